Context: an optimization exercise on an open-source flow, tuned for small area and a short achievable clock period. The choices shown serve that exercise and are no tape-out recipe.
The RTL was checked by simulation tests, not by an equivalence proof against the original design.
The runs stand in the order in which they began. Some may have run side by side, so a run need not build on the results above it, and the first need not be the original design.
The series may have gaps, and a smaller design here may also do less where the tests do not look.
No driver is modelled on the clock port, so clocking that relies on it looks cheaper here than on a real chip.
Power is estimated from default activity; no workload was simulated.

==> design/flow/design.v <==
package pcpu;
    localparam int REG_XLEN = 32;
    localparam int REG_NUM  = 32;
    typedef logic [4:0] reg_addr_t;
    typedef struct packed {
        logic [31:0] x0,  x1,  x2,  x3,  x4,  x5,  x6,  x7;
        logic [31:0] x8,  x9,  x10, x11, x12, x13, x14, x15;
        logic [31:0] x16, x17, x18, x19, x20, x21, x22, x23;
        logic [31:0] x24, x25, x26, x27, x28, x29, x30, x31;
    } RV32_Regs_t;
endpackage
module regfile_scoreboard #(
    parameter int NREGS = pcpu::REG_NUM,
    parameter int NWR   = 1,
    parameter int AW    = $clog2(NREGS)
) (
    input  logic                   clk,
    input  logic                   rst_n,
    input  logic                   sb_set,
    input  logic [AW-1:0]          sb_addr,
    input  logic [NWR-1:0]         wr_en,
    input  logic [NWR-1:0][AW-1:0] wr_addr,
    output logic [NREGS-1:0]       sb_busy
);
    logic [NREGS-1:0] r_busy;
    always_ff @(posedge clk) begin
        if (!rst_n) begin
            r_busy <= '0;
        end else begin
            for (int i = 0; i < NWR; i++)
                if (wr_en[i]) r_busy[wr_addr[i]] <= 1'b0;
            if (sb_set && sb_addr != '0) r_busy[sb_addr] <= 1'b1;
            r_busy[0] <= 1'b0;
        end
    end
    assign sb_busy = r_busy;
endmodule
module regfile_mp #(
    parameter int XLEN  = pcpu::REG_XLEN,
    parameter int NREGS = pcpu::REG_NUM,
    parameter int NRD   = 2,
    parameter int NWR   = 2,
    parameter int AW    = $clog2(NREGS)
) (
    input  logic                   clk,
    input  logic                   rst_n,
    input  logic [NRD-1:0][AW-1:0] rd_addr,
    output logic [NRD-1:0][XLEN-1:0] rd_data,
    output logic [NRD-1:0]         rd_busy,
    input  logic [NWR-1:0]         wr_en,
    input  logic [NWR-1:0][AW-1:0] wr_addr,
    input  logic [NWR-1:0][XLEN-1:0] wr_data,
    input  logic                   sb_set,
    input  logic [AW-1:0]          sb_addr,
    output logic [NREGS-1:0]       sb_busy
);
    logic [XLEN-1:0]          r_regs [NREGS];
    logic [NRD-1:0][XLEN-1:0] r_rd_data, w_rd_data;
    logic [NRD-1:0]           r_rd_busy, w_rd_busy;
    logic [NREGS-1:0]         w_sb_busy;
    always_ff @(posedge clk) begin
        if (!rst_n) begin
            for (int k = 0; k < NREGS; k++) r_regs[k] <= '0;
        end else begin
            for (int i = 0; i < NWR; i++)
                if (wr_en[i] && wr_addr[i] != '0) r_regs[wr_addr[i]] <= wr_data[i];
        end
    end
    always_comb begin
        w_rd_data = '0;
        w_rd_busy = '0;
        for (int j = 0; j < NRD; j++) begin
            w_rd_data[j] = r_regs[rd_addr[j]];
            w_rd_busy[j] = w_sb_busy[rd_addr[j]];
            for (int i = 0; i < NWR; i++)
                if (wr_en[i] && wr_addr[i] == rd_addr[j]) begin
                    w_rd_data[j] = wr_data[i];
                    w_rd_busy[j] = 1'b0;
                end
            if (rd_addr[j] == '0) begin
                w_rd_data[j] = '0;
                w_rd_busy[j] = 1'b0;
            end
        end
    end
    always_ff @(negedge clk) begin
        if (!rst_n) begin
            r_rd_data <= '0;
            r_rd_busy <= '0;
        end else begin
            r_rd_data <= w_rd_data;
            r_rd_busy <= w_rd_busy;
        end
    end
    regfile_scoreboard #(.NREGS(NREGS), .NWR(NWR), .AW(AW)) u_sb (
        .clk     (clk),
        .rst_n   (rst_n),
        .sb_set  (sb_set),
        .sb_addr (sb_addr),
        .wr_en   (wr_en),
        .wr_addr (wr_addr),
        .sb_busy (w_sb_busy)
    );
    assign rd_data = r_rd_data;
    assign rd_busy = r_rd_busy;
    assign sb_busy = w_sb_busy;
endmodule
==> design/flow/run.sh <==
#!/bin/bash
# synth_recipe.tcl (not shown) runs the flow's synth.tcl, then flattens the netlist and writes it again
# the make line also repeats each setting of config.mk as NAME=value (left out here)
make -C /OpenROAD-flow-scripts/flow DESIGN_CONFIG=/design/flow/config.mk WORK_HOME=/design/flow/orfs CLKGATE_MAP_FILE= SYNTH_SCRIPT=/design/flow/synth_recipe.tcl finish
==> design/flow/config.mk <==
export PLATFORM = sky130hd
export DESIGN_NAME = regfile_mp
export DESIGN_NICKNAME = regfile_mp
export VERILOG_FILES = /design/flow/design.v
export SDC_FILE = /design/flow/constraint.sdc
export NUM_CORES = 4
export LEC_CHECK = 0
export CAP_MARGIN = 20
export CORE_MARGIN = 2
export CORE_UTILIZATION = 40
export SLEW_MARGIN = 20
==> design/flow/constraint.sdc <==
create_clock -name core_clock -period 10.0 [get_ports {clk}]
set_input_delay 2.0000 -clock core_clock [delete_from_list [all_inputs] [get_ports {clk}]]
set_output_delay 2.0000 -clock core_clock [all_outputs]
set_load 0.01 [all_outputs]
==> results of run 1 <==
through the flow:
step | power, mW | hold slack [ns] | area (um^2)
after floorplan | 6.60 | 0.503 | 65400
final | 12.2 | 0.558 | 74600
after global placement | 7.35 | 0.525 | 70100
after detailed placement | 7.36 | 0.543 | 70100
after CTS | 12.1 | 0.555 | 74500
after global routing | 12.5 | 0.566 | 74500
cell type report:
cell class	instances	area share
Clock inverter	141	0.0147
Inverter	12	0.000604
Tap cell	2175	0.0365
Multi-Input combinational cell	3450	0.401
Clock buffer	151	0.0446
Antenna cell	10	0.000336
Timing Repair Buffer	520	0.0634
Sequential cell	1121	0.438
logic make-up (layout without fill, tap and decap cells):
group	Yosys count	in the layout	synth area share
compound gates	1674	1674	0.193
xor+xnor	32	32	0.00428
fa+ha+maj	15	15	0.00287
buf+inv	765	824	0.0522
flops	1121	1121	0.500
mux	721	721	0.181
other cells	1	11	0.0000573
simple gates	1007	1007	0.0669
power by group through the flow:
stage	Clock (mW)	Combinational [mW]	Sequential (mW)
2_1_floorplan	0.0407	0.962	5.60
3_3_place_gp	0.0407	1.63	5.68
3_5_place_dp	0.0407	1.64	5.69
4_1_cts	4.91	1.64	5.59
5_1_grt	5.11	1.73	5.62
6_report	4.94	1.71	5.61
critical path, stage by stage:
cell             delay, ns
clkdlybuf4s50_1       0.44
xor2_1                0.17
nor4_1                0.82
a31oi_4               0.39
buf_4                 0.38
and2_1                0.32
a221o_1               0.32
layer usage:
layer / share of wire / vias to the layer above
met5: 0.00027 / -
met4: 0.083 / 12
met3: 0.15 / 1229
met2: 0.41 / 5258
met1: 0.35 / 26900
li1: - / 21100
sequential cells by signal, summed over array words and instances (netlist names):
| signal | count |
|---|---|
| r_regs | 1024 |
| r_rd_data | 64 |
| r_rd_busy | 2 |
| u_sb.r_busy | 31 |
final timing paths:
check        slack (ns)              end            start  cells after the start
min reg2reg        0.56  u_sb.r_busy[10]  u_sb.r_busy[10]                      2
max reg2reg        2.55    r_rd_data[52]   r_regs[20][20]                      6
min                0.56  u_sb.r_busy[10]  u_sb.r_busy[10]                      2
max                0.77     r_rd_data[0]       wr_addr[5]                      7
synth_stat cells, drive strengths merged, types with 17 or more instances:
library cell | number | area [um^2]
a211oi | 59 | 443
a21boi | 24 | 180
nor4 | 20 | 125
mux2i | 243 | 2430
clkbuf | 525 | 1980
a221o | 23 | 230
mux2 | 130 | 1460
dfxtp | 97 | 1940
a22oi | 153 | 1150
nor2b | 40 | 250
nand2 | 668 | 2510
o211ai | 27 | 203
a22o | 807 | 7070
a21oi | 72 | 360
nand2b | 17 | 106
nor2 | 123 | 462
buf | 227 | 1390
xor2 | 18 | 158
nor3 | 29 | 150
o21ai | 318 | 1600
o22ai | 94 | 588
edfxtp | 1024 | 30700
o221ai | 50 | 438
nand3 | 26 | 130
mux4 | 348 | 7950
nand3b | 18 | 139
==> flow_metrics.env, run 1 <==
export IMPL_ff_latch_area_um2=32700
export IMPL_finalNetCount=5399
export IMPL_pwr_share_seq=0.458
export IMPL_boundaryPins=192
export IMPL_grt_max_degree=75
export IMPL_setup_violations=0
export IMPL_htreeDepth=3
export IMPL_sw_frac_of_total=0.277
export IMPL_cap_viol_max_count=0
export IMPL_grt_pass1_wl_um=408000
export IMPL_hold_viol_final=0
export IMPL_cts_buffers=119
export IMPL_die_h_um=409
export IMPL_pwr_share_comb=0.139
export IMPL_ant_nets=0
export IMPL_post_cts_buffers=0
export IMPL_crit_path_end_kind="flop"
export IMPL_multiInputGateArea_um2=29900
export IMPL_top_usage_layer="met2"
export IMPL_core_um2=163000
export IMPL_final_common_cell="edfxtp_1"
export IMPL_fin_skew_ns=0.0595
export IMPL_rows=148
export IMPL_area_delta_synth_final_pct=13.9
export IMPL_synth_seq_cells=1121
export IMPL_die_w_um=409
export IMPL_start_kind="input port"
export IMPL_yosys_warnings=2
export IMPL_drt_pass1_iterations=8
export IMPL_grt_pass1_vias=51900
export IMPL_internal_power_mw=8.85
export IMPL_drtIter0Drc=9419
export IMPL_slew_headroom=0.193
export IMPL_root_buffer="clkbuf_16"
export IMPL_status="timing/DRC/antenna clean"
export IMPL_clock_sinks=1121
export IMPL_synth_main_ff_cell="edfxtp_1"
export IMPL_rsz0062_at_grt="no"
export IMPL_clk_pin_slew_worst_paths_ns=0.06
export IMPL_power_switching_mw=3.39
export IMPL_avgSynthCellArea_um2=12.3
export IMPL_gp_congestion=0.967
export IMPL_drive_gt1_frac=0.201
export IMPL_clockPowerShare=0.403
export IMPL_cts_buffer_depth=3
export IMPL_fin_tns_setup_ns=0
export IMPL_dieArea_um2=167000
export IMPL_wl_um=299000
export IMPL_hold_class="reg -> reg"
export IMPL_seq_area_frac_synth=0.500
export IMPL_critPathKind="in -> reg"
export IMPL_cts_resized=0
export IMPL_layout_common_cells="1024 x edfxtp_1, 807 x a22o_1, 667 x nand2_1"
export IMPL_met1_usage=0.444
export IMPL_antenna_found_initial=16
export IMPL_syn_nets=5445
export IMPL_start_util=0.403
export IMPL_final_util=0.459
export IMPL_layout_cells_non_filler=7580
export IMPL_arrival_ns=4.88
export IMPL_setup_slack_ns=0.774
export IMPL_ys_async_sr_fraction=0
export IMPL_hold_buffers=0
export IMPL_io_buffers=190
export IMPL_hpwl_um=173000
export IMPL_place_inst=7277
export IMPL_ir_drop_mv=0.151
export IMPL_n_fill_cell=14600
export IMPL_syn_area_um2=65400
export IMPL_worstMarginPinSlew_ns=1.21
export IMPL_pre_cts_slack_ns=0.0939
export IMPL_syn_inst=5336
export IMPL_grt_overflow_total=0
export IMPL_slew_viol_final=0
export IMPL_vias=54500
export IMPL_grt_use_met3=0.127
export IMPL_drc=0
export IMPL_routedWlPerCell_um=39.4
export IMPL_grt_usage=0.347
export IMPL_synthDistinctLibCells=71
export IMPL_clock_latency_ns=0.82
export IMPL_cts_tree="built"
export IMPL_power_per_cell_area_nw_per_um2=164
export IMPL_p_leak_nw=25.4
export IMPL_via_per_inst=7.19
export IMPL_synth_edf_count=1024
export IMPL_required_ns=5.65
export IMPL_critPathMaxFanout=18
export IMPL_grt_met2_usage=0.486
==> run 2, diff against run 1 <==
--- a/design/flow/design.v
+++ b/design/flow/design.v
@@ -55,40 +55,68 @@
     output logic [NREGS-1:0]       sb_busy
 );
-    logic [XLEN-1:0]          r_regs [NREGS];
-    logic [NRD-1:0][XLEN-1:0] r_rd_data, w_rd_data;
-    logic [NRD-1:0]           r_rd_busy, w_rd_busy;
+    localparam int NR = NREGS - 1;    
     logic [NREGS-1:0]         w_sb_busy;
-    always_ff @(posedge clk) begin
-        if (!rst_n) begin
-            for (int k = 0; k < NREGS; k++) r_regs[k] <= '0;
-        end else begin
-            for (int i = 0; i < NWR; i++)
-                if (wr_en[i] && wr_addr[i] != '0) r_regs[wr_addr[i]] <= wr_data[i];
+    logic [NRD-1:0][XLEN-1:0] r_rd_data;
+    logic [NRD-1:0]           r_rd_busy;
+    logic [XLEN-1:0] w_wd1n;
+    assign w_wd1n = ~(wr_data[1] & {XLEN{rst_n}});
+    logic [NR*XLEN-1:0] w_q;      
+    for (genvar k = 0; k < NR; k++) begin : g_reg
+        logic s1, s0;
+        assign s1 = !rst_n || (wr_en[1] && wr_addr[1] == AW'(k+1));
+        assign s0 = !s1 && wr_en[0] && wr_addr[0] == AW'(k+1);
+        regfile_word #(.XLEN(XLEN)) u_word (
+            .clk   (clk),
+            .s1_n  (!s1),
+            .s0    (s0),
+            .hold  (!(s1 || s0)),
+            .wd1_n (w_wd1n),
+            .wd0   (wr_data[0]),
+            .q     (w_q[k*XLEN +: XLEN])
+        );
+    end
+    for (genvar j = 0; j < NRD; j++) begin : g_rd
+        logic          h1, h0, nz, b1, b0, g;
+        logic [NR-1:0] sel;
+        assign h1 = wr_en[1] && wr_addr[1] == rd_addr[j];
+        assign h0 = wr_en[0] && wr_addr[0] == rd_addr[j];
+        assign nz = rst_n && rd_addr[j] != '0;
+        assign b1 = nz && h1;
+        assign b0 = nz && !h1 && h0;
+        assign g  = rst_n && !h1 && !h0;
+        for (genvar k = 0; k < NR; k++) begin : g_sel
+            assign sel[k] = rd_addr[j] == AW'(k+1);
         end
-    end
-    always_comb begin
-        w_rd_data = '0;
-        w_rd_busy = '0;
-        for (int j = 0; j < NRD; j++) begin
-            w_rd_data[j] = r_regs[rd_addr[j]];
-            w_rd_busy[j] = w_sb_busy[rd_addr[j]];
-            for (int i = 0; i < NWR; i++)
-                if (wr_en[i] && wr_addr[i] == rd_addr[j]) begin
-                    w_rd_data[j] = wr_data[i];
-                    w_rd_busy[j] = 1'b0;
-                end
-            if (rd_addr[j] == '0) begin
-                w_rd_data[j] = '0;
-                w_rd_busy[j] = 1'b0;
+        logic [XLEN-1:0] d;
+        for (genvar b = 0; b < XLEN; b++) begin : g_bit
+            logic [NR-1:0] col;
+            for (genvar k = 0; k < NR; k++) begin : g_col
+                assign col[k] = w_q[k*XLEN + b];
             end
+            regfile_rdbit #(.N(NR), .BYP(1)) u_bit (
+                .sel (sel),
+                .d   (col),
+                .g   (g),
+                .b1  (b1),
+                .b0  (b0),
+                .bd1 (wr_data[1][b]),
+                .bd0 (wr_data[0][b]),
+                .y   (d[b])
+            );
         end
-    end
-    always_ff @(negedge clk) begin
-        if (!rst_n) begin
-            r_rd_data <= '0;
-            r_rd_busy <= '0;
-        end else begin
-            r_rd_data <= w_rd_data;
-            r_rd_busy <= w_rd_busy;
+        logic busy;
+        regfile_rdbit #(.N(NR), .BYP(0)) u_busy (
+            .sel (sel),
+            .d   (w_sb_busy[NREGS-1:1]),
+            .g   (g),
+            .b1  (1'b0),
+            .b0  (1'b0),
+            .bd1 (1'b0),
+            .bd0 (1'b0),
+            .y   (busy)
+        );
+        always_ff @(negedge clk) begin
+            r_rd_data[j] <= d;
+            r_rd_busy[j] <= busy;
         end
     end
@@ -106,2 +134,37 @@
     assign sb_busy = w_sb_busy;
 endmodule
+module regfile_word #(
+    parameter int XLEN = 32
+) (
+    input  logic            clk,
+    input  logic            s1_n,
+    input  logic            s0,
+    input  logic            hold,
+    input  logic [XLEN-1:0] wd1_n,
+    input  logic [XLEN-1:0] wd0,
+    output logic [XLEN-1:0] q
+);
+    always_ff @(posedge clk)
+        q <= ~(({XLEN{s1_n}} | wd1_n) & ~(({XLEN{s0}} & wd0) | ({XLEN{hold}} & q)));
+endmodule
+module regfile_rdbit #(
+    parameter int N   = 31,
+    parameter int BYP = 1
+) (
+    input  logic [N-1:0] sel,
+    input  logic [N-1:0] d,
+    input  logic         g,
+    input  logic         b1,
+    input  logic         b0,
+    input  logic         bd1,
+    input  logic         bd0,
+    output logic         y
+);
+    logic r;
+    assign r = |(sel & d);
+    if (BYP != 0) begin : g_byp
+        assign y = (r && g) || (b1 && bd1) || (b0 && bd0);
+    end else begin : g_nobyp
+        assign y = r && g;
+    end
+endmodule
--- a/design/flow/config.mk
+++ b/design/flow/config.mk
@@ -10,2 +10,3 @@
 export CORE_UTILIZATION = 40
 export SLEW_MARGIN = 20
+export SYNTH_HIERARCHICAL = 1
==> flow_metrics.env, run 2 <==
export IMPL_status="timing/DRC/antenna clean"
export IMPL_via_per_inst=7.73
export IMPL_pwr_share_comb=0.121
export IMPL_hold_viol_final=0
export IMPL_reg_top3="g.u_word.q (992), r_rd_data (64), u_sb.r_busy (31)"
export IMPL_clockPowerShare=0.422
export IMPL_cts_buffer_depth=3
export IMPL_hold_buffers=0
export IMPL_root_buffer="clkbuf_16"
export IMPL_ir_drop_mv=0.155
export IMPL_final_common_cell="a22oi_1"
export IMPL_cts_buffers=116
export IMPL_cts_tree="built"
export IMPL_r2r_slack_ns=3.05
export IMPL_clk_pin_slew_worst_paths_ns=0.06
export IMPL_antenna_found_initial=12
export IMPL_core_um2=126000
export IMPL_clock_latency_ns=0.78
export IMPL_ant_nets=0
export IMPL_cap_viol_max_count=0
export IMPL_syn_area_um2=50700
export IMPL_pre_cts_slack_ns=0.127
export IMPL_grt_overflow_total=0
export IMPL_vias=57900
export IMPL_worstRegToRegCells=4
export IMPL_avgSynthCellArea_um2=9.36
export IMPL_critPathKind="in -> reg"
export IMPL_grt_pass1_vias=53600
export IMPL_htreeDepth=3
export IMPL_hold_class="reg -> reg"
export IMPL_arrival_ns=4.97
export IMPL_fin_area_um2=60400
export IMPL_critPathMaxFanout=15
export IMPL_fin_tns_setup_ns=0
export IMPL_dieArea_um2=130000
export IMPL_grt_max_degree=61
export IMPL_drtIter0Drc=10300
export IMPL_power_switching_mw=3.28
export IMPL_hpwl_um=173000
export IMPL_worstMarginPinSlew_ns=1.29
export IMPL_drt_pass1_iterations=14
export IMPL_grt_usage=0.427
export IMPL_syn_inst=5417
export IMPL_start_util=0.403
export IMPL_io_buffers=190
export IMPL_die_h_um=360
export IMPL_clock_sinks=1089
export IMPL_layout_common_cells="1811 x a22oi_1, 1089 x dfxtp_1, 886 x o21ai_0"
export IMPL_largest_register_ffs=992
export IMPL_top_register="g.u_word.q"
export IMPL_slew_viol_final=0
export IMPL_wl_um=290000
export IMPL_internal_power_mw=7.80
export IMPL_grt_pass1_wl_um=402000
export IMPL_p_leak_nw=20.7
export IMPL_boundaryPins=192
export IMPL_drive_gt1_frac=0.124
export IMPL_power_per_cell_area_nw_per_um2=184
export IMPL_setup_slack_ns=0.659
export IMPL_cts_resized=0
export IMPL_hold_start="g_reg[14].u_word.q[29]"
export IMPL_worstSetupStartpoint="rd_addr[2]"
export IMPL_rows=130
export IMPL_rr_startpoint="g_reg[6].u_word.q[19]"
export IMPL_crit_path_end_kind="flop"
export IMPL_totalPowerFinal_mw=11.1
export IMPL_setup_violations=0
export IMPL_post_cts_buffers=0
export IMPL_sw_frac_of_total=0.296
export IMPL_slew_headroom=0.137
export IMPL_fin_skew_ns=0.0415
export IMPL_regToRegEndpoint="r_rd_data[19]"
export IMPL_gp_congestion=1.00
export IMPL_min_path_cells=2
export IMPL_drc=0
export IMPL_hold_end="g_reg[14].u_word.q[29]"
export IMPL_rsz0062_at_grt="no"
export IMPL_start_kind="input port"
export IMPL_die_w_um=360
export IMPL_area_delta_synth_final_pct=19.1
export IMPL_syn_nets=5521
export IMPL_final_util=0.480
export IMPL_required_ns=5.62
export IMPL_routedWlPerCell_um=38.7
export IMPL_yosys_warnings=9
export IMPL_pwr_share_seq=0.457
export IMPL_post_dp_cell_area_um2=56000
export IMPL_finalNetCount=5848
## run 2: critical path: stages
cell,delay [ns]
clkdlybuf4s50_1,0.56
buf_4,0.26
nand3_1,0.17
buf_4,0.18
nor2_4,0.17
buf_4,0.26
a222oi_1,0.68
nand3_1,0.20
o41ai_1,0.37
nand2_1,0.08
## run 2: layout make-up
cell class              instances  area (um^2)
multi-input cells            3955        27500
fillers                     11900        65400
well taps                    1650         2060
inverters                      38          143
diodes                          6         15.0
flip-flops and latches       1089        21800
clock buffers                 168         3420
clock inverters               116          778
repair buffers                478         4630
## run 2: how the worst max path moves through the flow
| stage | cells past startpoint | end | slack [ns] |
|---|---|---|---|
| final | 10 | r_rd_data[19] | 0.66 |
| after global routing | 10 | r_rd_data[19] | 0.58 |
| after CTS | 10 | r_rd_data[18] | 0.87 |
| after detailed placement | 10 | r_rd_data[29] | 0.13 |
| after global placement | 10 | r_rd_data[29] | 0.14 |
| after floorplan | 8 | r_rd_data[32] | 0.15 |
## run 2: metrics by stage
stage          std cells  hold slack [ns]
4_1_cts             7488            0.505
6_report            7500            0.503
3_5_place_dp        7205            0.490
5_1_grt             7495            0.524
3_3_place_gp        7203            0.479
2_1_floorplan       5417            0.465
## run 2: per-layer routing
layer,up-vias,GRT usage,part of all wire
met5,-,0.00592,0.00053
met3,1718,0.190,0.16
li1,23100,-,-
met1,27500,0.506,0.35
met2,5607,0.592,0.39
met4,12,0.341,0.099
## run 2: power by group through the flow
stage,Clock (mW),Sequential [mW],Combinational (mW)
floorplan,0.0407,5.05,0.619
global placement,0.0407,5.13,1.24
detailed placement,0.0407,5.13,1.26
CTS,4.65,5.04,1.26
global route,4.87,5.10,1.38
finish,4.68,5.06,1.35
==> run 3, diff against run 2 <==
==> design/flow/design.v (replaced) <==
package pcpu;
    localparam int REG_XLEN = 32;
    localparam int REG_NUM  = 32;
    typedef logic [4:0] reg_addr_t;
    typedef struct packed {
        logic [31:0] x0,  x1,  x2,  x3,  x4,  x5,  x6,  x7;
        logic [31:0] x8,  x9,  x10, x11, x12, x13, x14, x15;
        logic [31:0] x16, x17, x18, x19, x20, x21, x22, x23;
        logic [31:0] x24, x25, x26, x27, x28, x29, x30, x31;
    } RV32_Regs_t;
endpackage
module regfile_scoreboard #(
    parameter int NREGS = pcpu::REG_NUM
) (
    input  logic             clk,
    input  logic [NREGS-1:1] set,
    input  logic [NREGS-1:1] keep,
    output logic [NREGS-1:0] sb_busy
);
    logic [NREGS-1:1] r_busy;
    always_ff @(posedge clk)
        r_busy <= set | (r_busy & keep);
    assign sb_busy = {r_busy, 1'b0};
endmodule
module regfile_mp #(
    parameter int XLEN  = pcpu::REG_XLEN,
    parameter int NREGS = pcpu::REG_NUM,
    parameter int NRD   = 2,
    parameter int NWR   = 2,
    parameter int AW    = $clog2(NREGS)
) (
    input  logic                   clk,
    input  logic                   rst_n,
    input  logic [NRD-1:0][AW-1:0] rd_addr,
    output logic [NRD-1:0][XLEN-1:0] rd_data,
    output logic [NRD-1:0]         rd_busy,
    input  logic [NWR-1:0]         wr_en,
    input  logic [NWR-1:0][AW-1:0] wr_addr,
    input  logic [NWR-1:0][XLEN-1:0] wr_data,
    input  logic                   sb_set,
    input  logic [AW-1:0]          sb_addr,
    output logic [NREGS-1:0]       sb_busy
);
    localparam int NR = NREGS - 1;    
    logic [NREGS-1:0]         w_sb_busy;
    logic [NRD-1:0][XLEN-1:0] r_rd_data;
    logic [NRD-1:0]           r_rd_busy;
    logic [XLEN-1:0] w_wd1n;
    assign w_wd1n = ~(wr_data[1] & {XLEN{rst_n}});
    logic [NR*XLEN-1:0] w_q;      
    logic [NREGS-1:1]   w_sb_set, w_sb_keep;
    for (genvar k = 0; k < NR; k++) begin : g_reg
        logic w1, w0, s1, s0;
        assign w1 = wr_en[1] && wr_addr[1] == AW'(k+1);
        assign w0 = wr_en[0] && wr_addr[0] == AW'(k+1);
        assign s1 = !rst_n || w1;
        assign s0 = !s1 && w0;
        assign w_sb_set[k+1]  = rst_n && sb_set && sb_addr == AW'(k+1);
        assign w_sb_keep[k+1] = rst_n && !w1 && !w0;
        regfile_word #(.XLEN(XLEN)) u_word (
            .clk   (clk),
            .s1_n  (!s1),
            .s0    (s0),
            .hold  (!(s1 || s0)),
            .wd1_n (w_wd1n),
            .wd0   (wr_data[0]),
            .q     (w_q[k*XLEN +: XLEN])
        );
    end
    regfile_scoreboard #(.NREGS(NREGS)) u_sb (
        .clk     (clk),
        .set     (w_sb_set),
        .keep    (w_sb_keep),
        .sb_busy (w_sb_busy)
    );
    for (genvar j = 0; j < NRD; j++) begin : g_rd
        logic          h1, h0, nz, b1, b0, g;
        logic [NR-1:0] sel;
        assign h1 = wr_en[1] && wr_addr[1] == rd_addr[j];
        assign h0 = wr_en[0] && wr_addr[0] == rd_addr[j];
        assign nz = rst_n && rd_addr[j] != '0;
        assign b1 = nz && h1;
        assign b0 = nz && !h1 && h0;
        assign g  = rst_n && !h1 && !h0;
        for (genvar k = 0; k < NR; k++) begin : g_sel
            assign sel[k] = rd_addr[j] == AW'(k+1);
        end
        logic [XLEN-1:0] d;
        for (genvar b = 0; b < XLEN; b++) begin : g_bit
            logic [NR-1:0] col;
            for (genvar k = 0; k < NR; k++) begin : g_col
                assign col[k] = w_q[k*XLEN + b];
            end
            logic nb;
            logic [2:0] q;
            regfile_or31_q u_or  (.sel(sel), .d(col), .g(g), .q(q));
            regfile_aoi22  u_byp (.a1(b1), .a2(wr_data[1][b]), .b1(b0), .b2(wr_data[0][b]), .y(nb));
            regfile_nand4  u_out (.a(q[0]), .b(q[1]), .c(q[2]), .d(nb), .y(d[b]));
        end
        logic busy;
        logic [2:0] busy_q;
        regfile_or31_q u_busy (.sel(sel), .d(w_sb_busy[NREGS-1:1]), .g(g), .q(busy_q));
        regfile_nand3  u_busy_out (.a(busy_q[0]), .b(busy_q[1]), .c(busy_q[2]), .y(busy));
        always_ff @(negedge clk) begin
            r_rd_data[j] <= d;
            r_rd_busy[j] <= busy;
        end
    end
    assign rd_data = r_rd_data;
    assign rd_busy = r_rd_busy;
    assign sb_busy = w_sb_busy;
endmodule
module regfile_or31_q (
    input  logic [30:0] sel,
    input  logic [30:0] d,
    input  logic        g,
    output logic [2:0]  q
);
    logic [10:0] n;
    logic [2:0]  p;
    for (genvar i = 0; i < 10; i++) begin : g_aoi
        regfile_aoi222 u_aoi (
            .a1(sel[3*i]),   .a2(d[3*i]),
            .b1(sel[3*i+1]), .b2(d[3*i+1]),
            .c1(sel[3*i+2]), .c2(d[3*i+2]),
            .y (n[i])
        );
    end
    regfile_nand2 u_n30 (.a(sel[30]), .b(d[30]), .y(n[10]));
    regfile_nand4 u_p0 (.a(n[0]), .b(n[1]), .c(n[2]), .d(n[3]), .y(p[0]));
    regfile_nand4 u_p1 (.a(n[4]), .b(n[5]), .c(n[6]), .d(n[7]), .y(p[1]));
    regfile_nand3 u_p2 (.a(n[8]), .b(n[9]), .c(n[10]), .y(p[2]));
    for (genvar i = 0; i < 3; i++) begin : g_q
        regfile_nand2 u_q (.a(p[i]), .b(g), .y(q[i]));
    end
endmodule
module regfile_aoi222 (
    input  logic a1, a2, b1, b2, c1, c2,
    output logic y
);
    assign y = !((a1 && a2) || (b1 && b2) || (c1 && c2));
endmodule
module regfile_aoi22 (
    input  logic a1, a2, b1, b2,
    output logic y
);
    assign y = !((a1 && a2) || (b1 && b2));
endmodule
module regfile_nand2 (
    input  logic a, b,
    output logic y
);
    assign y = !(a && b);
endmodule
module regfile_nand3 (
    input  logic a, b, c,
    output logic y
);
    assign y = !(a && b && c);
endmodule
module regfile_nand4 (
    input  logic a, b, c, d,
    output logic y
);
    assign y = !(a && b && c && d);
endmodule
module regfile_word #(
    parameter int XLEN = 32
) (
    input  logic            clk,
    input  logic            s1_n,
    input  logic            s0,
    input  logic            hold,
    input  logic [XLEN-1:0] wd1_n,
    input  logic [XLEN-1:0] wd0,
    output logic [XLEN-1:0] q
);
    always_ff @(posedge clk)
        q <= ~(({XLEN{s1_n}} | wd1_n) & ~(({XLEN{s0}} & wd0) | ({XLEN{hold}} & q)));
endmodule
==> design/flow/flow/run.sh (new file) <==
#!/bin/bash
# Standard ORFS layout (standard.sh, standard synthesis unchanged) with:
#  - port buffers from the plain buf family (sizable by repair) instead of the
#    default delay-buffer cell;
#  - before CTS (flow/pre_cts.tcl), stronger drive on the falling-edge read
#    registers and the output buffers they feed;
#  - clock tree from clkbuf_8 cells in small sink clusters, without dummy loads.
# ORFS writes each step's full log under orfs/logs/; make's own output goes to flow.log.
set -euo pipefail
here=$(pwd)
bash standard.sh \
  "BUFFER_PORTS_ARGS=-buffer_cell sky130_fd_sc_hd__buf_2" \
  "PRE_CTS_TCL=$here/flow/pre_cts.tcl" \
  "CTS_ARGS=-sink_clustering_enable -repair_clock_nets -dont_use_dummy_load -buf_list sky130_fd_sc_hd__clkbuf_8 -sink_clustering_size 14 -sink_clustering_max_diameter 60" \
  finish > flow.log 2>&1
==> design/flow/flow/pre_cts.tcl (new file) <==
# Output paths run from the falling-edge read registers through the output port
# buffers to rd_data / rd_busy: give those registers and buffers a stronger drive.
set n_ff 0
set n_buf 0
foreach port [get_ports {rd_data[*] rd_busy[*]}] {
  foreach pin [get_pins -of_objects [get_nets [get_full_name $port]] -filter "direction==output"] {
    set buf [get_cells -of_objects $pin]
    if {[string match "*__buf_*" [get_property $buf ref_name]]} {
      replace_cell $buf sky130_fd_sc_hd__buf_4
      incr n_buf
    }
    foreach in [get_pins -of_objects $buf -filter "direction==input"] {
      foreach dpin [get_pins -of_objects [get_nets -of_objects $in] -filter "direction==output"] {
        set ff [get_cells -of_objects $dpin]
        if {[string match "*__dfxtp_*" [get_property $ff ref_name]]} {
          replace_cell $ff sky130_fd_sc_hd__dfxtp_4
          incr n_ff
        }
      }
    }
  }
}
puts "pre_cts: resized $n_buf output buffers and $n_ff output registers"
==> design/flow/standard.sh (new file) <==
#!/bin/bash
# synth_recipe.tcl (not shown) runs the flow's synth.tcl, then flattens the netlist and writes it again
# the make line also repeats each setting of config.mk as NAME=value (left out here)
make -C /OpenROAD-flow-scripts/flow DESIGN_CONFIG=/design/flow/config.mk WORK_HOME=/design/flow/orfs CLKGATE_MAP_FILE= SYNTH_SCRIPT=/design/flow/synth_recipe.tcl "${@:-finish}"
--- a/design/flow/config.mk
+++ b/design/flow/config.mk
@@ -9,4 +9,6 @@
 export CORE_MARGIN = 2
 export CORE_UTILIZATION = 40
+export SETUP_SLACK_MARGIN = 1.6
 export SLEW_MARGIN = 20
 export SYNTH_HIERARCHICAL = 1
+export TNS_END_PERCENT = 5
removed: design/flow/run.sh
==> flow_metrics.env, run 3 <==
export IMPL_drt_pass1_iterations=14
export IMPL_synth_adder_area_share=0
export IMPL_reg_top3="g.u_word.q (992), r_rd_data (64), u_sb.r_busy (31)"
export IMPL_max_stage_delay_ns=0.63
export IMPL_io_buffers=190
export IMPL_synth_edf_count=0
export IMPL_critPathBufInv=2
export IMPL_top_usage_layer="met2"
export IMPL_cts_buffers=97
export IMPL_synth_xor_area_share=0.00361
export IMPL_synth_compound_area_frac=0.419
export IMPL_status="timing/DRC/antenna clean"
export IMPL_hpwl_um=153000
export IMPL_syn_area_um2=48500
export IMPL_die_w_um=352
export IMPL_avgSynthCellArea_um2=9.60
export IMPL_synthMuxAreaShare=0
export IMPL_critPathMaxFanout=33
export IMPL_syn_nets=5152
export IMPL_yosys_area_top_type_share=0.449
export IMPL_pwr_share_comb=0.143
export IMPL_grt_pass1_wl_um=372000
export IMPL_critPathSlowestCell="or3b_2"
export IMPL_worstMarginPinSlew_ns=1.23
export IMPL_clockPowerShare=0.284
export IMPL_path_delay_family="simple AND/OR/NAND/NOR gates"
export IMPL_grt_usage=0.404
export IMPL_power_per_cell_area_nw_per_um2=160
export IMPL_top_register="g.u_word.q"
export IMPL_largest_register_ffs=992
export IMPL_clock_sinks=1089
export IMPL_arrival_ns=4.20
export IMPL_hold_class="reg -> reg"
export IMPL_via_per_inst=7.97
export IMPL_slew_headroom=0.178
export IMPL_crit_path_frequent_cell="nand4_1"
export IMPL_antenna_found_initial=7
export IMPL_synthSimpleGateAreaFrac=0.0813
export IMPL_finalNetCount=5425
export IMPL_rsz0062_at_grt="yes"
export IMPL_critPathKind="in -> reg"
export IMPL_ir_drop_mv=0.125
export IMPL_hold_viol_final=0
export IMPL_cap_viol_max_count=0
export IMPL_layout_common_cells="1023 x dfxtp_1, 961 x a22oi_1, 899 x o21ai_0"
export IMPL_vias=55400
export IMPL_drc=0
export IMPL_seq_area_frac_synth=0.449
export IMPL_clock_latency_ns=0.81
export IMPL_pwr_share_seq=0.573
export IMPL_grt_overflow_total=0
export IMPL_cts_tree="built"
export IMPL_fin_skew_ns=0.0924
export IMPL_grt_met2_usage=0.557
export IMPL_start_util=0.404
export IMPL_grt_pass1_vias=51900
export IMPL_drtIter0Drc=12600
export IMPL_dieArea_um2=124000
export IMPL_setup_violations=0
export IMPL_start_kind="input port"
export IMPL_drive_gt1_frac=0.159
export IMPL_internal_power_mw=5.99
export IMPL_crit_path_end_kind="flop"
export IMPL_grt_max_degree=51
export IMPL_path_cells="buf_2 > or3b_2 > nor2_4 > buf_4 > a222oi_1 > nand4_1 > nand2_1 > nand4_1"
export IMPL_sw_frac_of_total=0.321
export IMPL_power_switching_mw=2.83
export IMPL_slew_viol_final=0
export IMPL_n_fill_cell=11800
export IMPL_synth_main_ff_cell="dfxtp_1"
export IMPL_synth_seq_cells=1089
export IMPL_gp_congestion=0.980
export IMPL_p_leak_nw=18.8
export IMPL_boundaryPins=192
export IMPL_required_ns=5.63
export IMPL_core_um2=120000
export IMPL_layout_cells_non_filler=6950
export IMPL_yosys_warnings=9
export IMPL_wl_um=266000
export IMPL_routedWlPerCell_um=38.3
export IMPL_synthDistinctLibCells=40
export IMPL_totalPowerFinal_mw=8.83
export IMPL_hold_buffers=0
export IMPL_ant_nets=0
export IMPL_clk_pin_slew_worst_paths_ns=0.06
export IMPL_area_delta_synth_final_pct=13.4
export IMPL_synth_comb_area_leader="compound AO/OA/AOI/OAI gates"
export IMPL_synth_top_cell_by_area="dfxtp_1"
export IMPL_rows=127
export IMPL_yosysMostFrequentCell="dfxtp_1"
export IMPL_met1_usage=0.499
export IMPL_place_inst=6749
export IMPL_synthTopCellsByArea="dfxtp_1 45%, a22oi_1 15%, a222oi_1 14%"
export IMPL_die_h_um=352
export IMPL_final_common_cell="dfxtp_1"
export IMPL_ys_async_sr_fraction=0
export IMPL_grt_use_met3=0.165
export IMPL_synth_common_cells="1089 x dfxtp_1, 961 x a22oi_1, 899 x o21ai_0, 660 x a222oi_1, 318 x nand2_1"
export IMPL_syn_inst=5058
export IMPL_fin_tns_setup_ns=0
-- run 3: path summary, 6_finish.rpt --
path | from | end | slack, ns | cells after the start
worst max-delay path | rd_addr[2] | r_rd_data[22] | 1.42 | 8
worst min-delay path | g_reg[16].u_word.q[7] | g_reg[16].u_word.q[7] | 0.51 | 2
worst max register to register | g_reg[3].u_word.q[26] | r_rd_data[26] | 3.25 | 4
worst min register to register | g_reg[16].u_word.q[7] | g_reg[16].u_word.q[7] | 0.51 | 2
-- run 3: per-module statistics from Yosys, one instance, submodules excluded, excerpt --
module | cell area, um^2 | times used | cells inside | flops+latches
regfile_aoi22 | 12.5 | 64 | 1 | 0
regfile_aoi222 | 10.0 | 660 | 1 | 0
regfile_mp | 3420 | 1 | 487 | 66
regfile_nand2 | 3.75 | 264 | 1 | 0
regfile_nand3 | 5.00 | 68 | 1 | 0
regfile_nand4 | 6.26 | 196 | 1 | 0
-- run 3: per-stage QoR --
step	setup slack (ns)	util	hold WS [ns]	instance area [um^2]
after CTS	1.51	0.456	0.508	54800
after floorplan	0.925	-	0.465	48800
after detailed placement	0.489	0.438	0.489	52600
final	1.42	0.458	0.505	55000
after global routing	1.49	0.458	0.529	55000
after global placement	0.543	0.438	0.476	52600
-- run 3: routing by layer --
| metal | routed length [um] | up-vias |
|---|---|---|
| met5 | 126 | - |
| met2 | 104000 | 5601 |
| li1 | - | 21900 |
| met4 | 24100 | 8 |
| met3 | 44500 | 1417 |
| met1 | 93300 | 26500 |
-- run 3: kinds of logic after synthesis --
kind of cell	after synthesis
AOI/OAI and AO/OA	2772
xor gates and xnor gates	20
buffers and inverters	352
DFF	1089
other	1
and+or+nand+nor	824
-- run 3: layout make-up --
type	count	area, um^2	share of cell area
Antenna cell	9	22.5	0.000409
Clock inverter	66	248	0.00450
Tap cell	1612	2020	0.0366
Sequential cell	1089	22000	0.401
Clock buffer	97	1340	0.0243
Inverter	31	116	0.00211
Multi-Input combinational cell	3618	25600	0.465
Timing Repair Buffer	428	3660	0.0664
-- run 3: power groups by stage --
stage	logic [mW]	clock network, mW	registers, mW
4_1_cts	1.18	2.49	5.03
3_5_place_dp	1.16	0.0407	5.12
2_1_floorplan	0.593	0.0407	5.04
6_report	1.26	2.51	5.05
5_1_grt	1.30	2.69	5.09
3_3_place_gp	1.14	0.0407	5.11
-- run 3: what timing repair did --
action	in CTS	in global routing
resized for setup	12	16
setup buffers	15	14
cloned	1	0
endpoints found under the setup margin	61	63
pin swaps	6	2
-- run 3: worst register-to-register path: stages, from the launching register on --
cell,delay [ns]
dfxtp_1,0.34
a222oi_1,0.51
nand4_1,0.47
nand2_1,0.20
nand4_1,0.10
==> run 4, diff against run 3 <==
--- a/design/flow/design.v
+++ b/design/flow/design.v
@@ -46,6 +46,6 @@
     logic [NRD-1:0][XLEN-1:0] r_rd_data;
     logic [NRD-1:0]           r_rd_busy;
-    logic [XLEN-1:0] w_wd1n;
-    assign w_wd1n = ~(wr_data[1] & {XLEN{rst_n}});
+    logic [XLEN-1:0] w_wd0n;
+    assign w_wd0n = ~(wr_data[0] & {XLEN{rst_n}});
     logic [NR*XLEN-1:0] w_q;      
     logic [NREGS-1:1]   w_sb_set, w_sb_keep;
@@ -54,15 +54,15 @@
         assign w1 = wr_en[1] && wr_addr[1] == AW'(k+1);
         assign w0 = wr_en[0] && wr_addr[0] == AW'(k+1);
-        assign s1 = !rst_n || w1;
-        assign s0 = !s1 && w0;
+        assign s1 = rst_n && w1;
+        assign s0 = !s1 && (!rst_n || w0);
         assign w_sb_set[k+1]  = rst_n && sb_set && sb_addr == AW'(k+1);
         assign w_sb_keep[k+1] = rst_n && !w1 && !w0;
         regfile_word #(.XLEN(XLEN)) u_word (
             .clk   (clk),
+            .we    (s1 || s0),
             .s1_n  (!s1),
             .s0    (s0),
-            .hold  (!(s1 || s0)),
-            .wd1_n (w_wd1n),
-            .wd0   (wr_data[0]),
+            .wd1   (wr_data[1]),
+            .wd0_n (w_wd0n),
             .q     (w_q[k*XLEN +: XLEN])
         );
@@ -169,12 +169,29 @@
 ) (
     input  logic            clk,
+    input  logic            we,
     input  logic            s1_n,
     input  logic            s0,
-    input  logic            hold,
-    input  logic [XLEN-1:0] wd1_n,
-    input  logic [XLEN-1:0] wd0,
+    input  logic [XLEN-1:0] wd1,
+    input  logic [XLEN-1:0] wd0_n,
     output logic [XLEN-1:0] q
 );
+    logic [XLEN-1:0] y, d;
+    for (genvar b = 0; b < XLEN; b++) begin : g_bit
+        regfile_oai22 u_y (.a1(q[b]), .a2(we), .b1(wd1[b]), .b2(s1_n), .y(y[b]));
+        regfile_aoi21 u_d (.a1(wd0_n[b]), .a2(s0), .b1(y[b]), .y(d[b]));
+    end
     always_ff @(posedge clk)
-        q <= ~(({XLEN{s1_n}} | wd1_n) & ~(({XLEN{s0}} & wd0) | ({XLEN{hold}} & q)));
+        q <= d;
 endmodule
+module regfile_oai22 (
+    input  logic a1, a2, b1, b2,
+    output logic y
+);
+    assign y = !((a1 || a2) && (b1 || b2));
+endmodule
+module regfile_aoi21 (
+    input  logic a1, a2, b1,
+    output logic y
+);
+    assign y = !((a1 && a2) || b1);
+endmodule
--- a/design/flow/flow/run.sh
+++ b/design/flow/flow/run.sh
@@ -5,4 +5,6 @@
 #  - before CTS (flow/pre_cts.tcl), stronger drive on the falling-edge read
 #    registers and the output buffers they feed;
+#  - after floorplan (flow/post_floorplan.tcl), the _1 size for the gates that
+#    only drive a storage flip-flop;
 #  - clock tree from clkbuf_8 cells in small sink clusters, without dummy loads.
 # ORFS writes each step's full log under orfs/logs/; make's own output goes to flow.log.
@@ -11,4 +13,5 @@
 bash standard.sh \
   "BUFFER_PORTS_ARGS=-buffer_cell sky130_fd_sc_hd__buf_2" \
+  "POST_FLOORPLAN_TCL=$here/flow/post_floorplan.tcl" \
   "PRE_CTS_TCL=$here/flow/pre_cts.tcl" \
   "CTS_ARGS=-sink_clustering_enable -repair_clock_nets -dont_use_dummy_load -buf_list sky130_fd_sc_hd__clkbuf_8 -sink_clustering_size 14 -sink_clustering_max_diameter 60" \
==> design/flow/flow/post_floorplan.tcl (new file) <==
# Synthesis maps the storage bits' AOI21 gates to the _2 drive strength; each only
# drives its own flip-flop's D pin, so use the _1 size there.
set n 0
foreach inst [get_cells -filter "ref_name==sky130_fd_sc_hd__a21oi_2"] {
  set out [get_pins -of_objects $inst -filter "direction==output"]
  set loads [get_pins -of_objects [get_nets -of_objects $out] -filter "direction==input"]
  if {[llength $loads] == 1 && [string match "*__dfxtp_*" [get_property [get_cells -of_objects $loads] ref_name]]} {
    replace_cell $inst sky130_fd_sc_hd__a21oi_1
    incr n
  }
}
puts "post_floorplan: resized $n flip-flop input gates to a21oi_1"
==> flow_metrics.env, run 4 <==
export IMPL_status="timing/DRC/antenna clean"
export IMPL_seq_area_frac_synth=0.442
export IMPL_clk_pin_slew_worst_paths_ns=0.06
export IMPL_multiInputGateArea_um2=24900
export IMPL_required_ns=5.62
export IMPL_fin_tns_setup_ns=0
export IMPL_arrival_ns=4.19
export IMPL_hold_buffers=0
export IMPL_final_util=0.447
export IMPL_drt_pass1_iterations=15
export IMPL_start_util=0.404
export IMPL_slew_viol_final=0
export IMPL_drive_gt1_frac=0.158
export IMPL_synth_main_ff_cell="dfxtp_1"
export IMPL_ant_nets=0
export IMPL_finalNetCount=5496
export IMPL_synth_seq_cells=1089
export IMPL_io_buffers=190
export IMPL_setup_violations=0
export IMPL_p_leak_nw=19.4
export IMPL_drtIter0Drc=14500
export IMPL_synthDistinctLibCells=39
export IMPL_totalPowerFinal_mw=9.40
export IMPL_clock_sinks=1089
export IMPL_antenna_found_initial=12
export IMPL_reg_top3="g.u_word.q (992), r_rd_data (64), u_sb.r_busy (31)"
export IMPL_die_w_um=355
export IMPL_fin_skew_ns=0.100
export IMPL_boundaryPins=192
export IMPL_grt_pass1_vias=52300
export IMPL_worstMarginPinSlew_ns=1.26
export IMPL_final_common_cell="dfxtp_1"
export IMPL_drc=0
export IMPL_yosysMostFrequentCell="dfxtp_1"
export IMPL_clock_latency_ns=0.83
export IMPL_gp_congestion=0.985
export IMPL_power_per_cell_area_nw_per_um2=172
export IMPL_start_kind="input port"
export IMPL_cts_buffers=100
export IMPL_layout_common_cells="1023 x dfxtp_1, 992 x a21oi_1, 992 x o22ai_1"
export IMPL_avgSynthCellArea_um2=10.2
export IMPL_synthTopCellsByArea="dfxtp_1 44%, a21oi_2 18%, a222oi_1 13%"
export IMPL_cts_tree="built"
export IMPL_crit_path_end_kind="flop"
export IMPL_grt_pass1_wl_um=367000
export IMPL_die_h_um=355
export IMPL_via_per_inst=7.99
export IMPL_grt_max_degree=54
export IMPL_rsz0062_at_grt="yes"
export IMPL_yosys_warnings=9
export IMPL_largest_register_ffs=992
export IMPL_syn_nets=4933
export IMPL_cap_viol_max_count=0
export IMPL_vias=56200
export IMPL_syn_inst=4839
export IMPL_slew_headroom=0.159
export IMPL_synth_common_cells="1089 x dfxtp_1, 992 x a21oi_2, 992 x o22ai_1, 660 x a222oi_1, 358 x nand2_1"
export IMPL_critPathKind="in -> reg"
export IMPL_rows=128
export IMPL_ff_latch_area_um2=22000
export IMPL_critPathMaxFanout=32
export IMPL_area_delta_synth_final_pct=10.7
export IMPL_ys_async_sr_fraction=0
export IMPL_wl_um=263000
export IMPL_yosys_area_top_type_share=0.442
export IMPL_hpwl_um=151000
export IMPL_core_um2=122000
export IMPL_grt_usage=0.392
export IMPL_top_register="g.u_word.q"
export IMPL_syn_area_um2=49400
export IMPL_hold_viol_final=0
export IMPL_grt_overflow_total=0
export IMPL_hold_class="reg -> reg"
export IMPL_ir_drop_mv=0.103
export IMPL_synth_edf_count=0
export IMPL_dieArea_um2=126000
export IMPL_synth_top_cell_by_area="dfxtp_1"
export IMPL_n_fill_cell=11800
export IMPL_routedWlPerCell_um=37.5
run 4: report_power, final:
| part | switching (mW) | internal, mW | leakage [nW] |
|---|---|---|---|
| clock network | 1.63 | 0.921 | 1.07 |
| registers | 0.413 | 4.83 | 9.20 |
| logic | 1.05 | 0.551 | 9.16 |
run 4: per-stage QoR:
stage	setup slack, ns	cell area (um^2)	std cells	hold WS, ns
3_3_place_gp	0.507	52000	6818	0.530
6_report	1.42	54600	7031	0.561
3_5_place_dp	0.708	52100	6822	0.544
5_1_grt	1.51	54600	7027	0.573
2_1_floorplan	0.923	49700	4839	0.522
4_1_cts	1.52	54200	6992	0.560
run 4: area by class of cell:
cell class | instances | area share
Clock inverter | 66 | 0.00454
Tap cell | 1625 | 0.0372
Antenna cell | 6 | 0.000275
Clock buffer | 100 | 0.0252
Timing Repair Buffer | 444 | 0.0725
Inverter | 3 | 0.000206
Sequential cell | 1089 | 0.404
Multi-Input combinational cell | 3698 | 0.456
run 4: repair_timing:
item | in CTS | in global routing
gates resized for setup | 2 | 19
pin swaps | 3 | 12
setup buffers | 4 | 31
cloned | 1 | 0
endpoints found under the setup margin | 60 | 61
run 4: cell families (layout without fill, tap and decap cells):
kind of cell	count (synthesis)	count (layout)	share of synthesized area
simple gates	835	836	0.0806
xor+xnor	20	20	0.00355
compound gates	2841	2841	0.469
flops	1089	1089	0.442
buf+inv	53	613	0.00487
other cells	1	7	0.0000760
run 4: worst paths after layout:
check | cells past startpoint | end | slack, ns | start
worst min-delay path | 2 | g_reg[16].u_word.q[15] | 0.56 | g_reg[16].u_word.q[15]
worst min register to register | 2 | g_reg[16].u_word.q[15] | 0.56 | g_reg[16].u_word.q[15]
worst max register to register | 4 | r_rd_data[34] | 3.31 | g_reg[12].u_word.q[2]
worst max-delay path | 9 | r_rd_data[18] | 1.42 | rd_addr[0]
run 4: Yosys stat by module (local to each module, per instance), excerpt:
module / copies in the design / cell area, um^2 / flops+latches / cells inside
regfile_oai22: 992 / 6.26 / 0 / 1
regfile_aoi21: 992 / 8.76 / 0 / 1
regfile_nand3: 68 / 5.00 / 0 / 1
regfile_nand2: 264 / 3.75 / 0 / 1
regfile_aoi22: 64 / 12.5 / 0 / 1
regfile_nand4: 196 / 6.26 / 0 / 1
regfile_mp: 1 / 3780 / 66 / 547
regfile_aoi222: 660 / 10.0 / 0 / 1
run 4: worst max-delay path, stage by stage:
cell and delay [ns]:
buf_2 0.16, nand2_1 0.10, buf_4 0.37, nor2_4 0.07, buf_4 0.33, a222oi_1 0.40
nand4_1 0.42, nand2_1 0.18, nand4_1 0.11
run 4: metal layers:
| metal | share of wire | track usage | wire (um) | vias to the layer above |
|---|---|---|---|---|
| li1 | - | - | - | 22200 |
| met1 | 0.34 | 0.477 | 89300 | 26600 |
| met2 | 0.41 | 0.568 | 108000 | 5753 |
| met3 | 0.17 | 0.152 | 44500 | 1652 |
| met4 | 0.083 | 0.265 | 21700 | 16 |
| met5 | 0.0011 | 0.0125 | 288 | - |
==> run 5, diff against run 4 <==
--- a/design/flow/flow/run.sh
+++ b/design/flow/flow/run.sh
@@ -4,5 +4,6 @@
 #    default delay-buffer cell;
 #  - before CTS (flow/pre_cts.tcl), stronger drive on the falling-edge read
-#    registers and the output buffers they feed;
+#    registers and the output buffers they feed, and a timing repair of the
+#    read paths' shared logic (decode, select and bypass fanout);
 #  - after floorplan (flow/post_floorplan.tcl), the _1 size for the gates that
 #    only drive a storage flip-flop;
--- a/design/flow/flow/pre_cts.tcl
+++ b/design/flow/flow/pre_cts.tcl
@@ -22,2 +22,19 @@
 }
 puts "pre_cts: resized $n_buf output buffers and $n_ff output registers"
+# Read paths: the shared logic (input buffers, address decode, select and bypass
+# fanout) sets their delay; let repair work on it alone, holding every gate that
+# drives a single load (the per-bit read trees and the registers) as it is.
+estimate_parasitics -placement
+set held {}
+foreach inst [get_cells *] {
+  set outs [get_pins -of_objects $inst -filter "direction==output"]
+  if {[llength $outs] != 1} continue
+  set loads [get_pins -quiet -of_objects [get_nets -of_objects $outs] -filter "direction==input"]
+  if {[llength $loads] <= 1} { lappend held $inst }
+}
+puts "pre_cts: holding [llength $held] single-load cells"
+set_dont_touch $held
+report_worst_slack -max
+repair_timing -setup -setup_margin 2.2 -repair_tns 100 -skip_last_gasp -skip_buffering
+report_worst_slack -max
+unset_dont_touch $held
==> flow_metrics.env, run 5 <==
export IMPL_status="timing/DRC/antenna clean"
export IMPL_worstRegToRegCells=4
export IMPL_multiInputGateArea_um2=24900
export IMPL_power_switching_mw=3.10
export IMPL_arrival_ns=4.18
export IMPL_core_um2=122000
export IMPL_p_leak_nw=19.4
export IMPL_pre_cts_slack_ns=0.708
export IMPL_start_util=0.404
export IMPL_regToRegEndpoint="r_rd_data[34]"
export IMPL_setup_violations=0
export IMPL_worstMarginPinSlew_ns=1.28
export IMPL_r2r_slack_ns=3.28
export IMPL_grt_overflow_total=0
export IMPL_clk_pin_slew_worst_paths_ns=0.05
export IMPL_layout_common_cells="1023 x dfxtp_1, 992 x a21oi_1, 992 x o22ai_1"
export IMPL_final_common_cell="dfxtp_1"
export IMPL_fin_tns_setup_ns=0
export IMPL_slew_viol_final=0
export IMPL_power_per_cell_area_nw_per_um2=172
export IMPL_seq_area_frac_synth=0.442
export IMPL_yosys_area_top_type_share=0.442
export IMPL_reg_top3="g.u_word.q (992), r_rd_data (64), u_sb.r_busy (31)"
export IMPL_yosysMostFrequentCell="dfxtp_1"
export IMPL_yosys_warnings=9
export IMPL_routedWlPerCell_um=37.5
export IMPL_hpwl_um=151000
export IMPL_die_h_um=355
export IMPL_sw_frac_of_total=0.329
export IMPL_clock_latency_ns=0.83
export IMPL_finalNetCount=5473
export IMPL_drc=0
export IMPL_via_per_inst=7.98
export IMPL_clock_sinks=1089
export IMPL_required_ns=5.64
export IMPL_io_buffers=190
export IMPL_pwr_share_comb=0.172
export IMPL_synth_common_cells="1089 x dfxtp_1, 992 x a21oi_2, 992 x o22ai_1, 660 x a222oi_1, 358 x nand2_1"
export IMPL_critPathKind="in -> reg"
export IMPL_worstSetupStartpoint="rd_addr[0]"
export IMPL_setup_slack_ns=1.45
export IMPL_boundaryPins=192
export IMPL_synth_top_cell_by_area="dfxtp_1"
export IMPL_synth_main_ff_cell="dfxtp_1"
export IMPL_synthTopCellsByArea="dfxtp_1 44%, a21oi_2 18%, a222oi_1 13%"
export IMPL_vias=55900
export IMPL_syn_nets=4933
export IMPL_ys_async_sr_fraction=0
export IMPL_ant_nets=0
export IMPL_top_register="g.u_word.q"
export IMPL_avgSynthCellArea_um2=10.2
export IMPL_clockPowerShare=0.271
export IMPL_synth_seq_cells=1089
export IMPL_rows=128
export IMPL_hold_start="u_sb.r_busy[23]"
export IMPL_start_kind="input port"
export IMPL_rr_startpoint="g_reg[12].u_word.q[2]"
export IMPL_drive_gt1_frac=0.153
export IMPL_crit_path_end_kind="flop"
export IMPL_slew_headroom=0.144
export IMPL_grt_pass1_wl_um=368000
export IMPL_synth_edf_count=0
export IMPL_rsz0062_at_grt="yes"
export IMPL_largest_register_ffs=992
export IMPL_grt_usage=0.393
export IMPL_wl_um=263000
export IMPL_grt_pass1_vias=52500
export IMPL_grt_max_degree=54
export IMPL_crit_end="r_rd_data[0]"
export IMPL_ff_latch_area_um2=22000
export IMPL_totalPowerFinal_mw=9.40
export IMPL_area_delta_synth_final_pct=10.7
export IMPL_hold_class="reg -> reg"
export IMPL_dieArea_um2=126000
export IMPL_gp_congestion=0.985
export IMPL_n_fill_cell=11800
export IMPL_drt_pass1_iterations=14
export IMPL_critPathMaxFanout=14
export IMPL_hold_viol_final=0
export IMPL_cap_viol_max_count=0
export IMPL_ir_drop_mv=0.104
export IMPL_fin_skew_ns=0.116
export IMPL_syn_area_um2=49400
export IMPL_cts_buffers=100
export IMPL_pwr_share_seq=0.557
export IMPL_internal_power_mw=6.31
export IMPL_drtIter0Drc=14100
export IMPL_antenna_found_initial=12
export IMPL_synthDistinctLibCells=39
export IMPL_syn_inst=4839
export IMPL_die_w_um=355
export IMPL_cts_tree="built"
[run 5: cell counts after synthesis]
No cell type changed its count.
[run 5: final cells by class]
class | count | area share
Sequential cell | 1089 | 0.403
Inverter | 3 | 0.000206
Timing Repair Buffer | 421 | 0.0735
Clock inverter | 66 | 0.00453
Multi-Input combinational cell | 3698 | 0.456
Antenna cell | 6 | 0.000275
Clock buffer | 100 | 0.0252
Tap cell | 1625 | 0.0372
[run 5: timing repair]
action                     4_1_cts  5_1_grt
cloned                           9        0
pin swaps                       15        2
setup endpoints to repair       66       16
resized for setup               75        3
setup buffers                    2        1
hold buffers                     0        0
[run 5: cell families after synthesis]
group                  count (synthesis)  share of synthesized area
flip-flops                          1089                      0.442
AO/OA/AOI/OAI                       2841                      0.469
other                                  1                  0.0000760
XOR/XNOR                              20                    0.00355
AND/OR/NAND/NOR                      835                     0.0806
buffers and inverters                 53                    0.00487
[run 5: per-module statistics from Yosys (local to each module, per instance), a selection]
| module | cells inside | times used | cell area (um^2) |
|---|---|---|---|
| regfile_aoi21 | 1 | 992 | 8.76 |
| regfile_nand2 | 1 | 264 | 3.75 |
| regfile_nand4 | 1 | 196 | 6.26 |
| regfile_oai22 | 1 | 992 | 6.26 |
| regfile_mp | 547 | 1 | 3780 |
| regfile_aoi222 | 1 | 660 | 10.0 |
| regfile_nand3 | 1 | 68 | 5.00 |
| regfile_aoi22 | 1 | 64 | 12.5 |
[run 5: power groups by stage]
stage	Sequential (mW)	Combinational, mW	Clock, mW
after global routing	5.28	1.66	2.70
final	5.24	1.61	2.55
after CTS	5.21	1.51	2.52
after detailed placement	5.29	1.47	0.0407
after floorplan	5.18	1.06	0.0407
after global placement	5.27	1.44	0.0407
[run 5: metrics by stage]
stage                     area [um^2]  cells  utilization  hold slack (ns)
after floorplan                 49700   4839            -            0.522
after global placement          52000   6818        0.425            0.530
after detailed placement        52100   6822        0.426            0.544
after CTS                       54500   6998        0.446            0.560
after global routing            54600   7004        0.447            0.573
final                           54700   7008        0.447            0.555
[run 5: how the worst min path moves through the flow]
stage | end | slack (ns) | depth (start not counted)
floorplan | g_reg[0].u_word.q[0] | 0.52 | 2
global placement | g_reg[21].u_word.q[19] | 0.53 | 2
detailed placement | g_reg[28].u_word.q[12] | 0.54 | 2
CTS | g_reg[13].u_word.q[27] | 0.56 | 2
global route | g_reg[19].u_word.q[20] | 0.57 | 2
finish | u_sb.r_busy[23] | 0.55 | 1
[run 5: layer usage]
metal	GRT usage	vias up	share of wire
met5	0.0109	-	0.0014
met4	0.262	18	0.083
met3	0.158	1652	0.17
met2	0.569	5670	0.41
met1	0.476	26400	0.34
li1	-	22200	-
[run 5: critical path, stage by stage]
cell      delay, ns
buf_2          0.19
nand2b_1       0.13
buf_4          0.30
nor2_4         0.19
buf_4          0.23
a222oi_1       0.45
nand4_1        0.39
nand2_1        0.17
nand4_1        0.10
==> run 6, diff against run 5 <==
--- a/design/flow/config.mk
+++ b/design/flow/config.mk
@@ -8,5 +8,5 @@
 export CAP_MARGIN = 20
 export CORE_MARGIN = 2
-export CORE_UTILIZATION = 40
+export CORE_UTILIZATION = 50
 export SETUP_SLACK_MARGIN = 1.6
 export SLEW_MARGIN = 20
==> flow_metrics.env, run 6 <==
export IMPL_wl_um=261000
export IMPL_boundaryPins=192
export IMPL_grt_overflow_total=0
export IMPL_stop_stage="final report (6_report)"
export IMPL_cts_buffers=107
export IMPL_clock_sinks=1089
export IMPL_synth_common_cells="1089 x dfxtp_1, 992 x a21oi_2, 992 x o22ai_1, 660 x a222oi_1, 358 x nand2_1"
export IMPL_die_w_um=318
export IMPL_yosys_warnings=9
export IMPL_synth_main_ff_cell="dfxtp_1"
export IMPL_io_buffers=190
export IMPL_synthTopCellsByArea="dfxtp_1 44%, a21oi_2 18%, a222oi_1 13%"
export IMPL_synth_seq_cells=1089
export IMPL_yosys_area_top_type_share=0.442
export IMPL_worst_path_end_type="register data pin"
export IMPL_grt_usage=0.484
export IMPL_worstEndpointGrtRepair="r_rd_data[58]$_DFF_N_/D"
export IMPL_die_h_um=318
export IMPL_place_inst=6488
export IMPL_avgSynthCellArea_um2=10.2
export IMPL_ant_nets=0
export IMPL_grt_pass1_vias=52300
export IMPL_drtIter0Drc=13300
export IMPL_rows=115
export IMPL_synth_edf_count=0
export IMPL_firstError="[ERROR PSM-0069] Check connectivity failed on VDD."
export IMPL_syn_nets=4933
export IMPL_synth_top_cell_by_area="dfxtp_1"
export IMPL_drt_pass1_iterations=12
export IMPL_synthDistinctLibCells=39
export IMPL_syn_area_um2=49400
export IMPL_gp_congestion=0.987
export IMPL_pre_cts_slack_ns=0.527
export IMPL_vias=56200
export IMPL_antenna_found_initial=5
export IMPL_start_util=0.503
export IMPL_hpwl_um=146000
export IMPL_yosysMostFrequentCell="dfxtp_1"
export IMPL_grt_max_degree=60
export IMPL_syn_inst=4839
export IMPL_hold_buffers=0
export IMPL_seq_area_frac_synth=0.442
export IMPL_status="stopped before the end"
export IMPL_grt_pass1_wl_um=365000
export IMPL_ys_async_sr_fraction=0
## run 6: modules after synthesis (local to each module, per instance), a selection
module | cell area, um^2 | flip-flops and latches | copies in the design | cells
regfile_nand4 | 6.26 | 0 | 196 | 1
regfile_aoi21 | 8.76 | 0 | 992 | 1
regfile_aoi22 | 12.5 | 0 | 64 | 1
regfile_oai22 | 6.26 | 0 | 992 | 1
regfile_nand3 | 5.00 | 0 | 68 | 1
regfile_mp | 3780 | 66 | 1 | 547
regfile_aoi222 | 10.0 | 0 | 660 | 1
regfile_nand2 | 3.75 | 0 | 264 | 1
## run 6: kinds of logic after synthesis
kind of cell              Yosys count  share of synthesized area
and+or+nand+nor                   835                     0.0806
xor gates and xnor gates           20                    0.00355
DFF                              1089                      0.442
buffers and inverters              53                    0.00487
other                               1                  0.0000760
AOI/OAI and AO/OA                2841                      0.469
## run 6: metrics by stage
stage | util | area [um^2] | power [mW] | hold WS [ns]
2_1_floorplan | - | 49700 | 6.27 | 0.522
3_3_place_gp | 0.524 | 51500 | 6.75 | 0.533
3_5_place_dp | 0.526 | 51600 | 6.79 | 0.538
4_1_cts | 0.553 | 54300 | 9.32 | 0.558
5_1_grt | 0.553 | 54300 | 9.71 | 0.560
## run 6: what timing repair did
action | 4_1_cts | 5_1_grt
setup buffers | 1 | 0
cloned | 7 | 1
pin swaps | 16 | 1
setup endpoints to repair | 66 | 33
gates resized for setup | 121 | 0
## run 6: power by group through the flow
stage               registers, mW  clock network, mW  logic, mW
global route                 5.27               2.79       1.66
CTS                          5.20               2.60       1.52
detailed placement           5.27             0.0407       1.47
global placement             5.27             0.0407       1.44
floorplan                    5.18             0.0407       1.06
## run 6: worst max-delay path by stage
stage	endpoint	slack, ns	cells after the start	start
global placement	r_rd_data[11]	0.42	8	rd_addr[1]
CTS	r_rd_data[55]	1.61	8	rd_addr[5]
floorplan	r_rd_data[0]	0.92	7	wr_addr[2]
global route	r_rd_data[58]	1.53	9	rd_addr[6]
detailed placement	r_rd_data[33]	0.53	9	rd_addr[9]
## run 6: per-layer routing
layer  GRT usage  vias up  wire length [um]
met1       0.603    26600             89800
met2       0.682     5719            103000
met5      0.0109        -               163
met3       0.190     1670             45200
met4       0.334        8             22500
li1            -    22200                 -
==> run 7, diff against run 6 <==
--- a/design/flow/flow/post_floorplan.tcl
+++ b/design/flow/flow/post_floorplan.tcl
@@ -11,2 +11,9 @@
 }
 puts "post_floorplan: resized $n flip-flop input gates to a21oi_1"
+# Likewise the bypass AOI22 gates of the read bits (each drives one gate).
+set n 0
+foreach inst [get_cells -filter "ref_name==sky130_fd_sc_hd__a22oi_2"] {
+  replace_cell $inst sky130_fd_sc_hd__a22oi_1
+  incr n
+}
+puts "post_floorplan: resized $n gates to a22oi_1"
--- a/design/flow/flow/pre_cts.tcl
+++ b/design/flow/flow/pre_cts.tcl
@@ -23,6 +23,7 @@
 puts "pre_cts: resized $n_buf output buffers and $n_ff output registers"
 # Read paths: the shared logic (input buffers, address decode, select and bypass
-# fanout) sets their delay; let repair work on it alone, holding every gate that
-# drives a single load (the per-bit read trees and the registers) as it is.
+# fanout) sets their delay; let repair work on it, holding as they are the gates
+# that drive a single load and are fed only by low-fanout nets (the inner part
+# of the per-bit read trees, and the registers).
 estimate_parasitics -placement
 set held {}
@@ -31,10 +32,17 @@
   if {[llength $outs] != 1} continue
   set loads [get_pins -quiet -of_objects [get_nets -of_objects $outs] -filter "direction==input"]
-  if {[llength $loads] <= 1} { lappend held $inst }
+  if {[llength $loads] > 1} continue
+  set fed_wide 0
+  foreach in [get_pins -of_objects $inst -filter "direction==input"] {
+    set net [get_nets -quiet -of_objects $in]
+    if {$net eq ""} continue
+    if {[llength [get_pins -quiet -of_objects $net -filter "direction==input"]] > 2} { set fed_wide 1; break }
+  }
+  if {!$fed_wide} { lappend held $inst }
 }
-puts "pre_cts: holding [llength $held] single-load cells"
+puts "pre_cts: holding [llength $held] cells"
 set_dont_touch $held
 report_worst_slack -max
-repair_timing -setup -setup_margin 2.2 -repair_tns 100 -skip_last_gasp -skip_buffering
+repair_timing -setup -setup_margin 1.0 -repair_tns 100 -skip_last_gasp
 report_worst_slack -max
 unset_dont_touch $held
--- a/design/flow/config.mk
+++ b/design/flow/config.mk
@@ -8,5 +8,5 @@
 export CAP_MARGIN = 20
 export CORE_MARGIN = 2
-export CORE_UTILIZATION = 50
+export CORE_UTILIZATION = 40
 export SETUP_SLACK_MARGIN = 1.6
 export SLEW_MARGIN = 20
==> flow_metrics.env, run 7 <==
export IMPL_reg_top3="g.u_word.q (992), r_rd_data (64), u_sb.r_busy (31)"
export IMPL_critPathKind="in -> reg"
export IMPL_core_um2=122000
export IMPL_synthTopCellsByArea="dfxtp_1 44%, a21oi_2 18%, a222oi_1 13%"
export IMPL_final_common_cell="dfxtp_1"
export IMPL_slew_headroom=0.148
export IMPL_worstSetupStartpoint="rd_addr[7]"
export IMPL_drt_pass1_iterations=13
export IMPL_top_register="g.u_word.q"
export IMPL_synth_common_cells="1089 x dfxtp_1, 992 x a21oi_2, 992 x o22ai_1, 660 x a222oi_1, 358 x nand2_1"
export IMPL_synth_edf_count=0
export IMPL_synthDistinctLibCells=39
export IMPL_r2r_slack_ns=3.33
export IMPL_die_w_um=355
export IMPL_ir_drop_mv=0.110
export IMPL_syn_area_um2=49400
export IMPL_ys_async_sr_fraction=0
export IMPL_dieArea_um2=126000
export IMPL_worstMarginPinSlew_ns=1.28
export IMPL_critPathBufInv=2
export IMPL_routedWlPerCell_um=37.6
export IMPL_required_ns=5.63
export IMPL_antenna_found_initial=9
export IMPL_io_buffers=190
export IMPL_grt_overflow_total=0
export IMPL_clk_pin_slew_worst_paths_ns=0.07
export IMPL_drive_gt1_frac=0.149
export IMPL_drtIter0Drc=13700
export IMPL_synthMuxAreaShare=0
export IMPL_avgSynthCellArea_um2=10.2
export IMPL_start_kind="input port"
export IMPL_p_leak_nw=19.4
export IMPL_n_fill_cell=11800
export IMPL_synth_seq_cells=1089
export IMPL_final_util=0.445
export IMPL_status="timing/DRC/antenna clean"
export IMPL_synth_main_ff_cell="dfxtp_1"
export IMPL_path_cells="clkbuf_4 > nor2_1 > nand2_2 > nor3_4 > buf_12 > a222oi_1 > nand4_1 > nand2_1 > nand4_1"
export IMPL_post_dp_cell_area_um2=51600
export IMPL_power_per_cell_area_nw_per_um2=173
export IMPL_via_per_inst=8.00
export IMPL_cts_buffers=99
export IMPL_critPathMaxFanout=33
export IMPL_largest_register_ffs=992
export IMPL_cap_viol_max_count=0
export IMPL_synth_comb_area_leader="compound AO/OA/AOI/OAI gates"
export IMPL_yosys_warnings=9
export IMPL_arrival_ns=4.08
export IMPL_setup_slack_ns=1.56
export IMPL_crit_path_frequent_cell="nand4_1"
export IMPL_path_delay_family="simple AND/OR/NAND/NOR gates"
export IMPL_yosys_area_top_type_share=0.442
export IMPL_fin_area_um2=54300
export IMPL_worstRegToRegCells=4
export IMPL_pre_cts_slack_ns=0.420
export IMPL_grt_pass1_vias=52600
export IMPL_synth_top_cell_by_area="dfxtp_1"
export IMPL_boundaryPins=192
export IMPL_syn_inst=4839
export IMPL_hold_class="reg -> reg"
export IMPL_fin_tns_setup_ns=0
export IMPL_grt_usage=0.394
export IMPL_setup_violations=0
export IMPL_hold_viol_final=0
export IMPL_ant_nets=0
export IMPL_cts_tree="built"
export IMPL_area_delta_synth_final_pct=10.1
export IMPL_rr_startpoint="g_reg[0].u_word.q[21]"
export IMPL_die_h_um=355
export IMPL_seq_area_frac_synth=0.442
export IMPL_hpwl_um=150000
export IMPL_fin_skew_ns=0.130
export IMPL_clock_latency_ns=0.83
export IMPL_start_util=0.404
export IMPL_synth_adder_area_share=0
export IMPL_synth_xor_area_share=0.00355
export IMPL_yosysMostFrequentCell="dfxtp_1"
export IMPL_finalNetCount=5495
export IMPL_clock_sinks=1089
export IMPL_layout_common_cells="1023 x dfxtp_1, 992 x a21oi_1, 992 x o22ai_1"
export IMPL_hold_buffers=0
export IMPL_drc=0
export IMPL_rows=128
export IMPL_grt_max_degree=60
export IMPL_hold_start="u_sb.r_busy[1]"
export IMPL_synth_compound_area_frac=0.469
export IMPL_gp_congestion=0.973
export IMPL_vias=56200
export IMPL_wl_um=264000
export IMPL_rsz0062_at_grt="yes"
export IMPL_cp_depth=9
export IMPL_grt_pass1_wl_um=370000
export IMPL_critPathSlowestCell="a222oi_1"
export IMPL_min_path_cells=1
export IMPL_slew_viol_final=0
export IMPL_totalPowerFinal_mw=9.39
export IMPL_synthSimpleGateAreaFrac=0.0806
export IMPL_max_stage_delay_ns=0.51
export IMPL_crit_path_end_kind="flop"
export IMPL_syn_nets=4933
run 7: what timing repair did:
action                     4_1_cts  5_1_grt
hold endpoints to repair         0        0
setup endpoints to repair       66        6
setup buffers                   41        3
resized for setup               38        2
gates cloned                     5        0
pin swaps                       35        5
run 7: path summary, 6_finish.rpt:
| path | end |
|---|---|
| worst min-delay path | u_sb.r_busy[1] |
| worst max register to register | r_rd_data[53] |
| worst max-delay path | r_rd_data[53] |
| worst min register to register | u_sb.r_busy[1] |
run 7: cell type report:
type / count / area [um^2] / area share
multi-input combinational: 3701 / 24700 / 0.455
sequential: 1089 / 22000 / 0.406
timing repair buffer: 441 / 3880 / 0.0714
tap: 1625 / 2030 / 0.0374
clock buffer: 99 / 1360 / 0.0251
clock inverter: 66 / 248 / 0.00456
antenna: 6 / 15.0 / 0.000276
inverter: 3 / 11.3 / 0.000207
run 7: where the power goes:
group          internal [mW]  leakage (nW)  total (mW)  switching (mW)
Combinational          0.550          9.14        1.60            1.05
Sequential              4.83          9.20        5.24           0.417
Clock                  0.913          1.06        2.55            1.64
Total                   6.29          19.4        9.39            3.10
run 7: per-module statistics from Yosys, one instance, submodules excluded, excerpt:
| module | flip-flops and latches | cell area, um^2 | copies in the design | cells inside |
|---|---|---|---|---|
| regfile_nand4 | 0 | 6.26 | 196 | 1 |
| regfile_mp | 66 | 3780 | 1 | 547 |
| regfile_aoi222 | 0 | 10.0 | 660 | 1 |
| regfile_nand2 | 0 | 3.75 | 264 | 1 |
| regfile_aoi21 | 0 | 8.76 | 992 | 1 |
| regfile_nand3 | 0 | 5.00 | 68 | 1 |
| regfile_oai22 | 0 | 6.26 | 992 | 1 |
| regfile_aoi22 | 0 | 12.5 | 64 | 1 |
run 7: logic make-up after synthesis:
| logic type | after synthesis |
|---|---|
| other cells | 1 |
| flops | 1089 |
| xor+xnor | 20 |
| simple gates | 835 |
| buf+inv | 53 |
| compound gates | 2841 |
run 7: stage by stage:
step	instances	hold WS (ns)
global route	7025	0.568
detailed placement	6811	0.538
CTS	7021	0.554
finish	7030	0.555
global placement	6805	0.532
floorplan	4839	0.522
run 7: worst reg2reg max path: cells and delay by family, from the launching register on:
family,cells,cell delay [ns]
AO/OA/AOI/OAI,1,0.49
flip-flops,1,0.34
AND/OR/NAND/NOR,3,0.68
run 7: layer usage:
layer,vias up,part of all wire,global-route usage
li1,22200,-,-
met1,26600,0.34,0.477
met2,5767,0.41,0.571
met3,1661,0.17,0.152
met4,12,0.086,0.278
met5,-,0.00061,0.00491
==> run 8, diff against run 7 <==
--- a/design/flow/flow/pre_cts.tcl
+++ b/design/flow/flow/pre_cts.tcl
@@ -44,5 +44,5 @@
 set_dont_touch $held
 report_worst_slack -max
-repair_timing -setup -setup_margin 1.0 -repair_tns 100 -skip_last_gasp
+repair_timing -setup -setup_margin 1.08 -repair_tns 100 -skip_last_gasp
 report_worst_slack -max
 unset_dont_touch $held
==> flow_metrics.env, run 8 <==
export IMPL_synth_common_cells="1089 x dfxtp_1, 992 x a21oi_2, 992 x o22ai_1, 660 x a222oi_1, 358 x nand2_1"
export IMPL_boundaryPins=192
export IMPL_firstError="[ERROR PSM-0069] Check connectivity failed on VDD."
export IMPL_clock_sinks=1089
export IMPL_yosys_warnings=9
export IMPL_cts_buffers=99
export IMPL_grt_usage=0.395
export IMPL_grt_pass1_vias=52700
export IMPL_status="stopped before the end"
export IMPL_drtIter0Drc=13500
export IMPL_synth_edf_count=0
export IMPL_vias=56300
export IMPL_start_util=0.404
export IMPL_stop_stage="final report (6_report)"
export IMPL_grt_pass1_wl_um=370000
export IMPL_yosysMostFrequentCell="dfxtp_1"
export IMPL_syn_nets=4933
export IMPL_antenna_found_initial=11
export IMPL_avgSynthCellArea_um2=10.2
export IMPL_seq_area_frac_synth=0.442
export IMPL_worstEndpointGrtRepair="r_rd_data[31]$_DFF_N_/D"
export IMPL_drt_pass1_iterations=17
export IMPL_grt_max_degree=60
export IMPL_synthDistinctLibCells=39
export IMPL_syn_inst=4839
export IMPL_yosys_area_top_type_share=0.442
export IMPL_syn_area_um2=49400
export IMPL_hpwl_um=150000
export IMPL_synth_top_cell_by_area="dfxtp_1"
export IMPL_die_w_um=355
export IMPL_synth_main_ff_cell="dfxtp_1"
export IMPL_wl_um=264000
export IMPL_ys_async_sr_fraction=0
export IMPL_io_buffers=190
export IMPL_ant_nets=0
export IMPL_die_h_um=355
export IMPL_synthTopCellsByArea="dfxtp_1 44%, a21oi_2 18%, a222oi_1 13%"
export IMPL_pre_cts_slack_ns=0.420
export IMPL_synth_seq_cells=1089
export IMPL_grt_overflow_total=0
export IMPL_gp_congestion=0.973
export IMPL_rows=128
export IMPL_post_dp_cell_area_um2=51600
export IMPL_worst_path_end_type="register data pin"
run 8: power by group through the flow:
stage	Sequential, mW	Combinational [mW]	Clock (mW)
after global routing	5.28	1.65	2.68
after CTS	5.21	1.51	2.52
after detailed placement	5.29	1.45	0.0407
after global placement	5.28	1.42	0.0407
after floorplan	5.18	1.06	0.0407
run 8: worst max-delay path by stage:
stage | startpoint | to | slack (ns) | cells past startpoint
after floorplan | wr_addr[2] | r_rd_data[0] | 0.92 | 7
after detailed placement | rd_addr[9] | r_rd_data[59] | 0.42 | 9
after global routing | rd_addr[2] | r_rd_data[31] | 1.61 | 9
after CTS | r_rd_data[10] | rd_data[10] | 1.68 | 1
after global placement | rd_addr[9] | r_rd_data[37] | 0.50 | 9
run 8: layer usage:
metal	vias up	part of all wire	track usage
met5	-	0.00034	0
met4	14	0.087	0.276
met3	1715	0.17	0.156
met2	5907	0.41	0.573
met1	26500	0.34	0.476
li1	22200	-	-
run 8: per-module statistics from Yosys, one instance, submodules excluded, excerpt:
| module | cells | copies in the design | flip-flops and latches |
|---|---|---|---|
| regfile_mp | 547 | 1 | 66 |
| regfile_aoi21 | 1 | 992 | 0 |
| regfile_nand4 | 1 | 196 | 0 |
| regfile_aoi22 | 1 | 64 | 0 |
| regfile_aoi222 | 1 | 660 | 0 |
| regfile_nand3 | 1 | 68 | 0 |
| regfile_nand2 | 1 | 264 | 0 |
| regfile_oai22 | 1 | 992 | 0 |
run 8: repair_timing:
| action | in CTS | in global routing |
|---|---|---|
| gates resized for setup | 74 | 0 |
| setup buffers | 51 | 0 |
| pin swaps | 53 | 1 |
| hold buffers | 0 | 0 |
| cloned | 5 | 0 |
| setup endpoints to repair | 66 | 1 |
run 8: kinds of logic after synthesis:
logic type | share of synthesized area
xor gates and xnor gates | 0.00355
DFF | 0.442
other | 0.0000760
AOI/OAI and AO/OA | 0.469
buffers and inverters | 0.00487
and+or+nand+nor | 0.0806
run 8: stage by stage:
stage	hold WS [ns]	total power, mW	utilization	cells
3_5_place_dp	0.538	6.79	0.422	6811
5_1_grt	0.568	9.61	0.446	7032
2_1_floorplan	0.522	6.27	-	4839
3_3_place_gp	0.532	6.74	0.421	6805
4_1_cts	0.554	9.24	0.445	7031
==> run 9, diff against run 8 <==
--- a/design/flow/flow/pre_cts.tcl
+++ b/design/flow/flow/pre_cts.tcl
@@ -14,5 +14,5 @@
         set ff [get_cells -of_objects $dpin]
         if {[string match "*__dfxtp_*" [get_property $ff ref_name]]} {
-          replace_cell $ff sky130_fd_sc_hd__dfxtp_4
+          replace_cell $ff sky130_fd_sc_hd__dfxtp_2
           incr n_ff
         }
@@ -44,5 +44,5 @@
 set_dont_touch $held
 report_worst_slack -max
-repair_timing -setup -setup_margin 1.08 -repair_tns 100 -skip_last_gasp
+repair_timing -setup -setup_margin 1.0 -repair_tns 100 -skip_last_gasp
 report_worst_slack -max
 unset_dont_touch $held
==> flow_metrics.env, run 9 <==
export IMPL_area_delta_synth_final_pct=9.57
export IMPL_routedWlPerCell_um=37.6
export IMPL_synth_edf_count=0
export IMPL_final_common_cell="dfxtp_1"
export IMPL_hold_buffers=0
export IMPL_cts_tree="built"
export IMPL_critPathKind="in -> reg"
export IMPL_drtIter0Drc=13700
export IMPL_synth_common_cells="1089 x dfxtp_1, 992 x a21oi_2, 992 x o22ai_1, 660 x a222oi_1, 358 x nand2_1"
export IMPL_synth_adder_area_share=0
export IMPL_layout_common_cells="1023 x dfxtp_1, 992 x a21oi_1, 992 x o22ai_1"
export IMPL_synthDistinctLibCells=39
export IMPL_ff_latch_area_um2=21900
export IMPL_path_delay_family="simple AND/OR/NAND/NOR gates"
export IMPL_io_buffers=190
export IMPL_multiInputGateArea_um2=24700
export IMPL_synth_xor_area_share=0.00355
export IMPL_crit_path_frequent_cell="nand4_1"
export IMPL_synth_seq_cells=1089
export IMPL_crit_path_end_kind="flop"
export IMPL_antenna_found_initial=11
export IMPL_clk_pin_slew_worst_paths_ns=0.07
export IMPL_grt_usage=0.394
export IMPL_boundaryPins=192
export IMPL_met1_usage=0.479
export IMPL_die_w_um=355
export IMPL_critPathMaxFanout=33
export IMPL_critPathSlowestCell="a222oi_1"
export IMPL_yosys_warnings=9
export IMPL_synthSimpleGateAreaFrac=0.0806
export IMPL_synth_top_cell_by_area="dfxtp_1"
export IMPL_ir_drop_mv=0.111
export IMPL_totalPowerFinal_mw=9.38
export IMPL_finalNetCount=5491
export IMPL_critPathBufInv=2
export IMPL_fin_skew_ns=0.132
export IMPL_grt_use_met3=0.147
export IMPL_grt_overflow_total=0
export IMPL_syn_nets=4933
export IMPL_hpwl_um=150000
export IMPL_hold_viol_final=0
export IMPL_drc=0
export IMPL_vias=56300
export IMPL_clock_latency_ns=0.84
export IMPL_syn_inst=4839
export IMPL_gp_congestion=0.973
export IMPL_largest_register_ffs=992
export IMPL_drt_pass1_iterations=13
export IMPL_seq_area_frac_synth=0.442
export IMPL_synth_compound_area_frac=0.469
export IMPL_hold_class="reg -> reg"
export IMPL_slew_viol_final=0
export IMPL_cts_buffers=99
export IMPL_status="timing/DRC/antenna clean"
export IMPL_grt_met2_usage=0.571
export IMPL_ys_async_sr_fraction=0
export IMPL_required_ns=5.63
export IMPL_synthTopCellsByArea="dfxtp_1 44%, a21oi_2 18%, a222oi_1 13%"
export IMPL_worstMarginPinSlew_ns=1.26
export IMPL_fin_tns_setup_ns=0
export IMPL_top_usage_layer="met2"
export IMPL_yosysMostFrequentCell="dfxtp_1"
export IMPL_grt_max_degree=60
export IMPL_path_cells="clkbuf_4 > nor2_1 > nand2_2 > nor3_4 > buf_12 > a222oi_1 > nand4_1 > nand2_1 > nand4_1"
export IMPL_rows=128
export IMPL_reg_top3="g.u_word.q (992), r_rd_data (64), u_sb.r_busy (31)"
export IMPL_cap_viol_max_count=0
export IMPL_synth_main_ff_cell="dfxtp_1"
export IMPL_syn_area_um2=49400
export IMPL_slew_headroom=0.161
export IMPL_grt_pass1_wl_um=369000
export IMPL_synth_comb_area_leader="compound AO/OA/AOI/OAI gates"
export IMPL_core_um2=122000
export IMPL_rsz0062_at_grt="yes"
export IMPL_power_per_cell_area_nw_per_um2=173
export IMPL_dieArea_um2=126000
export IMPL_yosys_area_top_type_share=0.442
export IMPL_via_per_inst=8.02
export IMPL_arrival_ns=4.05
export IMPL_top_register="g.u_word.q"
export IMPL_start_util=0.404
export IMPL_start_kind="input port"
export IMPL_clock_sinks=1089
export IMPL_synthMuxAreaShare=0
export IMPL_grt_pass1_vias=52500
export IMPL_n_fill_cell=11800
export IMPL_ant_nets=0
export IMPL_setup_violations=0
export IMPL_drive_gt1_frac=0.148
export IMPL_die_h_um=355
export IMPL_max_stage_delay_ns=0.50
export IMPL_avgSynthCellArea_um2=10.2
export IMPL_p_leak_nw=19.3
export IMPL_wl_um=264000
==> run 9: timing repair <==
action                     4_1_cts  5_1_grt
pin swaps                       35        1
resized for setup               39        1
setup buffers                   40        0
cloned                           5        0
setup endpoints to repair       66        7
hold endpoints to repair         0        0
==> run 9: final timing paths <==
kind / startpoint / end / slack [ns] / cells past startpoint
setup / recovery: rd_addr[7] / r_rd_data[53] / 1.58 / 9
setup reg to reg: g_reg[0].u_word.q[21] / r_rd_data[53] / 3.34 / 4
hold / removal: u_sb.r_busy[3] / u_sb.r_busy[3] / 0.55 / 1
hold reg to reg: u_sb.r_busy[3] / u_sb.r_busy[3] / 0.55 / 1
==> run 9: logic make-up after synthesis <==
| group | after synthesis |
|---|---|
| compound gates | 2841 |
| flops | 1089 |
| simple gates | 835 |
| xor+xnor | 20 |
| other cells | 1 |
| buf+inv | 53 |
==> run 9: per-stage QoR <==
| step | setup slack (ns) | hold slack [ns] | std cells | cell area (um^2) | util |
|---|---|---|---|---|---|
| final | 1.58 | 0.555 | 7025 | 54100 | 0.443 |
| after global routing | 1.57 | 0.568 | 7021 | 54100 | 0.443 |
| after CTS | 1.63 | 0.554 | 7020 | 54000 | 0.442 |
| after detailed placement | 0.420 | 0.538 | 6811 | 51600 | 0.422 |
| after global placement | 0.495 | 0.532 | 6805 | 51400 | 0.421 |
| after floorplan | 0.923 | 0.522 | 4839 | 49700 | - |
==> run 9: Yosys stat by module (local to each module, per instance), excerpt <==
module / flip-flops and latches / times used
regfile_aoi222: 0 / 660
regfile_nand2: 0 / 264
regfile_aoi22: 0 / 64
regfile_nand3: 0 / 68
regfile_oai22: 0 / 992
regfile_mp: 66 / 1
regfile_aoi21: 0 / 992
regfile_nand4: 0 / 196
==> run 9: power by group <==
part / internal, mW / leakage [nW] / switching [mW] / total [mW]
sequential: 4.82 / 9.18 / 0.417 / 5.24
clock: 0.913 / 1.06 / 1.63 / 2.55
combinational: 0.548 / 9.10 / 1.05 / 1.59
==> run 9: final cells by class <==
| cell class | count | area share |
|---|---|---|
| Sequential cell | 1089 | 0.405 |
| Antenna cell | 5 | 0.000231 |
| Tap cell | 1625 | 0.0376 |
| Inverter | 3 | 0.000208 |
| Multi-Input combinational cell | 3701 | 0.457 |
| Timing Repair Buffer | 437 | 0.0706 |
| Clock buffer | 99 | 0.0252 |
| Clock inverter | 66 | 0.00458 |
==> run 9: layer usage <==
metal | wire length (um) | vias to the layer above
met4 | 23100 | 14
met5 | 253 | -
met1 | 89700 | 26400
li1 | - | 22200
met3 | 43800 | 1712
met2 | 107000 | 5953
==> run 10, diff against run 9 <==
--- a/design/flow/config.mk
+++ b/design/flow/config.mk
@@ -6,9 +6,9 @@
 export NUM_CORES = 4
 export LEC_CHECK = 0
-export CAP_MARGIN = 20
+export CAP_MARGIN = 10
 export CORE_MARGIN = 2
 export CORE_UTILIZATION = 40
 export SETUP_SLACK_MARGIN = 1.6
-export SLEW_MARGIN = 20
+export SLEW_MARGIN = 10
 export SYNTH_HIERARCHICAL = 1
 export TNS_END_PERCENT = 5
==> flow_metrics.env, run 10 <==
export IMPL_yosys_area_top_type_share=0.442
export IMPL_crit_path_frequent_cell="nand4_1"
export IMPL_fin_skew_ns=0.104
export IMPL_hpwl_um=149000
export IMPL_clock_sinks=1089
export IMPL_grt_overflow_total=0
export IMPL_reg_top3="g.u_word.q (992), r_rd_data (64), u_sb.r_busy (31)"
export IMPL_totalPowerFinal_mw=9.39
export IMPL_crit_path_end_kind="flop"
export IMPL_area_delta_synth_final_pct=9.81
export IMPL_clock_latency_ns=0.83
export IMPL_grt_max_degree=60
export IMPL_rows=128
export IMPL_fin_tns_setup_ns=0
export IMPL_ant_nets=0
export IMPL_syn_area_um2=49400
export IMPL_via_per_inst=8.02
export IMPL_wl_um=267000
export IMPL_drc=0
export IMPL_vias=56400
export IMPL_synthDistinctLibCells=39
export IMPL_power_per_cell_area_nw_per_um2=173
export IMPL_syn_nets=4933
export IMPL_layout_common_cells="1023 x dfxtp_1, 992 x a21oi_1, 992 x o22ai_1"
export IMPL_met1_usage=0.480
export IMPL_slew_headroom=0.0651
export IMPL_required_ns=5.59
export IMPL_cts_tree="built"
export IMPL_p_leak_nw=19.4
export IMPL_routedWlPerCell_um=37.9
export IMPL_rr_startpoint="g_reg[3].u_word.q[16]"
export IMPL_cap_viol_max_count=0
export IMPL_top_usage_layer="met2"
export IMPL_path_delay_family="simple AND/OR/NAND/NOR gates"
export IMPL_die_w_um=355
export IMPL_yosysMostFrequentCell="dfxtp_1"
export IMPL_synth_edf_count=0
export IMPL_gp_congestion=0.973
export IMPL_post_dp_cell_area_um2=51400
export IMPL_critPathKind="in -> reg"
export IMPL_boundaryPins=192
export IMPL_grt_met2_usage=0.571
export IMPL_drt_pass1_iterations=14
export IMPL_path_cells="buf_2 > or3b_2 > nor2_4 > buf_12 > buf_4 > a222oi_1 > nand4_1 > nand2_1 > nand4_1"
export IMPL_rsz0062_at_grt="yes"
export IMPL_synth_seq_cells=1089
export IMPL_synthTopCellsByArea="dfxtp_1 44%, a21oi_2 18%, a222oi_1 13%"
export IMPL_drtIter0Drc=14300
export IMPL_layout_cells_non_filler=7037
export IMPL_largest_register_ffs=992
export IMPL_grt_use_met3=0.157
export IMPL_antenna_found_initial=8
export IMPL_crit_end="r_rd_data[31]"
export IMPL_synth_top_cell_by_area="dfxtp_1"
export IMPL_hold_class="reg -> reg"
export IMPL_worstMarginPinSlew_ns=1.40
export IMPL_dieArea_um2=126000
export IMPL_slew_viol_final=0
export IMPL_avgSynthCellArea_um2=10.2
export IMPL_synth_main_ff_cell="dfxtp_1"
export IMPL_cp_depth=9
export IMPL_start_kind="input port"
export IMPL_grt_usage=0.397
export IMPL_status="timing/DRC/antenna clean"
export IMPL_clk_pin_slew_worst_paths_ns=0.06
export IMPL_critPathSlowestCell="nand4_1"
export IMPL_grt_pass1_wl_um=372000
export IMPL_hold_viol_final=0
export IMPL_hold_start="u_sb.r_busy[1]"
export IMPL_synth_common_cells="1089 x dfxtp_1, 992 x a21oi_2, 992 x o22ai_1, 660 x a222oi_1, 358 x nand2_1"
export IMPL_syn_inst=4839
export IMPL_regToRegEndpoint="r_rd_data[16]"
export IMPL_critPathBufInv=3
export IMPL_io_buffers=190
export IMPL_fin_area_um2=54200
export IMPL_setup_violations=0
export IMPL_grt_pass1_vias=52600
export IMPL_critPathMaxFanout=15
export IMPL_cts_buffers=99
export IMPL_max_stage_delay_ns=0.37
export IMPL_worstSetupStartpoint="rd_addr[4]"
export IMPL_arrival_ns=4.06
export IMPL_ir_drop_mv=0.113
export IMPL_ys_async_sr_fraction=0
export IMPL_hold_buffers=0
export IMPL_place_inst=6805
export IMPL_die_h_um=355
export IMPL_r2r_slack_ns=3.32
export IMPL_core_um2=122000
export IMPL_drive_gt1_frac=0.150
export IMPL_yosys_warnings=9
export IMPL_seq_area_frac_synth=0.442
export IMPL_worstRegToRegCells=4
export IMPL_top_register="g.u_word.q"
export IMPL_start_util=0.404
export IMPL_final_common_cell="dfxtp_1"
export IMPL_finalNetCount=5503
==> run 10: metrics by stage <==
step                       util  hold WS, ns  setup slack, ns
after floorplan               -        0.522            0.923
after global placement    0.421        0.532            0.495
after detailed placement  0.421        0.542            0.447
after CTS                 0.443        0.561             1.64
after global routing      0.443        0.570             1.55
final                     0.444        0.555             1.53
==> run 10: cell families after synthesis <==
family	share of synthesized area
buffers and inverters	0.00487
AO/OA/AOI/OAI	0.469
other	0.0000760
flip-flops	0.442
AND/OR/NAND/NOR	0.0806
XOR/XNOR	0.00355
==> run 10: final cells by class <==
| type | instances | area, um^2 |
|---|---|---|
| inverters | 3 | 11.3 |
| multi-input cells | 3705 | 24700 |
| diodes | 5 | 12.5 |
| well taps | 1625 | 2030 |
| flip-flops and latches | 1089 | 21900 |
| repair buffers | 445 | 3920 |
| clock buffers | 99 | 1360 |
| fillers | 11800 | 68000 |
| clock inverters | 66 | 248 |
==> run 10: per-module statistics from Yosys, one instance, submodules excluded, a selection <==
module,flip-flops and latches,area [um^2]
regfile_nand3,0,5.00
regfile_nand2,0,3.75
regfile_aoi21,0,8.76
regfile_aoi22,0,12.5
regfile_oai22,0,6.26
regfile_nand4,0,6.26
regfile_aoi222,0,10.0
regfile_mp,66,3780
==> run 10: worst min-delay path by stage <==
stage / endpoint / slack, ns / depth (start not counted)
6_report: u_sb.r_busy[1] / 0.56 / 1
5_1_grt: u_sb.r_busy[2] / 0.57 / 1
4_1_cts: u_sb.r_busy[3] / 0.56 / 1
3_5_place_dp: u_sb.r_busy[27] / 0.54 / 1
3_3_place_gp: g_reg[2].u_word.q[20] / 0.53 / 2
2_1_floorplan: g_reg[0].u_word.q[0] / 0.52 / 2
==> run 10: power by group <==
group | switching, mW | total [mW] | leakage (nW) | internal [mW]
logic | 1.06 | 1.61 | 9.15 | 0.550
clock network | 1.63 | 2.54 | 1.06 | 0.913
registers | 0.417 | 5.24 | 9.18 | 4.82
==> run 10: per-layer routing <==
metal / wire length, um / share of wire
met3: 44500 / 0.17
met4: 24300 / 0.091
met2: 107000 / 0.40
met1: 90600 / 0.34
met5: 110 / 0.00041
==> run 10: worst reg2reg max path, delay by kind of cell (launching register included) <==
kind	cells	cell delay, ns
DFF	1	0.33
and+or+nand+nor	3	0.73
AOI/OAI and AO/OA	1	0.42
==> run 10: what timing repair did <==
| item | 4_1_cts | 5_1_grt |
|---|---|---|
| setup buffers | 53 | 0 |
| pin swaps | 40 | 3 |
| gates cloned | 9 | 0 |
| endpoints found under the setup margin | 66 | 4 |
| gates resized for setup | 60 | 0 |
